Background: an optimization exercise with open tools, aiming at small area, a short achievable clock period and few clock cycles per item. Do not read the settings as production practice.
At most, simulation tests tie the RTL to the original design; equivalence was not proved.
Order is by start time. A run may have started before the one above it ended, and the first run may already hold edits.
Not every run is shown, and edits may drop behaviour that the tests do not exercise.
No functional check of the RTL was part of runs 2 to 4.

--- flow/config.mk ---
export PLATFORM = sky130hd
export DESIGN_NAME = game2048_top
export DESIGN_NICKNAME = game2048_top
export VERILOG_FILES = /design/flow/design.v
export SDC_FILE = /design/flow/constraint.sdc
export NUM_CORES = 4
export LEC_CHECK = 0
export CAP_MARGIN = 20
export CORE_MARGIN = 2
export CORE_UTILIZATION = 40
export SLEW_MARGIN = 20
--- flow/constraint.sdc ---
create_clock -name core_clock -period 9.0 [get_ports {clk}]
set_input_delay 1.8000 -clock core_clock [delete_from_list [all_inputs] [get_ports {clk}]]
set_output_delay 1.8000 -clock core_clock [all_outputs]
set_load 0.01 [all_outputs]
--- flow/design.v ---
package game_pkg;
    localparam int CELL_BITS  = 5;
    localparam int LINE_CELLS = 4;
    localparam int NUM_LINES  = 4;
    localparam int LINE_BITS  = LINE_CELLS*CELL_BITS;
    typedef logic [CELL_BITS-1:0] cell_t;
    typedef logic [LINE_CELLS*CELL_BITS-1:0] line_t;
    typedef logic [NUM_LINES*LINE_CELLS*CELL_BITS-1:0] board_t;
    typedef logic [1:0] dir_t;
    typedef logic [3:0] pos_t;
    typedef logic [5:0] prob_t;
    typedef logic [1:0] line_idx_t;
    typedef logic [15:0] move_count_t;
    typedef logic [7:0] apb_addr_t;
    typedef logic [31:0] apb_data_t;
    typedef enum logic [1:0] {
        IDLE,
        LOAD,
        MERGE,
        STORE
    } move_state_t;
    localparam apb_addr_t ADDR_ROW0   = 8'h00;
    localparam apb_addr_t ADDR_ROW1   = 8'h04;
    localparam apb_addr_t ADDR_ROW2   = 8'h08;
    localparam apb_addr_t ADDR_ROW3   = 8'h0C;
    localparam apb_addr_t ADDR_CMD    = 8'h10;
    localparam apb_addr_t ADDR_STATUS = 8'h14;
    localparam cell_t SPAWN_FOUR = 5'd2;
    localparam cell_t SPAWN_TWO  = 5'd1;
endpackage
`timescale 1ns/1ns
module board_rotate #(
    parameter bit inverse = 1'b0
) (
    input  game_pkg::board_t board_in,
    input  game_pkg::dir_t   dir,
    output game_pkg::board_t board_out
);
    always_comb begin
        int src;
        int dst;
        board_out = '0;
        for (int k = 0; k < game_pkg::NUM_LINES; k++) begin
            for (int j = 0; j < game_pkg::LINE_CELLS; j++) begin
                case (dir)
                    2'd0: src = 4*k + j;
                    2'd1: src = 4*j + k;
                    2'd2: src = 4*k + 3 - j;
                    default: src = 12 - 4*j + k;
                endcase
                dst = 4*k + j;
                if (inverse) begin
                    board_out[src*game_pkg::CELL_BITS +: game_pkg::CELL_BITS] =
                        board_in[dst*game_pkg::CELL_BITS +: game_pkg::CELL_BITS];
                end else begin
                    board_out[dst*game_pkg::CELL_BITS +: game_pkg::CELL_BITS] =
                        board_in[src*game_pkg::CELL_BITS +: game_pkg::CELL_BITS];
                end
            end
        end
    end
endmodule
`timescale 1ns/1ns
module merge_engine (
    input  logic                 clk,
    input  logic                 reset,
    input  logic                 load,
    input  logic                 step,
    input  game_pkg::line_idx_t  line_idx,
    input  game_pkg::board_t     rotated,
    output game_pkg::board_t     work_board,
    output logic                 movable
);
    game_pkg::line_t cur_line;
    game_pkg::line_t merged_line;
    function automatic game_pkg::line_t merge_line(input game_pkg::line_t line_in);
        game_pkg::cell_t slid [game_pkg::LINE_CELLS+1];
        game_pkg::line_t line_out;
        int n;
        int k;
        bit skip;
        line_out = '0;
        n = 0;
        k = 0;
        skip = 1'b0;
        for (int i = 0; i <= game_pkg::LINE_CELLS; i++) begin
            slid[i] = '0;
        end
        for (int i = 0; i < game_pkg::LINE_CELLS; i++) begin
            if (line_in[i*game_pkg::CELL_BITS +: game_pkg::CELL_BITS] != '0) begin
                slid[n] = line_in[i*game_pkg::CELL_BITS +: game_pkg::CELL_BITS];
                n++;
            end
        end
        for (int i = 0; i < game_pkg::LINE_CELLS; i++) begin
            if (skip) begin
                skip = 1'b0;
            end else if (slid[i] != '0) begin
                if (slid[i] == slid[i+1]) begin
                    line_out[k*game_pkg::CELL_BITS +: game_pkg::CELL_BITS] = slid[i] + 1'b1;
                    skip = 1'b1;
                end else begin
                    line_out[k*game_pkg::CELL_BITS +: game_pkg::CELL_BITS] = slid[i];
                end
                k++;
            end
        end
        merge_line = line_out;
    endfunction
    assign cur_line    = work_board[line_idx*game_pkg::LINE_BITS +: game_pkg::LINE_BITS];
    assign merged_line = merge_line(cur_line);
    always_ff @(posedge clk) begin
        if (reset) begin
            movable <= 1'b0;
        end else if (load) begin
            movable <= 1'b0;
        end else if (step && (merged_line != cur_line)) begin
            movable <= 1'b1;
        end
    end
    always_ff @(posedge clk) begin
        if (load) begin
            work_board <= rotated;
        end else if (step) begin
            work_board[line_idx*game_pkg::LINE_BITS +: game_pkg::LINE_BITS] <=
                merged_line;
        end
    end
endmodule
`timescale 1ns/1ns
module tile_spawn (
    input  game_pkg::board_t board_in,
    input  game_pkg::pos_t   pos,
    input  game_pkg::prob_t  prob,
    input  logic             movable,
    output game_pkg::board_t new_board,
    output logic             spawned
);
    game_pkg::cell_t target;
    assign target = board_in[pos*game_pkg::CELL_BITS +: game_pkg::CELL_BITS];
    always_comb begin
        new_board = board_in;
        spawned   = 1'b0;
        if (movable && (target == '0)) begin
            if (prob == '0) begin
                new_board[pos*game_pkg::CELL_BITS +: game_pkg::CELL_BITS] =
                    game_pkg::SPAWN_FOUR;
            end else begin
                new_board[pos*game_pkg::CELL_BITS +: game_pkg::CELL_BITS] =
                    game_pkg::SPAWN_TWO;
            end
            spawned = 1'b1;
        end
    end
endmodule
`timescale 1ns/1ns
module move_counter (
    input  logic                   clk,
    input  logic                   reset,
    input  logic                   load,
    input  logic                   step,
    input  logic                   store,
    input  logic                   movable,
    output game_pkg::line_idx_t    line_idx,
    output logic                   last_line,
    output game_pkg::move_count_t  move_count
);
    always_ff @(posedge clk) begin
        if (reset) begin
            line_idx   <= '0;
            move_count <= '0;
        end else begin
            if (load) begin
                line_idx <= '0;
            end else if (step) begin
                line_idx <= line_idx + 1'b1;
            end
            if (store && movable) begin
                move_count <= move_count + 1'b1;
            end
        end
    end
    assign last_line = (line_idx == game_pkg::line_idx_t'(game_pkg::NUM_LINES - 1));
endmodule
`timescale 1ns/1ns
module move_fsm (
    input  logic clk,
    input  logic reset,
    input  logic start,
    input  logic last_line,
    output logic busy,
    output logic load,
    output logic step,
    output logic store
);
    game_pkg::move_state_t state;
    game_pkg::move_state_t state_next;
    always_ff @(posedge clk) begin
        if (reset) begin
            state <= game_pkg::IDLE;
        end else begin
            state <= state_next;
        end
    end
    always_comb begin
        state_next = state;
        case (state)
            game_pkg::IDLE: begin
                if (start) begin
                    state_next = game_pkg::LOAD;
                end
            end
            game_pkg::LOAD: begin
                state_next = game_pkg::MERGE;
            end
            game_pkg::MERGE: begin
                if (last_line) begin
                    state_next = game_pkg::STORE;
                end
            end
            default: begin
                state_next = game_pkg::IDLE;
            end
        endcase
    end
    assign busy  = (state != game_pkg::IDLE);
    assign load  = (state == game_pkg::LOAD);
    assign step  = (state == game_pkg::MERGE);
    assign store = (state == game_pkg::STORE);
endmodule
`timescale 1ns/1ns
module apb_board_regs (
    input  logic                   clk,
    input  logic                   reset,
    input  logic                   psel,
    input  logic                   penable,
    input  logic                   pwrite,
    input  game_pkg::apb_addr_t    paddr,
    input  game_pkg::apb_data_t    pwdata,
    input  logic                   busy,
    input  logic                   store,
    input  logic                   movable,
    input  logic                   spawned,
    input  game_pkg::move_count_t  move_count,
    input  game_pkg::board_t       new_board,
    output game_pkg::apb_data_t    prdata,
    output logic                   pready,
    output logic                   pslverr,
    output logic                   start,
    output game_pkg::board_t       board,
    output game_pkg::dir_t         dir,
    output game_pkg::pos_t         pos,
    output game_pkg::prob_t        prob
);
    logic                 access;
    logic                 wr;
    logic                 mapped;
    logic                 row_hit;
    logic                 cmd_hit;
    logic                 movable_q;
    logic                 spawned_q;
    game_pkg::line_idx_t  row_sel;
    assign pready = 1'b1;
    assign access  = psel && penable;
    assign wr      = access && pwrite;
    assign row_sel = paddr[3:2];
    assign cmd_hit = (paddr == game_pkg::ADDR_CMD);
    always_comb begin
        prdata  = '0;
        mapped  = 1'b1;
        row_hit = 1'b0;
        case (paddr)
            game_pkg::ADDR_ROW0, game_pkg::ADDR_ROW1,
            game_pkg::ADDR_ROW2, game_pkg::ADDR_ROW3: begin
                row_hit = 1'b1;
                prdata  = game_pkg::apb_data_t'(
                    board[row_sel*game_pkg::LINE_BITS +: game_pkg::LINE_BITS]);
            end
            game_pkg::ADDR_CMD: begin
                prdata = game_pkg::apb_data_t'({prob, pos, dir});
            end
            game_pkg::ADDR_STATUS: begin
                prdata = {move_count, 13'b0, spawned_q, movable_q, busy};
            end
            default: begin
                mapped = 1'b0;
            end
        endcase
    end
    assign pslverr = access && (!mapped || (pwrite && cmd_hit && busy));
    assign start   = wr && cmd_hit && !busy;
    always_ff @(posedge clk) begin
        if (reset) begin
            board     <= '0;
            dir       <= '0;
            pos       <= '0;
            prob      <= '0;
            movable_q <= 1'b0;
            spawned_q <= 1'b0;
        end else begin
            if (store) begin
                board     <= new_board;
                movable_q <= movable;
                spawned_q <= spawned;
            end else if (wr && row_hit && !busy) begin
                board[row_sel*game_pkg::LINE_BITS +: game_pkg::LINE_BITS] <=
                    pwdata[game_pkg::LINE_BITS-1:0];
            end
            if (start) begin
                dir  <= pwdata[1:0];
                pos  <= pwdata[5:2];
                prob <= pwdata[11:6];
            end
        end
    end
endmodule
`timescale 1ns/1ns
module game2048_top (
    input  logic                  clk,
    input  logic                  reset,
    input  logic                  psel,
    input  logic                  penable,
    input  logic                  pwrite,
    input  game_pkg::apb_addr_t   paddr,
    input  game_pkg::apb_data_t   pwdata,
    output game_pkg::apb_data_t   prdata,
    output logic                  pready,
    output logic                  pslverr
);
    logic                    start;
    logic                    busy;
    logic                    load;
    logic                    step;
    logic                    store;
    logic                    last_line;
    logic                    movable;
    logic                    spawned;
    game_pkg::board_t        board;
    game_pkg::board_t        rotated;
    game_pkg::board_t        work_board;
    game_pkg::board_t        restored;
    game_pkg::board_t        new_board;
    game_pkg::dir_t          dir;
    game_pkg::pos_t          pos;
    game_pkg::prob_t         prob;
    game_pkg::line_idx_t     line_idx;
    game_pkg::move_count_t   move_count;
    apb_board_regs u_regs (
        .clk        (clk),
        .reset      (reset),
        .psel       (psel),
        .penable    (penable),
        .pwrite     (pwrite),
        .paddr      (paddr),
        .pwdata     (pwdata),
        .busy       (busy),
        .store      (store),
        .movable    (movable),
        .spawned    (spawned),
        .move_count (move_count),
        .new_board  (new_board),
        .prdata     (prdata),
        .pready     (pready),
        .pslverr    (pslverr),
        .start      (start),
        .board      (board),
        .dir        (dir),
        .pos        (pos),
        .prob       (prob)
    );
    move_fsm u_fsm (
        .clk       (clk),
        .reset     (reset),
        .start     (start),
        .last_line (last_line),
        .busy      (busy),
        .load      (load),
        .step      (step),
        .store     (store)
    );
    move_counter u_counter (
        .clk        (clk),
        .reset      (reset),
        .load       (load),
        .step       (step),
        .store      (store),
        .movable    (movable),
        .line_idx   (line_idx),
        .last_line  (last_line),
        .move_count (move_count)
    );
    board_rotate #(.inverse(1'b0)) u_rotate_fwd (
        .board_in  (board),
        .dir       (dir),
        .board_out (rotated)
    );
    merge_engine u_merge (
        .clk        (clk),
        .reset      (reset),
        .load       (load),
        .step       (step),
        .line_idx   (line_idx),
        .rotated    (rotated),
        .work_board (work_board),
        .movable    (movable)
    );
    board_rotate #(.inverse(1'b1)) u_rotate_inv (
        .board_in  (work_board),
        .dir       (dir),
        .board_out (restored)
    );
    tile_spawn u_spawn (
        .board_in  (restored),
        .pos       (pos),
        .prob      (prob),
        .movable   (movable),
        .new_board (new_board),
        .spawned   (spawned)
    );
endmodule
--- flow/run.sh ---
#!/bin/bash
# synth_recipe.tcl (not shown) runs the flow's synth.tcl, then flattens the netlist and writes it again
# the make line also repeats each setting of config.mk as NAME=value (left out here)
make -C /OpenROAD-flow-scripts/flow DESIGN_CONFIG=/design/flow/config.mk WORK_HOME=/design/flow/orfs CLKGATE_MAP_FILE= SYNTH_SCRIPT=/design/flow/synth_recipe.tcl finish
==> run_results.csv, run 1 <==
group,metric,value,unit
sta,period_needed,8.73,ns
routing,drt_wl_total,192000,um
yosys,synth_nets,4571,
routing,wire_per_inst,35.2,um
yosys,synth_edf_count,80,
run_status,status,"finished clean",
sta,rsz0062_at_grt,"no",
sta,final_hold_viol_count,0,
sta,maxSlewHeadroom,16.0,%
clock_network,cts_root_buf,"clkbuf_16",
routing,firstDrtPassIters,12,
yosys,synth_ff_type,"dfxtp_1",
job,maxCapViolations,0,
worst_setup_path,arrival,9.11,ns
sta,drv_slew,0,
global_route,grt_max_degree,165,
sta,fin_crit_sh,97.0,%
sta,setup_tns,0,ns
worst_setup_path,critPathKind,"flop to flop",
worst_setup_path,cp-end-kind,"flop",
worst_setup_path,cp.required,9.39,ns
routing,ant_nets,0,
global_route,grt-ovfl-total,0,
clock_network,path_clk_slew,0.09,ns
floorplanning,die_h,291,um
floorplanning,boundaryPins,79,
layout,nets,4457,
worst_setup_path,path_buf_inv,9,
floorplanning,fp.dieW,291,um
yosys,synth_seq_cells,195,
clock_network,htreeDepth,4,
clock_network,cts.sinks,195,
sta,skew,0.0223,ns
place,hpwl,142000,um
worst_setup_path,crit_slowest_cell,"mux4_2",
routing,vias,41000,
place,port_buffers,65,
layout,layout_common_cells,"nand2_1 (501), nor2_1 (444), o21ai_0 (350)",
yosys,yosys_warnings,8,
routing,drt-initial-drc-count,7808,
layout,drive_gt1_share,14.8,%
routing,vias_per_cell,7.52,
sta,tightest_slew,1.25,ns
clock_network,insertion_delay,0.52,ns
yosys,ys_seq_area_share,14.3,%
yosys,syn_area,33000,um^2
yosys,synthArstFlopShare,0,%
hold_path,hold_class,"flop to flop",
routing,drcViolationCount,0,
global_route,grt_pass1_wl,272000,um
floorplanning,rows,105,
clock_network,cts_tree,"done",
global_route,grt_pass1_vias,37100,
worst_setup_path,start_kind,"flop",
clock_network,cts_buffer_depth,2,
layout,layout_commonest_cell,"nand2_1",
global_route,antenna_found_initial,9,
floorplanning,die_area,84700,um^2
yosys,syn_avg_cell_area,7.38,um^2
floorplanning,core-area,81800,um^2
global_route,grt_util_all_layers,43.3,%
worst_setup_path,crit_fanout,13,
layout,area_growth,9.66,%
sta,finalSetupViolCount,0,
yosys,post_synth_num_cell_types,110,
worst_setup_path,cp_slowest_stage_delay,0.56,ns
worst_setup_path,crit_top_cell,"buf_4",
place,place.gp.congestion,1.06,
worst_setup_path,cp_top_family,"simple AND/OR/NAND/NOR gates",
yosys,synth_cells,4468,
floorplanning,start_util,40.3,%
sta,fmax,115,MHz
clock_network,cts_made_buffers,17,
## cell families (layout without fill, tap and decap cells)
kind of cell             Yosys count  count (layout)  share of synthesized area (%)
AND/OR/NAND/NOR                 1578            1578                           22.6
other                              1               8                         0.0114
adder cells (fa/ha/maj)           58              58                           2.20
XOR/XNOR                          63              63                           1.67
AO/OA/AOI/OAI                   1671            1671                           35.2
multiplexers                     338             338                           17.4
buffers and inverters            564             463                           6.63
flip-flops                       195             195                           14.3
## through the flow
| stage | area [um^2] | worst slack (ns) | utilization [%] | hold slack (ns) | instances |
|---|---|---|---|---|---|
| after CTS | 36000 | 0.0439 | 44.0 | 0.504 | 5427 |
| after floorplan | 33100 | 0.00904 | - | 0.457 | 4468 |
| final | 36100 | 0.273 | 44.2 | 0.508 | 5444 |
| after global placement | 35400 | 0.154 | 43.2 | 0.474 | 5395 |
| after detailed placement | 35400 | 0.0266 | 43.2 | 0.484 | 5395 |
| after global routing | 36100 | 0.0111 | 44.1 | 0.563 | 5437 |
## layer usage
| layer | global-route usage [%] | wire [um] | part of all wire [%] | vias up |
|---|---|---|---|---|
| li1 | - | - | - | 17200 |
| met1 | 56.8 | 72100 | 38 | 19400 |
| met2 | 62.2 | 78100 | 41 | 3562 |
| met3 | 11.8 | 26000 | 14 | 841 |
| met4 | 28.5 | 15500 | 8.1 | 10 |
| met5 | 0 | 69 | 0.036 | - |
## layout make-up
| type | instances | area [um^2] |
|---|---|---|
| Multi-Input combinational cell | 3709 | 26400 |
| Inverter | 87 | 327 |
| Clock buffer | 17 | 425 |
| Tap cell | 1070 | 1340 |
| Fill cell | 8378 | 45700 |
| Clock inverter | 15 | 158 |
| Timing Repair Buffer | 344 | 2790 |
| Sequential cell | 195 | 4710 |
| Antenna cell | 7 | 17.5 |
## path summary, 6_finish.rpt
kind | start | end | slack [ns] | depth (start not counted)
worst max register to register | u_counter.line_idx[1] | u_merge.work_board[36] | 0.27 | 33
worst min-delay path | u_regs.movable_q | u_regs.movable_q | 0.51 | 2
worst min register to register | u_regs.movable_q | u_regs.movable_q | 0.51 | 2
worst max-delay path | u_counter.line_idx[1] | u_merge.work_board[36] | 0.27 | 33
## registers in the layout, indices dropped and copies added, names as in the netlist
name,cells
u_fsm.state,2
u_counter.move_count,16
u_regs.board,80
u_regs.pos,4
u_regs.prob,6
u_merge.work_board,80
u_regs.movable_q,1
u_counter.line_idx,2
u_regs.spawned_q,1
u_merge.movable,1
u_regs.dir,2
## synthesized netlist by cell type, drive strengths merged, types with 58 or more instances
library cell / number / area, um^2
ha: 58 / 726
clkbuf: 401 / 1510
inv: 77 / 289
buf: 76 / 353
a22o: 84 / 736
nand3: 107 / 541
nor3: 118 / 628
edfxtp: 80 / 2400
dfxtp: 115 / 2300
o22ai: 69 / 432
mux2i: 107 / 1090
mux4: 180 / 4050
nand2: 505 / 1910
o21ai: 358 / 1810
a222oi: 62 / 621
nor2: 448 / 1690
a211oi: 68 / 521
a22oi: 204 / 1530
a21oi: 317 / 1600
a221oi: 82 / 724
and2: 68 / 428
and3: 83 / 519
## worst min-delay path: stages, from the launching register on
cell	delay, ns
dfxtp_1	0.34
a21oi_1	0.06
nor2_1	0.07
## what timing repair did
| action | 4_1_cts | 5_1_grt |
|---|---|---|
| resized for setup | 2 | 13 |
| hold buffers | 0 | 0 |
| setup endpoints to repair | 1 | 77 |
| setup buffers | 0 | 9 |
| pin swaps | 0 | 11 |
Testbench counts, summed over its fixed seeds: cycles 76,032, moves 6,144.
Power of run 1 is not shown: the default activity estimate is doubtful for this run.
==> inputs of run 2 (changes only) <==
==> flow/design.v (replaced) <==
package game_pkg;
    localparam int CELL_BITS  = 5;
    localparam int LINE_CELLS = 4;
    localparam int NUM_LINES  = 4;
    localparam int LINE_BITS  = LINE_CELLS*CELL_BITS;
    typedef logic [CELL_BITS-1:0] cell_t;
    typedef logic [LINE_CELLS*CELL_BITS-1:0] line_t;
    typedef logic [NUM_LINES*LINE_CELLS*CELL_BITS-1:0] board_t;
    typedef logic [1:0] dir_t;
    typedef logic [3:0] pos_t;
    typedef logic [5:0] prob_t;
    typedef logic [1:0] line_idx_t;
    typedef logic [15:0] move_count_t;
    typedef logic [7:0] apb_addr_t;
    typedef logic [31:0] apb_data_t;
    typedef enum logic [1:0] {
        IDLE,
        LOAD,
        MERGE,
        STORE
    } move_state_t;
    localparam apb_addr_t ADDR_ROW0   = 8'h00;
    localparam apb_addr_t ADDR_ROW1   = 8'h04;
    localparam apb_addr_t ADDR_ROW2   = 8'h08;
    localparam apb_addr_t ADDR_ROW3   = 8'h0C;
    localparam apb_addr_t ADDR_CMD    = 8'h10;
    localparam apb_addr_t ADDR_STATUS = 8'h14;
    localparam cell_t SPAWN_FOUR = 5'd2;
    localparam cell_t SPAWN_TWO  = 5'd1;
endpackage
`timescale 1ns/1ns
module merge_engine (
    input  game_pkg::line_t line_in,
    output game_pkg::line_t line_out,
    output logic            moved
);
    game_pkg::cell_t c [4];
    game_pkg::cell_t s [4];
    game_pkg::cell_t o [4];
    logic [3:0] nz;
    logic m01, m12, m23;
    always_comb begin
        for (int i = 0; i < 4; i++) begin
            c[i]  = line_in[i*5 +: 5];
            nz[i] = (c[i] != '0);
        end
        for (int i = 0; i < 4; i++) s[i] = '0;
        begin
            int n;
            n = 0;
            for (int i = 0; i < 4; i++) begin
                if (nz[i]) begin
                    s[n] = c[i];
                    n++;
                end
            end
        end
        m01 = (s[0] != '0) && (s[0] == s[1]);
        m12 = (s[1] != '0) && (s[1] == s[2]);
        m23 = (s[2] != '0) && (s[2] == s[3]);
        if (m01) begin
            o[0] = s[0] + 5'd1;
            o[1] = m23 ? s[2] + 5'd1 : s[2];
            o[2] = m23 ? 5'd0 : s[3];
            o[3] = 5'd0;
        end else if (m12) begin
            o[0] = s[0];
            o[1] = s[1] + 5'd1;
            o[2] = s[3];
            o[3] = 5'd0;
        end else begin
            o[0] = s[0];
            o[1] = s[1];
            o[2] = m23 ? s[2] + 5'd1 : s[2];
            o[3] = m23 ? 5'd0 : s[3];
        end
        for (int i = 0; i < 4; i++) line_out[i*5 +: 5] = o[i];
        moved = m01 || m12 || m23 ||
                (!nz[0] && (nz[1] || nz[2] || nz[3])) ||
                (!nz[1] && (nz[2] || nz[3])) ||
                (!nz[2] && nz[3]);
    end
endmodule
`timescale 1ns/1ns
module game2048_top (
    input  logic                  clk,
    input  logic                  reset,
    input  logic                  psel,
    input  logic                  penable,
    input  logic                  pwrite,
    input  game_pkg::apb_addr_t   paddr,
    input  game_pkg::apb_data_t   pwdata,
    output game_pkg::apb_data_t   prdata,
    output logic                  pready,
    output logic                  pslverr
);
    game_pkg::board_t       board;
    game_pkg::board_t       rotated;
    game_pkg::board_t       merged_lines;
    game_pkg::board_t       merged;
    game_pkg::board_t       new_board;
    game_pkg::dir_t         dir;
    game_pkg::pos_t         pos;
    game_pkg::prob_t        prob;
    game_pkg::move_count_t  move_count;
    logic                   busy;
    logic                   movable_q;
    logic                   spawned_q;
    logic [3:0]             line_moved;
    logic                   movable;
    logic                   spawned;
    logic [15:0]            spawn_sel;
    logic access, wr, mapped, row_hit, cmd_hit, start;
    assign pready  = 1'b1;
    assign access  = psel && penable;
    assign wr      = access && pwrite;
    assign cmd_hit = (paddr == game_pkg::ADDR_CMD);
    always_comb begin
        prdata  = '0;
        mapped  = 1'b1;
        row_hit = 1'b0;
        case (paddr)
            game_pkg::ADDR_ROW0, game_pkg::ADDR_ROW1,
            game_pkg::ADDR_ROW2, game_pkg::ADDR_ROW3: begin
                row_hit = 1'b1;
                prdata  = game_pkg::apb_data_t'(
                    board[paddr[3:2]*game_pkg::LINE_BITS +: game_pkg::LINE_BITS]);
            end
            game_pkg::ADDR_CMD: begin
                prdata = game_pkg::apb_data_t'({prob, pos, dir});
            end
            game_pkg::ADDR_STATUS: begin
                prdata = {move_count, 13'b0, spawned_q, movable_q, busy};
            end
            default: begin
                mapped = 1'b0;
            end
        endcase
    end
    assign pslverr = access && (!mapped || (pwrite && cmd_hit && busy));
    assign start   = wr && cmd_hit && !busy;
    for (genvar k = 0; k < 4; k++) begin : g_rot
        for (genvar j = 0; j < 4; j++) begin : g_slot
            always_comb begin
                case (dir)
                    2'd0:    rotated[(4*k+j)*5 +: 5] = board[(4*k+j)*5 +: 5];
                    2'd1:    rotated[(4*k+j)*5 +: 5] = board[(4*j+k)*5 +: 5];
                    2'd2:    rotated[(4*k+j)*5 +: 5] = board[(4*k+3-j)*5 +: 5];
                    default: rotated[(4*k+j)*5 +: 5] = board[(12-4*j+k)*5 +: 5];
                endcase
            end
        end
    end
    for (genvar k = 0; k < 4; k++) begin : g_line
        merge_engine u_merge (
            .line_in  (rotated[k*game_pkg::LINE_BITS +: game_pkg::LINE_BITS]),
            .line_out (merged_lines[k*game_pkg::LINE_BITS +: game_pkg::LINE_BITS]),
            .moved    (line_moved[k])
        );
    end
    for (genvar r = 0; r < 4; r++) begin : g_inv
        for (genvar c = 0; c < 4; c++) begin : g_cell
            always_comb begin
                case (dir)
                    2'd0:    merged[(4*r+c)*5 +: 5] = merged_lines[(4*r+c)*5 +: 5];
                    2'd1:    merged[(4*r+c)*5 +: 5] = merged_lines[(4*c+r)*5 +: 5];
                    2'd2:    merged[(4*r+c)*5 +: 5] = merged_lines[(4*r+3-c)*5 +: 5];
                    default: merged[(4*r+c)*5 +: 5] = merged_lines[(4*c+3-r)*5 +: 5];
                endcase
            end
        end
    end
    assign movable = |line_moved;
    always_comb begin
        spawned = 1'b0;
        for (int i = 0; i < 16; i++) begin
            spawn_sel[i] = movable && (pos == 4'(i)) && (merged[i*5 +: 5] == '0);
            spawned = spawned | spawn_sel[i];
            new_board[i*5 +: 5] = merged[i*5 +: 5] |
                (spawn_sel[i] ? ((prob == '0) ? game_pkg::SPAWN_FOUR : game_pkg::SPAWN_TWO) : 5'd0);
        end
    end
    always_ff @(posedge clk) begin
        if (reset) begin
            board      <= '0;
            dir        <= '0;
            pos        <= '0;
            prob       <= '0;
            busy       <= 1'b0;
            movable_q  <= 1'b0;
            spawned_q  <= 1'b0;
            move_count <= '0;
        end else begin
            if (busy) begin
                board     <= new_board;
                movable_q <= movable;
                spawned_q <= spawned;
                if (movable) move_count <= move_count + 1'b1;
                busy      <= 1'b0;
            end else if (wr && row_hit) begin
                board[paddr[3:2]*game_pkg::LINE_BITS +: game_pkg::LINE_BITS] <=
                    pwdata[game_pkg::LINE_BITS-1:0];
            end
            if (start) begin
                dir  <= pwdata[1:0];
                pos  <= pwdata[5:2];
                prob <= pwdata[11:6];
                busy <= 1'b1;
            end
        end
    end
endmodule
==> run_results.csv, run 2 <==
group,metric,value,unit
yosys,synth_top_cell_by_area,"dfxtp_1",
global_route,antenna_found_initial,7,
routing,firstDrtPassIters,8,
worst_setup_path,critPathKind,"flop to flop",
yosys,yosys-top-cells-area,"dfxtp_1 (11%), mux4_2 (8.9%), nand2_1 (5.1%)",
global_route,grt_max_degree,79,
yosys,synth_ff_type,"dfxtp_1",
place,place.gp.congestion,1.12,
clock_network,ctsHoldBuffers,0,
job,maxCapViolations,0,
floorplanning,rows,80,
global_route,grt_util_all_layers,36.4,%
floorplanning,boundaryPins,79,
floorplanning,core-area,47800,um^2
hold_path,whs_path_depth,2,
floorplanning,fp.dieW,225,um
sta,skew,0.0112,ns
clock_network,cts_buffer_depth,2,
global_route,grt_pass1_wl,139000,um
sta,fmax,121,MHz
yosys,post_synth_num_cell_types,115,
yosys,synthArstFlopShare,0,%
worst_setup_path,rr_worst_depth,27,
worst_setup_path,crit_fanout,44,
clock_network,cts_made_buffers,9,
yosys,ys_seq_area_share,11.4,%
floorplanning,die_h,225,um
clock_network,post_cts_resized,0,
yosys,yosys-top-cells-count,"nand2_1 (262), nor2_1 (238), a21oi_1 (171)",
clock_network,cts_root_buf,"clkbuf_16",
routing,drt_wl_total,94500,um
routing,drt-initial-drc-count,3540,
yosys,yosysMostFrequentCell,"nand2_1",
floorplanning,start_util,40.7,%
yosys,synth_cells,2613,
routing,drcViolationCount,0,
worst_setup_path,cp-end-kind,"flop",
layout,layout_commonest_cell,"nand2_1",
worst_setup_path,cp.required,9.31,ns
place,port_buffers,65,
run_status,status,"finished clean",
routing,vias,23400,
sta,drv_slew,0,
sta,period_needed,8.28,ns
yosys,yosys_warnings,5,
hold_path,hold_class,"flop to flop",
clock_network,htreeDepth,3,
sta,maxSlewHeadroom,14.2,%
place,hpwl,72900,um
sta,setup_tns,0,ns
layout,drive_gt1_share,13.3,%
global_route,grt_pass1_vias,20900,
layout,reg_top3,"board: 80 flops, move_count: 16 flops, prob: 6 flops",
routing,wire_per_inst,29.6,um
layout,largest_reg_flops,80,
sta,fin_crit_sh,92.0,%
sta,rsz0062_at_grt,"no",
layout,layout_common_cells,"nand2_1 (262), nor2_1 (237), a21oi_1 (171)",
clock_network,cts_setup_buffers,0,
routing,vias_per_cell,7.32,
yosys,synth_top_cell_area_share,11.4,%
yosys,syn_avg_cell_area,7.45,um^2
sta,tightest_slew,1.29,ns
clock_network,path_clk_slew,0.09,ns
routing,ant_nets,0,
clock_network,cts_tree,"done",
worst_setup_path,arrival,8.59,ns
yosys,synth_nets,2701,
yosys,syn_area,19500,um^2
layout,area_growth,7.35,%
global_route,grt-ovfl-total,0,
layout,top_register,"board",
sta,final_hold_viol_count,0,
layout,n_fill_cell,4868,
clock_network,cts.sinks,111,
clock_network,insertion_delay,0.38,ns
worst_setup_path,start_kind,"flop",
layout,nets,2660,
yosys,synth_seq_cells,111,
floorplanning,die_area,50400,um^2
sta,finalSetupViolCount,0,
yosys,synth_edf_count,0,
## run 2: cell types whose count changed after synthesis, sizes merged, moves of 44 or more
cell,delta
clkbuf,-274
nand2,-242
o21ai,-231
nor2,-207
a22oi,-184
a21oi,-140
mux4,-103
edfxtp,-80
a222oi,-57
and3,-46
a22o,-44
## run 2: worst max-delay path, cell delays in order (launching register included)
cell	delay, ns
dfxtp_4	0.86
mux4_2	0.75
or4_1	0.55
nor2_1	0.27
inv_1	0.08
ha_1	0.43
inv_1	0.09
a21oi_1	0.37
nor2_1	0.22
nor3_1	0.40
or2_2	0.24
inv_2	0.05
ha_1	0.20
nand3_1	0.07
and4_1	0.19
a2111oi_0	0.06
a31o_2	0.31
nor2_1	0.28
and2_1	0.30
nor3_4	0.05
buf_4	0.18
and2_1	0.17
mux4_2	0.57
a2111oi_0	0.46
nand4_1	0.24
o211ai_1	0.41
o211ai_1	0.16
a21oi_1	0.15
## run 2: final cells by class
| class | instances | area, um^2 | area share [%] |
|---|---|---|---|
| Multi-Input combinational cell | 2236 | 16100 | 77.1 |
| Sequential cell | 111 | 2230 | 10.7 |
| Timing Repair Buffer | 139 | 1210 | 5.80 |
| Tap cell | 615 | 769 | 3.68 |
| Inverter | 75 | 284 | 1.36 |
| Clock buffer | 9 | 225 | 1.08 |
| Clock inverter | 7 | 56.3 | 0.269 |
| Antenna cell | 2 | 5.00 | 0.0240 |
## run 2: metal layers
metal | vias to the layer above | GRT usage (%) | part of all wire, %
met4 | 8 | 15.1 | 5.0
met2 | 1593 | 55.3 | 43
met1 | 11400 | 49.7 | 40
met3 | 278 | 8.14 | 11
li1 | 10100 | - | -
met5 | - | 0 | 0.060
## run 2: kinds of logic after synthesis
family	count (synthesis)	synth area share (%)
simple gates	999	26.0
compound gates	861	31.8
buf+inv	266	5.89
mux	247	18.3
flops	111	11.4
xor+xnor	85	3.82
fa+ha+maj	43	2.76
other cells	1	0.0193
## run 2: final timing paths
kind | start | endpoint | slack [ns]
min | prob[2] | prob[2] | 0.49
min reg2reg | prob[2] | prob[2] | 0.49
max reg2reg | dir[1] | board[15] | 0.72
max | dir[1] | board[15] | 0.72
## run 2: per-stage QoR
| step | setup WS (ns) | util (%) | hold slack [ns] | area [um^2] | std cells |
|---|---|---|---|---|---|
| 3_3_place_gp | 1.09 | 43.1 | 0.472 | 20600 | 3176 |
| 4_1_cts | 0.977 | 43.7 | 0.495 | 20900 | 3192 |
| 3_5_place_dp | 1.03 | 43.1 | 0.484 | 20600 | 3176 |
| 5_1_grt | 0.339 | 43.7 | 0.517 | 20900 | 3192 |
| 2_1_floorplan | 1.83 | - | 0.449 | 19500 | 2613 |
| 6_report | 0.717 | 43.7 | 0.490 | 20900 | 3194 |
Power of run 2 is not shown: the default activity estimate is doubtful for this run.
==> inputs of run 3 (changes only) <==
--- a/flow/design.v
+++ b/flow/design.v
@@ -95,14 +95,18 @@
     output logic                  pslverr
 );
     game_pkg::board_t       board;
-    game_pkg::board_t       rotated;
-    game_pkg::board_t       merged_lines;
+    game_pkg::board_t       permuted;
     game_pkg::board_t       merged;
     game_pkg::board_t       new_board;
     game_pkg::dir_t         dir;
+    game_pkg::dir_t         perm_dir;
     game_pkg::pos_t         pos;
+    game_pkg::pos_t         slot;
     game_pkg::prob_t        prob;
     game_pkg::move_count_t  move_count;
+    logic                   merging;     
+    logic                   restoring;   
+    logic                   pending;     
     logic                   busy;
     logic                   movable_q;
     logic                   spawned_q;
@@ -111,6 +115,7 @@
     logic                   spawned;
     logic [15:0]            spawn_sel;
     logic access, wr, mapped, row_hit, cmd_hit, start;
+    assign busy    = merging || pending;
     assign pready  = 1'b1;
     assign access  = psel && penable;
     assign wr      = access && pwrite;
@@ -139,42 +144,39 @@
     end
     assign pslverr = access && (!mapped || (pwrite && cmd_hit && busy));
     assign start   = wr && cmd_hit && !busy;
-    for (genvar k = 0; k < 4; k++) begin : g_rot
+    assign perm_dir = (restoring || pending) ? dir : pwdata[1:0];
+    for (genvar k = 0; k < 4; k++) begin : g_perm
         for (genvar j = 0; j < 4; j++) begin : g_slot
             always_comb begin
-                case (dir)
-                    2'd0:    rotated[(4*k+j)*5 +: 5] = board[(4*k+j)*5 +: 5];
-                    2'd1:    rotated[(4*k+j)*5 +: 5] = board[(4*j+k)*5 +: 5];
-                    2'd2:    rotated[(4*k+j)*5 +: 5] = board[(4*k+3-j)*5 +: 5];
-                    default: rotated[(4*k+j)*5 +: 5] = board[(12-4*j+k)*5 +: 5];
+                case (perm_dir)
+                    2'd0:    permuted[(4*k+j)*5 +: 5] = board[(4*k+j)*5 +: 5];
+                    2'd1:    permuted[(4*k+j)*5 +: 5] = board[(4*j+k)*5 +: 5];
+                    2'd2:    permuted[(4*k+j)*5 +: 5] = board[(4*k+3-j)*5 +: 5];
+                    default: permuted[(4*k+j)*5 +: 5] = board[(15-4*j-k)*5 +: 5];
                 endcase
             end
         end
     end
     for (genvar k = 0; k < 4; k++) begin : g_line
         merge_engine u_merge (
-            .line_in  (rotated[k*game_pkg::LINE_BITS +: game_pkg::LINE_BITS]),
-            .line_out (merged_lines[k*game_pkg::LINE_BITS +: game_pkg::LINE_BITS]),
+            .line_in  (board[k*game_pkg::LINE_BITS +: game_pkg::LINE_BITS]),
+            .line_out (merged[k*game_pkg::LINE_BITS +: game_pkg::LINE_BITS]),
             .moved    (line_moved[k])
         );
     end
-    for (genvar r = 0; r < 4; r++) begin : g_inv
-        for (genvar c = 0; c < 4; c++) begin : g_cell
-            always_comb begin
-                case (dir)
-                    2'd0:    merged[(4*r+c)*5 +: 5] = merged_lines[(4*r+c)*5 +: 5];
-                    2'd1:    merged[(4*r+c)*5 +: 5] = merged_lines[(4*c+r)*5 +: 5];
-                    2'd2:    merged[(4*r+c)*5 +: 5] = merged_lines[(4*r+3-c)*5 +: 5];
-                    default: merged[(4*r+c)*5 +: 5] = merged_lines[(4*c+3-r)*5 +: 5];
-                endcase
-            end
-        end
-    end
     assign movable = |line_moved;
+    always_comb begin
+        case (dir)
+            2'd0:    slot = pos;
+            2'd1:    slot = {pos[1:0], pos[3:2]};
+            2'd2:    slot = {pos[3:2], ~pos[1:0]};
+            default: slot = {~pos[1:0], ~pos[3:2]};
+        endcase
+    end
     always_comb begin
         spawned = 1'b0;
         for (int i = 0; i < 16; i++) begin
-            spawn_sel[i] = movable && (pos == 4'(i)) && (merged[i*5 +: 5] == '0);
+            spawn_sel[i] = movable && (slot == 4'(i)) && (merged[i*5 +: 5] == '0);
             spawned = spawned | spawn_sel[i];
             new_board[i*5 +: 5] = merged[i*5 +: 5] |
                 (spawn_sel[i] ? ((prob == '0) ? game_pkg::SPAWN_FOUR : game_pkg::SPAWN_TWO) : 5'd0);
@@ -186,17 +188,23 @@
             dir        <= '0;
             pos        <= '0;
             prob       <= '0;
-            busy       <= 1'b0;
+            merging    <= 1'b0;
+            restoring  <= 1'b0;
+            pending    <= 1'b0;
             movable_q  <= 1'b0;
             spawned_q  <= 1'b0;
             move_count <= '0;
         end else begin
-            if (busy) begin
+            merging   <= (start && !restoring) || pending;
+            restoring <= merging;
+            pending   <= start && restoring;
+            if (merging) begin
                 board     <= new_board;
                 movable_q <= movable;
                 spawned_q <= spawned;
                 if (movable) move_count <= move_count + 1'b1;
-                busy      <= 1'b0;
+            end else if (restoring || pending || start) begin
+                board <= permuted;
             end else if (wr && row_hit) begin
                 board[paddr[3:2]*game_pkg::LINE_BITS +: game_pkg::LINE_BITS] <=
                     pwdata[game_pkg::LINE_BITS-1:0];
@@ -205,7 +213,6 @@
                 dir  <= pwdata[1:0];
                 pos  <= pwdata[5:2];
                 prob <= pwdata[11:6];
-                busy <= 1'b1;
             end
         end
     end
==> run_results.csv, run 3 <==
group,metric,value,unit
hold_path,worstHoldStart,"prob[0]",
global_route,grt_pass1_vias,19400,
layout,layout_commonest_cell,"nand2_1",
worst_setup_path,cp.required,9.30,ns
layout,area_growth,9.42,%
yosys,yosys-top-cells-count,"clkbuf_1 (222), nand2_1 (209), nor2_1 (198)",
routing,drcViolationCount,0,
clock_network,post_cts_resized,0,
clock_network,ctsHoldBuffers,0,
layout,top_register,"board",
hold_path,whs_endpoint,"prob[0]",
worst_setup_path,critPathKind,"flop to flop",
place,port_buffers,65,
yosys,synth_seq_cells,113,
clock_network,cts_tree,"done",
yosys,synth_edf_count,0,
yosys,synth_compound_area_share,38.6,%
routing,route.met2.wl,37200,um
worst_setup_path,start_kind,"flop",
global_route,grt-ovfl-total,0,
global_route,antenna_found_initial,0,
sta,fmax,126,MHz
layout,largest_reg_flops,80,
floorplanning,die_area,44900,um^2
clock_network,cts_made_buffers,17,
sta,tightest_slew,1.29,ns
floorplanning,core-area,42900,um^2
clock_network,cts_setup_buffers,0,
global_route,grt_max_degree,82,
routing,wire_per_inst,28.8,um
yosys,syn_avg_cell_area,6.90,um^2
routing,ant_nets,0,
floorplanning,rows,76,
floorplanning,die_h,212,um
sta,final_hold_viol_count,0,
floorplanning,start_util,40.3,%
yosys,post_synth_num_cell_types,93,
routing,dr_wl_met3,8970,um
layout,nets,2503,
routing,drt-initial-drc-count,3290,
yosys,syn_area,17300,um^2
worst_setup_path,rr_worst_depth,22,
floorplanning,fp.dieW,212,um
floorplanning,boundaryPins,79,
job,maxCapViolations,0,
yosys,synth_top_cell_by_area,"dfxtp_1",
yosys,synthMuxAreaShare,9.48,%
clock_network,cts.sinks,113,
worst_setup_path,startpoint,"board[26]",
sta,skew,0.0135,ns
sta,setup_tns,0,ns
routing,vias,21400,
sta,fin_crit_sh,88.1,%
routing,drt_wl_total,86700,um
yosys,synthArstFlopShare,0,%
global_route,grt_pass1_wl,128000,um
hold_path,whs_path_depth,2,
yosys,synthSimpleGateAreaFrac,23.0,%
routing,firstDrtPassIters,6,
sta,period_needed,7.93,ns
clock_network,path_clk_slew,0.07,ns
worst_setup_path,r2r-start,"board[26]",
yosys,yosys_warnings,5,
routing,top_layer_used,"met4",
place,hpwl,63600,um
hold_path,hold_class,"flop to flop",
clock_network,cts_root_buf,"clkbuf_16",
worst_setup_path,reg2reg_to,"spawned_q",
yosys,synth_top_cell_area_share,13.1,%
yosys,synth_comb_area_leader,"compound AO/OA/AOI/OAI gates",
sta,finalSetupViolCount,0,
yosys,synth_xor_area_share,4.41,%
yosys,yosysMostFrequentCell,"clkbuf_1",
worst_setup_path,arrival,8.23,ns
yosys,synth_ff_type,"dfxtp_1",
global_route,grt_util_all_layers,38.0,%
sta,maxSlewHeadroom,13.7,%
routing,vias_per_cell,7.10,
worst_setup_path,reg2reg_slack,1.07,ns
layout,reg_top3,"board: 80 flops, move_count: 16 flops, prob: 6 flops",
clock_network,insertion_delay,0.46,ns
run_status,status,"finished clean",
yosys,synthAdderAreaFrac,3.62,%
sta,rsz0062_at_grt,"no",
yosys,ys_seq_area_share,13.1,%
layout,drive_gt1_share,8.72,%
place,place.gp.congestion,1.06,
layout,layout_common_cells,"nand2_1 (208), nor2_1 (198), o21ai_0 (176)",
routing,wl_met1,33500,um
yosys,yosys-top-cells-area,"dfxtp_1 (13%), a21oi_1 (5.2%), mux2i_1 (5.2%)",
worst_setup_path,crit_fanout,28,
yosys,synth_cells,2502,
clock_network,htreeDepth,4,
sta,drv_slew,0,
yosys,synth_nets,2597,
clock_network,cts_buffer_depth,2,
worst_setup_path,cp-end-kind,"flop",
run 3: how the worst max path moves through the flow:
| stage | end | slack [ns] | depth (start not counted) |
|---|---|---|---|
| floorplan | prdata[2] | 2.89 | 8 |
| global placement | spawned_q | 1.58 | 21 |
| detailed placement | spawned_q | 1.43 | 22 |
| CTS | spawned_q | 1.42 | 22 |
| global route | board[36] | 0.82 | 18 |
| finish | spawned_q | 1.07 | 22 |
run 3: cell families (layout without fill, tap and decap cells):
group,count (synthesis),after routing
AO/OA/AOI/OAI,966,966
XOR/XNOR,87,87
adder cells (fa/ha/maj),50,50
buffers and inverters,351,270
flip-flops,113,113
multiplexers,135,135
other,1,3
AND/OR/NAND/NOR,799,799
run 3: cell type report:
cell class	count	area [um^2]
clock buffers	21	450
flip-flops and latches	113	2260
diodes	2	5.00
well taps	585	732
clock inverters	11	109
inverters	103	387
fillers	4476	24000
repair buffers	135	1180
multi-input cells	2038	13800
run 3: worst max-delay path, cell delays in order (launching register included):
cell and delay, ns:
dfxtp_1 0.43, or4_1 0.55, nor2_1 0.46, inv_1 0.14, ha_1 0.88, nand2_1 0.10
a21oi_1 0.23, o21a_1 0.41, o21ai_0 0.30, inv_1 0.17, ha_1 0.18, o21a_1 0.12
a21boi_0 0.07, o211ai_1 0.38, nor2_1 0.09, buf_4 0.22, nor2_1 0.69, nand4_1 0.88
nand2_1 0.56, buf_4 0.22, o211ai_1 0.11, nor4b_1 0.40, a311oi_1 0.14
run 3: per-stage QoR:
step	setup slack [ns]	util [%]	std cells	area (um^2)	hold slack (ns)
6_report	1.07	44.1	3008	18900	0.480
5_1_grt	0.822	44.1	3006	18900	0.510
4_1_cts	1.42	43.9	3004	18800	0.480
3_5_place_dp	1.43	42.6	2972	18300	0.472
3_3_place_gp	1.58	42.6	2972	18300	0.462
2_1_floorplan	2.89	-	2502	17300	0.446
run 3: routing by layer:
metal | GRT usage [%] | up-vias
met2 | 57.5 | 1397
met3 | 8.40 | 356
met1 | 47.4 | 10200
met5 | 0 | -
met4 | 27.4 | 0
li1 | - | 9462
Power of run 3 is not shown: the default activity estimate is doubtful for this run.
==> inputs of run 4 (changes only) <==
--- a/flow/design.v
+++ b/flow/design.v
@@ -115,34 +115,35 @@
     logic                   spawned;
     logic [15:0]            spawn_sel;
     logic access, wr, mapped, row_hit, cmd_hit, start;
+    logic [5:0] sel_d, sel_q;    
+    logic       err_d, err_q;
     assign busy    = merging || pending;
     assign pready  = 1'b1;
     assign access  = psel && penable;
     assign wr      = access && pwrite;
     assign cmd_hit = (paddr == game_pkg::ADDR_CMD);
-    always_comb begin
-        prdata  = '0;
-        mapped  = 1'b1;
-        row_hit = 1'b0;
-        case (paddr)
-            game_pkg::ADDR_ROW0, game_pkg::ADDR_ROW1,
-            game_pkg::ADDR_ROW2, game_pkg::ADDR_ROW3: begin
-                row_hit = 1'b1;
-                prdata  = game_pkg::apb_data_t'(
-                    board[paddr[3:2]*game_pkg::LINE_BITS +: game_pkg::LINE_BITS]);
-            end
-            game_pkg::ADDR_CMD: begin
-                prdata = game_pkg::apb_data_t'({prob, pos, dir});
-            end
-            game_pkg::ADDR_STATUS: begin
-                prdata = {move_count, 13'b0, spawned_q, movable_q, busy};
-            end
-            default: begin
-                mapped = 1'b0;
-            end
-        endcase
-    end
-    assign pslverr = access && (!mapped || (pwrite && cmd_hit && busy));
+    assign row_hit = (paddr[7:4] == 4'd0) && (paddr[1:0] == 2'd0);
+    assign mapped  = row_hit || cmd_hit || (paddr == game_pkg::ADDR_STATUS);
+    always_comb begin
+        for (int r = 0; r < 4; r++) sel_d[r] = row_hit && (paddr[3:2] == 2'(r));
+        sel_d[4] = cmd_hit;
+        sel_d[5] = (paddr == game_pkg::ADDR_STATUS);
+        err_d = !mapped || (pwrite && cmd_hit && !reset && (start || pending));
+    end
+    always_ff @(posedge clk) begin
+        sel_q <= sel_d;
+        err_q <= err_d;
+    end
+    always_comb begin
+        prdata = '0;
+        for (int r = 0; r < 4; r++) begin
+            prdata[game_pkg::LINE_BITS-1:0] = prdata[game_pkg::LINE_BITS-1:0] |
+                (board[r*game_pkg::LINE_BITS +: game_pkg::LINE_BITS] & {game_pkg::LINE_BITS{sel_q[r]}});
+        end
+        prdata[11:0] = prdata[11:0] | ({prob, pos, dir} & {12{sel_q[4]}});
+        prdata = prdata | ({move_count, 13'b0, spawned_q, movable_q, busy} & {32{sel_q[5]}});
+    end
+    assign pslverr = err_q;
     assign start   = wr && cmd_hit && !busy;
     assign perm_dir = (restoring || pending) ? dir : pwdata[1:0];
     for (genvar k = 0; k < 4; k++) begin : g_perm
--- a/flow/config.mk
+++ b/flow/config.mk
@@ -8,4 +8,5 @@
 export CAP_MARGIN = 20
 export CORE_MARGIN = 2
 export CORE_UTILIZATION = 40
+export SETUP_SLACK_MARGIN = 4.0
 export SLEW_MARGIN = 20
==> run_results.csv, run 4 <==
group,metric,value,unit
yosys,synth_nets,2596,
global_route,grt-ovfl-total,0,
routing,wire_per_inst,30.0,um
worst_setup_path,arrival,5.71,ns
clock_network,path_clk_slew,0.06,ns
floorplanning,core-area,42900,um^2
floorplanning,die_area,44900,um^2
clock_network,insertion_delay,0.47,ns
worst_setup_path,cp_slowest_stage_delay,0.38,ns
layout,area_growth,26.8,%
clock_network,htreeDepth,4,
global_route,grt_pass1_wl,136000,um
floorplanning,rows,76,
yosys,synthArstFlopShare,0,%
worst_setup_path,crit_slowest_cell,"or3_4",
yosys,syn_avg_cell_area,6.91,um^2
place,port_buffers,65,
floorplanning,fp.dieW,212,um
routing,vias,22800,
yosys,post_synth_num_cell_types,105,
layout,drive_gt1_share,22.8,%
hold_path,hold_class,"flop to flop",
routing,ant_nets,0,
worst_setup_path,cp.required,9.37,ns
sta,skew,0.0126,ns
run_status,status,"finished clean",
clock_network,cts_buffer_depth,2,
worst_setup_path,start_kind,"flop",
layout,layout_commonest_cell,"nor2_1",
clock_network,ctsHoldBuffers,0,
floorplanning,die_h,212,um
yosys,yosys-top-cells-count,"nor2_1 (255), nand2_1 (205), clkbuf_1 (201)",
yosys,synth_ff_type,"dfxtp_1",
floorplanning,start_util,40.3,%
worst_setup_path,crit_top_cell,"buf_4",
sta,period_needed,5.34,ns
yosys,yosys-top-cells-area,"dfxtp_1 (14%), nor2_1 (5.5%), mux2i_1 (5.1%)",
place,hpwl,66200,um
global_route,grt_max_degree,85,
yosys,synth_cells,2500,
layout,reg_top3,"board: 80 flops, move_count: 16 flops",
yosys,synth_top_cell_by_area,"dfxtp_1",
yosys,yosys_warnings,5,
layout,nets,2669,
global_route,antenna_found_initial,2,
yosys,ys_seq_area_share,13.9,%
yosys,synth_seq_cells,120,
sta,finalSetupViolCount,0,
layout,top_register,"board",
global_route,grt_pass1_vias,20500,
routing,drcViolationCount,0,
yosys,yosysMostFrequentCell,"nor2_1",
sta,fin_crit_sh,59.3,%
sta,setup_tns,0,ns
yosys,synth_top_cell_area_share,13.9,%
floorplanning,boundaryPins,79,
yosys,syn_area,17300,um^2
routing,firstDrtPassIters,10,
yosys,synth_edf_count,0,
clock_network,cts_root_buf,"clkbuf_16",
routing,vias_per_cell,7.19,
layout,layout_common_cells,"nor2_1 (242), buf_4 (202), nand2_1 (196)",
job,maxCapViolations,0,
sta,drv_slew,0,
place,place.gp.congestion,1.07,
clock_network,cts_made_buffers,17,
layout,largest_reg_flops,80,
routing,drt-initial-drc-count,3855,
global_route,grt_util_all_layers,40.6,%
worst_setup_path,crit_fanout,5,
clock_network,cts.sinks,120,
worst_setup_path,cp-end-kind,"flop",
sta,tightest_slew,1.24,ns
routing,drt_wl_total,95300,um
sta,rsz0062_at_grt,"yes",
sta,final_hold_viol_count,0,
sta,maxSlewHeadroom,16.8,%
sta,fmax,187,MHz
clock_network,cts_tree,"done",
worst_setup_path,critPathKind,"flop to flop",
[run 4: cell count changes after synthesis, moves of 14 or more]
cell / delta
o21ai_0: -52
clkbuf_1: -21
nor2_1: +57
o221ai_1: +26
o22ai_1: -35
o21ai_1: +14
mux4_2: -20
nand3_1: -27
a222oi_1: +17
a22oi_1: +17
a211oi_1: +25
buf_2: +15
[run 4: path summary, 6_finish.rpt]
check | from | end | slack, ns | depth (start not counted)
worst min register to register | prob[0] | prob[0] | 0.50 | 2
worst max-delay path | board[29] | spawned_q | 3.66 | 25
worst min-delay path | prob[0] | prob[0] | 0.50 | 2
worst max register to register | board[29] | spawned_q | 3.66 | 25
[run 4: repair_timing]
action                     in CTS  in global routing
setup buffers                 107                 70
pin swaps                      82                 96
hold endpoints to repair        0                  0
gates cloned                    3                  1
gates resized for setup       217                147
setup endpoints to repair      98                 85
[run 4: final cells by class]
cell class	instances	area, um^2
inverter	117	448
fill	4119	21000
sequential	120	2450
antenna	2	5.00
multi-input combinational	2028	15200
clock inverter	11	171
tap	585	732
clock buffer	21	460
timing repair buffer	289	2460
[run 4: logic make-up (layout without fill, tap and decap cells)]
| family | Yosys count | count (layout) | synth area share [%] |
|---|---|---|---|
| multiplexers | 119 | 119 | 7.13 |
| other | 1 | 3 | 0.0217 |
| flip-flops | 120 | 120 | 13.9 |
| XOR/XNOR | 89 | 89 | 4.51 |
| buffers and inverters | 356 | 438 | 7.98 |
| AND/OR/NAND/NOR | 810 | 812 | 23.1 |
| AO/OA/AOI/OAI | 954 | 956 | 39.7 |
| adder cells (fa/ha/maj) | 51 | 51 | 3.69 |
[run 4: layer usage]
layer / vias to the layer above / global-route usage, % / routed length, um
met3: 447 / 10.4 / 12500
met4: 4 / 24.2 / 6850
met1: 10800 / 54.2 / 37400
met2: 1837 / 58.5 / 38600
met5: - / 0 / 27
li1: 9722 / - / -
[run 4: critical path: cells and delay by family (launching register included)]
kind | cells | cell delay (ns)
AOI/OAI and AO/OA | 10 | 1.45
xor gates and xnor gates | 1 | 0.21
adders and majority gates | 2 | 0.46
buffers and inverters | 6 | 0.84
DFF | 1 | 0.35
muxes | 1 | 0.20
and+or+nand+nor | 5 | 1.72
[run 4: metrics by stage]
stage	instances	worst slack [ns]	area [um^2]	utilization, %	hold slack [ns]
after floorplan	2500	4.00	17400	-	0.449
after CTS	3100	3.78	20700	48.3	0.494
after global routing	3171	3.51	21900	51.1	0.523
after global placement	2958	2.04	18200	42.6	0.467
after detailed placement	2958	2.01	18200	42.6	0.486
final	3173	3.66	21900	51.1	0.503
Power of run 4 is not shown: the default activity estimate is doubtful for this run.
==> inputs of run 5 (changes only) <==
--- a/flow/design.v
+++ b/flow/design.v
@@ -32,53 +32,64 @@
 module merge_engine (
     input  game_pkg::line_t line_in,
     output game_pkg::line_t line_out,
+    output logic [3:0]      out_zero,    
     output logic            moved
 );
     game_pkg::cell_t c [4];
     game_pkg::cell_t s [4];
+    game_pkg::cell_t sp [3];
     game_pkg::cell_t o [4];
     logic [3:0] nz;
-    logic m01, m12, m23;
+    logic [3:0] ns;      
+    logic [2:0] top;     
+    logic e01, e02, e03, e12, e13, e23;
+    logic m01, m12, m23, gap;
     always_comb begin
         for (int i = 0; i < 4; i++) begin
             c[i]  = line_in[i*5 +: 5];
             nz[i] = (c[i] != '0);
         end
-        for (int i = 0; i < 4; i++) s[i] = '0;
-        begin
-            int n;
-            n = 0;
-            for (int i = 0; i < 4; i++) begin
-                if (nz[i]) begin
-                    s[n] = c[i];
-                    n++;
-                end
-            end
-        end
-        m01 = (s[0] != '0) && (s[0] == s[1]);
-        m12 = (s[1] != '0) && (s[1] == s[2]);
-        m23 = (s[2] != '0) && (s[2] == s[3]);
-        if (m01) begin
-            o[0] = s[0] + 5'd1;
-            o[1] = m23 ? s[2] + 5'd1 : s[2];
-            o[2] = m23 ? 5'd0 : s[3];
-            o[3] = 5'd0;
-        end else if (m12) begin
-            o[0] = s[0];
-            o[1] = s[1] + 5'd1;
-            o[2] = s[3];
-            o[3] = 5'd0;
-        end else begin
-            o[0] = s[0];
-            o[1] = s[1];
-            o[2] = m23 ? s[2] + 5'd1 : s[2];
-            o[3] = m23 ? 5'd0 : s[3];
-        end
+        e01 = (c[0] == c[1]);
+        e02 = (c[0] == c[2]);
+        e03 = (c[0] == c[3]);
+        e12 = (c[1] == c[2]);
+        e13 = (c[1] == c[3]);
+        e23 = (c[2] == c[3]);
+        s[0] = nz[0] ? c[0] : nz[1] ? c[1] : nz[2] ? c[2] : c[3];
+        s[1] = (nz[0] && nz[1]) ? c[1] :
+               ((nz[0] || nz[1]) && nz[2]) ? c[2] :
+               ((nz[0] || nz[1] || nz[2]) ? c[3] : 5'd0);
+        s[2] = (nz[0] && nz[1] && nz[2]) ? c[2] :
+               (((nz[0] && nz[1]) || (nz[0] && nz[2]) || (nz[1] && nz[2])) ? c[3] : 5'd0);
+        s[3] = (nz[0] && nz[1] && nz[2]) ? c[3] : 5'd0;
+        ns[0] = |nz;
+        ns[1] = (nz[0] && (nz[1] || nz[2] || nz[3])) || (nz[1] && (nz[2] || nz[3])) ||
+                (nz[2] && nz[3]);
+        ns[2] = (nz[0] && nz[1] && (nz[2] || nz[3])) || (nz[2] && nz[3] && (nz[0] || nz[1]));
+        ns[3] = &nz;
+        for (int k = 0; k < 3; k++) begin
+            sp[k]  = s[k] + 5'd1;
+            top[k] = &s[k];
+        end
+        m01 = nz[0] ? (nz[1] ? e01 : nz[2] ? e02 : e03) :
+              nz[1] ? (nz[2] ? e12 : e13) :
+              (nz[2] && e23);
+        m12 = (nz[0] && nz[1] && (nz[2] ? e12 : e13)) ||
+              ((nz[0] ^ nz[1]) && nz[2] && e23);
+        m23 = nz[0] && nz[1] && nz[2] && e23;
+        gap = (!nz[0] && (nz[1] || nz[2] || nz[3])) ||
+              (!nz[1] && (nz[2] || nz[3])) ||
+              (!nz[2] && nz[3]);
+        o[0] = m01 ? sp[0] : s[0];
+        o[1] = m01 ? (m23 ? sp[2] : s[2]) : (m12 ? sp[1] : s[1]);
+        o[2] = m01 ? (m23 ? 5'd0 : s[3]) : (m12 ? s[3] : (m23 ? sp[2] : s[2]));
+        o[3] = (m01 || m12 || m23) ? 5'd0 : s[3];
+        out_zero[0] = m01 ? top[0] : !ns[0];
+        out_zero[1] = m01 ? (m23 ? top[2] : !ns[2]) : (m12 ? top[1] : !ns[1]);
+        out_zero[2] = m01 ? (m23 || !ns[3]) : (m12 ? !ns[3] : (m23 ? top[2] : !ns[2]));
+        out_zero[3] = m01 || m12 || m23 || !ns[3];
         for (int i = 0; i < 4; i++) line_out[i*5 +: 5] = o[i];
-        moved = m01 || m12 || m23 ||
-                (!nz[0] && (nz[1] || nz[2] || nz[3])) ||
-                (!nz[1] && (nz[2] || nz[3])) ||
-                (!nz[2] && nz[3]);
+        moved = m01 || m12 || m23 || gap;
     end
 endmodule
 `timescale 1ns/1ns
@@ -114,6 +125,7 @@
     logic                   movable;
     logic                   spawned;
     logic [15:0]            spawn_sel;
+    logic [15:0]            merged_zero;
     logic access, wr, mapped, row_hit, cmd_hit, start;
     logic [5:0] sel_d, sel_q;    
     logic       err_d, err_q;
@@ -145,7 +157,7 @@
     end
     assign pslverr = err_q;
     assign start   = wr && cmd_hit && !busy;
-    assign perm_dir = (restoring || pending) ? dir : pwdata[1:0];
+    assign perm_dir = (restoring || pending) ? dir : (start ? pwdata[1:0] : 2'd0);
     for (genvar k = 0; k < 4; k++) begin : g_perm
         for (genvar j = 0; j < 4; j++) begin : g_slot
             always_comb begin
@@ -162,6 +174,7 @@
         merge_engine u_merge (
             .line_in  (board[k*game_pkg::LINE_BITS +: game_pkg::LINE_BITS]),
             .line_out (merged[k*game_pkg::LINE_BITS +: game_pkg::LINE_BITS]),
+            .out_zero (merged_zero[4*k +: 4]),
             .moved    (line_moved[k])
         );
     end
@@ -177,7 +190,7 @@
     always_comb begin
         spawned = 1'b0;
         for (int i = 0; i < 16; i++) begin
-            spawn_sel[i] = movable && (slot == 4'(i)) && (merged[i*5 +: 5] == '0);
+            spawn_sel[i] = movable && (slot == 4'(i)) && merged_zero[i];
             spawned = spawned | spawn_sel[i];
             new_board[i*5 +: 5] = merged[i*5 +: 5] |
                 (spawn_sel[i] ? ((prob == '0) ? game_pkg::SPAWN_FOUR : game_pkg::SPAWN_TWO) : 5'd0);
@@ -204,11 +217,11 @@
                 movable_q <= movable;
                 spawned_q <= spawned;
                 if (movable) move_count <= move_count + 1'b1;
-            end else if (restoring || pending || start) begin
-                board <= permuted;
-            end else if (wr && row_hit) begin
+            end else if (wr && row_hit && !restoring && !pending) begin
                 board[paddr[3:2]*game_pkg::LINE_BITS +: game_pkg::LINE_BITS] <=
                     pwdata[game_pkg::LINE_BITS-1:0];
+            end else begin
+                board <= permuted;
             end
             if (start) begin
                 dir  <= pwdata[1:0];
==> run_results.csv, run 5 <==
group,metric,value,unit
run_status,status,"finished clean",
sta,final_hold_viol_count,0,
yosys,synthArstFlopShare,0,%
yosys,yosys_warnings,6,
place,port_buffers,65,
layout,area_growth,11.5,%
layout,top_register,"board",
yosys,synth_cells,2323,
worst_setup_path,reg2reg_to,"spawned_q",
place,hpwl,57400,um
floorplanning,boundaryPins,79,
routing,vias_per_cell,7.20,
floorplanning,core-area,38900,um^2
hold_path,hold_class,"flop to flop",
yosys,yosys-top-cells-count,"nand2_1 (227), nor2_1 (221), clkbuf_1 (209)",
routing,drt-initial-drc-count,3284,
sta,finalSetupViolCount,0,
worst_setup_path,start_kind,"input port",
layout,n_fill_cell,4001,
layout,nets,2320,
layout,drive_gt1_share,9.31,%
layout,diodes,0,
clock_network,htreeDepth,4,
hold_path,whs_endpoint,"pending",
place,pre_cts_slack,2.76,ns
layout,layout_commonest_cell,"nand2_1",
routing,firstDrtPassIters,10,
worst_setup_path,path_buf_inv,4,
yosys,synth_edf_count,0,
worst_setup_path,cp_slowest_stage_delay,0.86,ns
worst_setup_path,cp-end-kind,"flop",
global_route,grt_pass1_vias,18200,
global_route,gr-max-usage-layer,"met2",
sta,tightest_slew,1.12,ns
sta,fmax,198,MHz
routing,ant_nets,0,
worst_setup_path,reg2reg_slack,4.04,ns
worst_setup_path,cp.required,9.38,ns
sta,rsz0062_at_grt,"yes",
layout,layout_common_cells,"nand2_1 (224), nor2_1 (209), a21oi_1 (198)",
worst_setup_path,cp_top_family,"compound AO/OA/AOI/OAI gates",
worst_setup_path,r2r-start,"board[12]",
floorplanning,die_area,41300,um^2
hold_path,whs_path_depth,2,
worst_setup_path,crit_chain,"clkdlybuf4s50_1 > buf_12 > inv_1 > ha_1 > buf_6 > mux2i_1 > a211oi_1 > a21oi_1 > o221ai_1 > nand4_1 > a21oi_1",
global_route,antenna_found_initial,1,
place,place.gp.congestion,1.04,
global_route,grt_pass1_wl,119000,um
job,maxCapViolations,0,
global_route,grt_max_degree,69,
worst_setup_path,crit_slowest_cell,"a211oi_1",
layout,reg_top3,"board: 80 flops, move_count: 16 flops",
floorplanning,start_util,40.8,%
yosys,yosysMostFrequentCell,"nand2_1",
yosys,synth_seq_cells,120,
sta,fin_crit_sh,56.0,%
yosys,syn_area,15900,um^2
worst_setup_path,crit_top_cell,"a21oi_1",
clock_network,cts_made_buffers,17,
global_route,use_met3,10.9,%
sta,setup_tns,0,ns
worst_setup_path,rr_worst_depth,11,
clock_network,path_clk_slew,0.06,ns
sta,skew,0.00747,ns
clock_network,cts_root_buf,"clkbuf_16",
global_route,grt-ovfl-total,0,
sta,maxSlewHeadroom,24.9,%
worst_setup_path,critPathKind,"input port to flop",
clock_network,cts_buffer_depth,2,
clock_network,cts.sinks,120,
routing,drcViolationCount,0,
yosys,ys_seq_area_share,15.1,%
yosys,syn_avg_cell_area,6.83,um^2
sta,fin_ws,3.96,ns
layout,multi_input_area,12300,um^2
clock_network,insertion_delay,0.46,ns
global_route,use_met1,51.5,%
routing,vias,19900,
sta,drv_slew,0,
clock_network,cts_tree,"done",
routing,wire_per_inst,29.4,um
yosys,synth_ff_type,"dfxtp_1",
routing,drt_wl_total,81100,um
yosys,post_synth_num_cell_types,94,
floorplanning,rows,72,
yosys,synth_nets,2411,
yosys,yosys-top-cells-area,"dfxtp_1 (15%), a21oi_1 (6.3%), nand2_1 (5.4%)",
yosys,synth_top_cell_by_area,"dfxtp_1",
hold_path,worstHoldStart,"restoring",
global_route,grtUsageMet2,53.5,%
floorplanning,die_h,203,um
yosys,synth_top_cell_area_share,15.1,%
worst_setup_path,crit_fanout,42,
floorplanning,fp.dieW,203,um
sta,period_needed,5.04,ns
layout,largest_reg_flops,80,
clock_network,ctsHoldBuffers,0,
layout,seqCellArea,2410,um^2
worst_setup_path,arrival,5.42,ns
global_route,grt_util_all_layers,38.3,%
==> run 5: cell types whose count changed in the layout (fill, tap and decap cells not counted), moves of 19 or more <==
cell       previous run  this run
nor2b_1              12        32
nor2_1              242       209
a21oi_1             147       198
o22ai_1              51        29
o211ai_1             20        54
buf_4               202        57
a222oi_1             57        28
xnor2_1              55        35
a2111oi_0             1        20
o21ai_1              30         1
nand2_1             196       224
==> run 5: worst max-delay path by stage <==
| stage | slack [ns] | cells past startpoint | startpoint | end |
|---|---|---|---|---|
| after floorplan | 4.03 | 15 | paddr[2] | board[18] |
| after CTS | 4.00 | 11 | board[12] | spawned_q |
| after global placement | 2.77 | 15 | paddr[2] | board[63] |
| after global routing | 3.98 | 15 | paddr[2] | board[29] |
| after detailed placement | 2.76 | 15 | paddr[2] | board[62] |
| final | 3.96 | 11 | paddr[2] | board[52] |
==> run 5: final cells by class <==
type / count / share of cell area (%)
clock buffers: 21 / 2.55
clock inverters: 11 / 0.983
inverters: 105 / 2.27
multi-input cells: 1855 / 69.7
flip-flops and latches: 120 / 13.6
well taps: 518 / 3.66
repair buffers: 133 / 7.24
==> run 5: kinds of logic (layout without fill, tap and decap cells) <==
logic type | count (synthesis) | after routing | share of synthesized area [%]
compound gates | 856 | 856 | 38.0
xor+xnor | 72 | 72 | 3.97
flops | 120 | 120 | 15.1
mux | 99 | 99 | 6.63
fa+ha+maj | 45 | 45 | 3.52
other cells | 1 | 1 | 0.0236
simple gates | 782 | 782 | 24.0
buf+inv | 348 | 270 | 8.70
==> run 5: per-layer routing <==
layer	up-vias	routed length [um]
met5	-	26
li1	8587	-
met1	9314	31700
met2	1662	32000
met4	2	5630
met3	339	11700
==> run 5: per-stage QoR <==
step	cells	hold WS [ns]	area, um^2	utilization [%]
2_1_floorplan	2323	0.435	15900	-
3_3_place_gp	2719	0.441	16600	42.8
3_5_place_dp	2719	0.453	16600	42.8
4_1_cts	2760	0.456	17600	45.1
5_1_grt	2763	0.492	17700	45.5
6_report	2763	0.463	17700	45.5
==> run 5: timing repair <==
action,4_1_cts,5_1_grt
pin swaps,5,2
setup buffers,8,3
cloned,1,0
endpoints found under the setup margin,84,77
gates resized for setup,38,33
==> run 5: worst register-to-register path: cells and delay by family, from the launching register on <==
kind                   cells  cell delay [ns]
and+or+nand+nor            4             2.01
AOI/OAI and AO/OA          6             2.29
buffers and inverters      1             0.23
DFF                        1             0.30
Testbench counts for the RTL of run 5, summed over its fixed seeds: cycles 39,168, moves 6,144.
Power of run 5 is not shown: the default activity estimate is doubtful for this run.
==> inputs of run 6 (changes only) <==
--- a/flow/design.v
+++ b/flow/design.v
@@ -106,9 +106,8 @@
     output logic                  pslverr
 );
     game_pkg::board_t       board;
-    game_pkg::board_t       permuted;
+    game_pkg::board_t       next_board;
     game_pkg::board_t       merged;
-    game_pkg::board_t       new_board;
     game_pkg::dir_t         dir;
     game_pkg::dir_t         perm_dir;
     game_pkg::pos_t         pos;
@@ -124,26 +123,30 @@
     logic [3:0]             line_moved;
     logic                   movable;
     logic                   spawned;
-    logic [15:0]            spawn_sel;
     logic [15:0]            merged_zero;
-    logic access, wr, mapped, row_hit, cmd_hit, start;
+    logic [15:0]            count_carry;     
+    logic access, start;
+    logic row_hit, cmd_hit, status_hit, mapped;
     logic [5:0] sel_d, sel_q;    
+    logic       wr_q;
     logic       err_d, err_q;
-    assign busy    = merging || pending;
-    assign pready  = 1'b1;
-    assign access  = psel && penable;
-    assign wr      = access && pwrite;
-    assign cmd_hit = (paddr == game_pkg::ADDR_CMD);
-    assign row_hit = (paddr[7:4] == 4'd0) && (paddr[1:0] == 2'd0);
-    assign mapped  = row_hit || cmd_hit || (paddr == game_pkg::ADDR_STATUS);
+    assign busy       = merging || pending;
+    assign pready     = 1'b1;
+    assign access     = psel && penable;
+    assign cmd_hit    = (paddr == game_pkg::ADDR_CMD);
+    assign status_hit = (paddr == game_pkg::ADDR_STATUS);
+    assign row_hit    = (paddr[7:4] == 4'd0) && (paddr[1:0] == 2'd0);
+    assign mapped     = row_hit || cmd_hit || status_hit;
     always_comb begin
         for (int r = 0; r < 4; r++) sel_d[r] = row_hit && (paddr[3:2] == 2'(r));
         sel_d[4] = cmd_hit;
-        sel_d[5] = (paddr == game_pkg::ADDR_STATUS);
+        sel_d[5] = status_hit;
         err_d = !mapped || (pwrite && cmd_hit && !reset && (start || pending));
     end
     always_ff @(posedge clk) begin
+        board <= next_board;
         sel_q <= sel_d;
+        wr_q  <= pwrite;
         err_q <= err_d;
     end
     always_comb begin
@@ -156,18 +159,33 @@
         prdata = prdata | ({move_count, 13'b0, spawned_q, movable_q, busy} & {32{sel_q[5]}});
     end
     assign pslverr = err_q;
-    assign start   = wr && cmd_hit && !busy;
-    assign perm_dir = (restoring || pending) ? dir : (start ? pwdata[1:0] : 2'd0);
-    for (genvar k = 0; k < 4; k++) begin : g_perm
-        for (genvar j = 0; j < 4; j++) begin : g_slot
-            always_comb begin
-                case (perm_dir)
-                    2'd0:    permuted[(4*k+j)*5 +: 5] = board[(4*k+j)*5 +: 5];
-                    2'd1:    permuted[(4*k+j)*5 +: 5] = board[(4*j+k)*5 +: 5];
-                    2'd2:    permuted[(4*k+j)*5 +: 5] = board[(4*k+3-j)*5 +: 5];
-                    default: permuted[(4*k+j)*5 +: 5] = board[(15-4*j-k)*5 +: 5];
-                endcase
-            end
+    assign start   = access && wr_q && sel_q[4] && !busy;
+    logic [3:0] perm_sel;        
+    logic       merge_sel;
+    logic [3:0] row_sel;
+    logic [15:0] tile_sel;
+    logic       row_write;
+    game_pkg::cell_t tile;
+    assign perm_dir  = (restoring || pending) ? dir : (start ? pwdata[1:0] : 2'd0);
+    assign row_write = access && wr_q && !restoring && !pending && !merging;
+    always_comb begin
+        merge_sel = merging && !reset;
+        for (int r = 0; r < 4; r++) row_sel[r] = row_write && sel_q[r] && !reset;
+        for (int d = 0; d < 4; d++) perm_sel[d] = (perm_dir == 2'(d)) && !reset && !merging;
+        for (int i = 0; i < 16; i++)
+            tile_sel[i] = restoring && spawned_q && (pos == 4'(i)) && !reset;
+        tile = (prob == '0) ? game_pkg::SPAWN_FOUR : game_pkg::SPAWN_TWO;
+    end
+    for (genvar k = 0; k < 4; k++) begin : g_next
+        for (genvar j = 0; j < 4; j++) begin : g_cell
+            assign next_board[(4*k+j)*5 +: 5] =
+                ({5{perm_sel[0] && !row_sel[k]}} & board[(4*k+j)*5 +: 5]) |
+                ({5{perm_sel[1]}} & board[(4*j+k)*5 +: 5]) |
+                ({5{perm_sel[2]}} & board[(4*k+3-j)*5 +: 5]) |
+                ({5{perm_sel[3]}} & board[(15-4*j-k)*5 +: 5]) |
+                ({5{merge_sel}}   & merged[(4*k+j)*5 +: 5]) |
+                ({5{row_sel[k]}}  & pwdata[j*5 +: 5]) |
+                ({5{tile_sel[4*k+j]}} & tile);
         end
     end
     for (genvar k = 0; k < 4; k++) begin : g_line
@@ -187,18 +205,13 @@
             default: slot = {~pos[1:0], ~pos[3:2]};
         endcase
     end
-    always_comb begin
-        spawned = 1'b0;
-        for (int i = 0; i < 16; i++) begin
-            spawn_sel[i] = movable && (slot == 4'(i)) && merged_zero[i];
-            spawned = spawned | spawn_sel[i];
-            new_board[i*5 +: 5] = merged[i*5 +: 5] |
-                (spawn_sel[i] ? ((prob == '0) ? game_pkg::SPAWN_FOUR : game_pkg::SPAWN_TWO) : 5'd0);
-        end
+    assign spawned = movable && merged_zero[slot];
+    always_comb begin
+        count_carry[0] = 1'b1;
+        for (int i = 1; i < 16; i++) count_carry[i] = count_carry[i-1] && move_count[i-1];
     end
     always_ff @(posedge clk) begin
         if (reset) begin
-            board      <= '0;
             dir        <= '0;
             pos        <= '0;
             prob       <= '0;
@@ -213,15 +226,9 @@
             restoring <= merging;
             pending   <= start && restoring;
             if (merging) begin
-                board     <= new_board;
                 movable_q <= movable;
                 spawned_q <= spawned;
-                if (movable) move_count <= move_count + 1'b1;
-            end else if (wr && row_hit && !restoring && !pending) begin
-                board[paddr[3:2]*game_pkg::LINE_BITS +: game_pkg::LINE_BITS] <=
-                    pwdata[game_pkg::LINE_BITS-1:0];
-            end else begin
-                board <= permuted;
+                move_count <= move_count ^ (count_carry & {16{movable}});
             end
             if (start) begin
                 dir  <= pwdata[1:0];
==> flow/flow/run.sh (new file) <==
#!/bin/bash
set -euo pipefail
W=$(pwd)
{
  cat <<'TCL'
# map the logic with the script named by MY_ABC_SCRIPT instead of ORFS's
proc abc {args} {
  set new {}
  set skip 0
  foreach a $args {
    if {$skip} { set skip 0; lappend new $::env(MY_ABC_SCRIPT); continue }
    if {$a eq "-script"} { set skip 1 }
    lappend new $a
  }
  yosys abc {*}$new
}
TCL
  cat "$W/synth_recipe.tcl"
} > "$W/own_synth.tcl"
sed "s|SYNTH_SCRIPT=[^ ]*synth_recipe.tcl|SYNTH_SCRIPT=$W/own_synth.tcl|" "$W/standard.sh" > "$W/own_standard.sh"
grep -q own_synth.tcl "$W/own_standard.sh"
export MY_ABC_SCRIPT="$W/flow/abc_area.script"
bash "$W/own_standard.sh" ADDER_MAP_FILE= SETUP_SLACK_MARGIN=5.5 \
  "BUFFER_PORTS_ARGS=-buffer_cell sky130_fd_sc_hd__buf_1" finish > "$W/own_flow.log" 2>&1
test -s "$W/out/final.def"
==> flow/flow/abc_area.script (new file) <==
strash
&get -n
&fraig -x
&put
scorr
dc2
strash
&get -n
&dch -f
&nf
&put
==> flow/standard.sh (new file) <==
#!/bin/bash
# synth_recipe.tcl (not shown) runs the flow's synth.tcl, then flattens the netlist and writes it again
# the make line also repeats each setting of config.mk as NAME=value (left out here)
make -C /OpenROAD-flow-scripts/flow DESIGN_CONFIG=/design/flow/config.mk WORK_HOME=/design/flow/orfs CLKGATE_MAP_FILE= SYNTH_SCRIPT=/design/flow/synth_recipe.tcl "${@:-finish}"
--- a/flow/config.mk
+++ b/flow/config.mk
@@ -8,5 +8,5 @@
 export CAP_MARGIN = 20
 export CORE_MARGIN = 2
 export CORE_UTILIZATION = 40
-export SETUP_SLACK_MARGIN = 4.0
+export SETUP_SLACK_MARGIN = 5
 export SLEW_MARGIN = 20
removed: flow/run.sh
==> run_results.csv, run 6 <==
group,metric,value,unit
run_status,status,"finished clean",
yosys,synth_seq_cells,121,
floorplanning,die_area,26900,um^2
yosys,yosysMostFrequentCell,"nand2_1",
clock_network,ctsHoldBuffers,0,
worst_setup_path,cp.required,9.39,ns
worst_setup_path,crit_slowest_cell,"dfxtp_4",
global_route,grt_util_all_layers,37.7,%
worst_setup_path,r2r-start,"board[10]",
sta,fmax,261,MHz
yosys,synth_cells,1404,
yosys,syn_avg_cell_area,7.28,um^2
clock_network,cts.sinks,121,
place,hpwl,34100,um
routing,wire_per_inst,27.3,um
clock_network,cts_root_buf,"clkbuf_16",
layout,largest_reg_flops,80,
layout,layout_commonest_cell,"nand2_1",
yosys,synth_nets,1449,
layout,reg_top3,"board: 80 flops, move_count: 16 flops",
global_route,grt_pass1_vias,12600,
place,place.gp.congestion,0.965,
sta,tightest_slew,1.24,ns
yosys,yosys_warnings,6,
yosys,synth_top_cell_by_area,"dfxtp_1",
job,maxCapViolations,0,
worst_setup_path,startpoint,"board[10]",
hold_path,hold_class,"flop to flop",
layout,top_register,"board",
yosys,synth_top_cell_area_share,23.7,%
yosys,ys_seq_area_share,23.7,%
floorplanning,boundaryPins,79,
floorplanning,rows,58,
worst_setup_path,cp_slowest_stage_delay,0.48,ns
global_route,grt-ovfl-total,0,
global_route,grt_max_degree,61,
yosys,yosys-top-cells-count,"nand2_1 (194), nor2_1 (136), dfxtp_1 (121)",
layout,nets,1655,
worst_setup_path,start_kind,"flop",
worst_setup_path,arrival,4.22,ns
worst_setup_path,cp-end-kind,"flop",
clock_network,cts_made_buffers,17,
sta,setup_tns,0,ns
routing,drt_wl_total,53300,um
layout,drive_gt1_share,23.8,%
hold_path,worstHoldStart,"movable_q",
yosys,synthArstFlopShare,0,%
sta,rsz0062_at_grt,"yes",
sta,maxSlewHeadroom,17.1,%
global_route,grt_pass1_wl,77200,um
routing,drt-initial-drc-count,3217,
clock_network,htreeDepth,4,
yosys,synth_edf_count,0,
yosys,post_synth_num_cell_types,60,
floorplanning,die_h,164,um
worst_setup_path,crit_top_cell,"buf_4",
clock_network,insertion_delay,0.44,ns
routing,ant_nets,0,
yosys,yosys-top-cells-area,"dfxtp_1 (24%), a222oi_1 (8.1%), nand2_1 (7.1%)",
sta,skew,0.0118,ns
routing,drcViolationCount,0,
floorplanning,fp.dieW,164,um
layout,area_growth,34.7,%
worst_setup_path,crit_chain,"nor4_4 > buf_4 > a31oi_2 > xor2_1 > o2111ai_1 > a211o_1 > buf_4 > o21ai_4 > nor3b_2 > buf_4 > nand3_1 > o22a_1 > o21ai_0 > nand3_1 > o311a_1 > o22ai_2 > a22o_1",
routing,firstDrtPassIters,13,
sta,final_hold_viol_count,0,
place,port_buffers,65,
global_route,antenna_found_initial,0,
floorplanning,start_util,40.7,%
routing,vias,14200,
sta,finalSetupViolCount,0,
clock_network,path_clk_slew,0.07,ns
sta,fin_crit_sh,42.6,%
yosys,syn_area,10200,um^2
yosys,synth_ff_type,"dfxtp_1",
worst_setup_path,critPathKind,"flop to flop",
sta,period_needed,3.84,ns
routing,vias_per_cell,7.26,
floorplanning,core-area,25100,um^2
sta,drv_slew,0,
sta,holdWs,0.480,ns
layout,layout_common_cells,"nand2_1 (178), nor2_1 (114), buf_4 (98)",
clock_network,cts_buffer_depth,2,
clock_network,cts_tree,"done",
worst_setup_path,crit_fanout,10,
[run 6: cell count changes after synthesis, sizes merged, moves of 55 or more]
cell,before,now
nor2,225,136
a21oi,202,99
clkbuf,209,0
inv,103,0
a211oi,68,9
mux2i,77,5
a222oi,28,83
[run 6: metrics by stage]
stage / util [%] / setup slack [ns] / instance area [um^2] / cells
5_1_grt: 54.8 / 5.09 / 13800 / 1953
2_1_floorplan: - / 4.89 / 10600 / 1404
6_report: 54.8 / 5.16 / 13800 / 1954
3_3_place_gp: 45.1 / 4.13 / 11300 / 1815
4_1_cts: 52.3 / 5.37 / 13100 / 1911
3_5_place_dp: 45.1 / 4.04 / 11300 / 1815
[run 6: logic make-up after synthesis]
| family | Yosys count | synth area share (%) |
|---|---|---|
| AO/OA/AOI/OAI | 530 | 37.9 |
| XOR/XNOR | 100 | 8.57 |
| buffers and inverters | 24 | 0.918 |
| flip-flops | 121 | 23.7 |
| multiplexers | 6 | 0.600 |
| other | 1 | 0.0367 |
| AND/OR/NAND/NOR | 622 | 28.3 |
[run 6: per-layer routing]
layer / wire length [um] / global-route usage, %
met3: 7940 / 11.0
met5: 43 / 0
met1: 20000 / 50.4
met4: 4310 / 19.5
met2: 21000 / 54.7
[run 6: cell type report]
cell class / count / area [um^2]
diodes: 1 / 2.50
inverters: 23 / 100
clock buffers: 17 / 425
clock inverters: 15 / 148
repair buffers: 182 / 1290
multi-input cells: 1265 / 8840
flip-flops and latches: 121 / 2550
well taps: 330 / 413
fillers: 2425 / 11300
[run 6: path summary, 6_finish.rpt]
kind	cells after the start	to	slack, ns
max reg2reg	17	spawned_q	5.16
max	17	spawned_q	5.16
min reg2reg	1	movable_q	0.48
min	1	movable_q	0.48
[run 6: repair_timing]
action                                  4_1_cts  5_1_grt
gates cloned                                  7        2
pin swaps                                    52       40
setup buffers                                57       40
endpoints found under the setup margin      118       96
gates resized for setup                     205       84
[run 6: worst max-delay path, delay by kind of cell (launching register included)]
kind / cells / cell delay (ns)
flops: 1 / 0.48
xor+xnor: 1 / 0.19
simple gates: 4 / 0.52
compound gates: 9 / 2.11
buf+inv: 3 / 0.48
Testbench counts for the RTL of run 6, summed over its fixed seeds: cycles 39,168, moves 6,144.
Power of run 6 is not shown: the default activity estimate is doubtful for this run.
==> inputs of run 7 (changes only) <==
--- a/flow/design.v
+++ b/flow/design.v
@@ -37,7 +37,8 @@
 );
     game_pkg::cell_t c [4];
     game_pkg::cell_t s [4];
-    game_pkg::cell_t sp [3];
+    game_pkg::cell_t y, inc_a, inc_b;
+    logic iy, take1;
     game_pkg::cell_t o [4];
     logic [3:0] nz;
     logic [3:0] ns;      
@@ -67,10 +68,7 @@
                 (nz[2] && nz[3]);
         ns[2] = (nz[0] && nz[1] && (nz[2] || nz[3])) || (nz[2] && nz[3] && (nz[0] || nz[1]));
         ns[3] = &nz;
-        for (int k = 0; k < 3; k++) begin
-            sp[k]  = s[k] + 5'd1;
-            top[k] = &s[k];
-        end
+        for (int k = 0; k < 3; k++) top[k] = &s[k];
         m01 = nz[0] ? (nz[1] ? e01 : nz[2] ? e02 : e03) :
               nz[1] ? (nz[2] ? e12 : e13) :
               (nz[2] && e23);
@@ -80,9 +78,14 @@
         gap = (!nz[0] && (nz[1] || nz[2] || nz[3])) ||
               (!nz[1] && (nz[2] || nz[3])) ||
               (!nz[2] && nz[3]);
-        o[0] = m01 ? sp[0] : s[0];
-        o[1] = m01 ? (m23 ? sp[2] : s[2]) : (m12 ? sp[1] : s[1]);
-        o[2] = m01 ? (m23 ? 5'd0 : s[3]) : (m12 ? s[3] : (m23 ? sp[2] : s[2]));
+        take1 = m12 && !m01;
+        y     = take1 ? s[1] : s[2];
+        iy    = take1 || m23;
+        inc_a = s[0] + {4'd0, m01};
+        inc_b = y + {4'd0, iy};
+        o[0] = inc_a;
+        o[1] = (m01 || m12) ? inc_b : s[1];
+        o[2] = m01 ? (m23 ? 5'd0 : s[3]) : (m12 ? s[3] : inc_b);
         o[3] = (m01 || m12 || m23) ? 5'd0 : s[3];
         out_zero[0] = m01 ? top[0] : !ns[0];
         out_zero[1] = m01 ? (m23 ? top[2] : !ns[2]) : (m12 ? top[1] : !ns[1]);
--- a/flow/flow/run.sh
+++ b/flow/flow/run.sh
@@ -20,6 +20,6 @@
 sed "s|SYNTH_SCRIPT=[^ ]*synth_recipe.tcl|SYNTH_SCRIPT=$W/own_synth.tcl|" "$W/standard.sh" > "$W/own_standard.sh"
 grep -q own_synth.tcl "$W/own_standard.sh"
 export MY_ABC_SCRIPT="$W/flow/abc_area.script"
-bash "$W/own_standard.sh" ADDER_MAP_FILE= SETUP_SLACK_MARGIN=5.5 \
+bash "$W/own_standard.sh" ADDER_MAP_FILE= SETUP_SLACK_MARGIN=5.3 \
   "BUFFER_PORTS_ARGS=-buffer_cell sky130_fd_sc_hd__buf_1" finish > "$W/own_flow.log" 2>&1
 test -s "$W/out/final.def"
==> run_results.csv, run 7 <==
group,metric,value,unit
sta,finalSetupViolCount,0,
worst_setup_path,rr_worst_depth,15,
layout,multi_input_area,8130,um^2
layout,top_register,"board",
yosys,synth_top_cell_by_area,"dfxtp_1",
place,place.gp.congestion,1.03,
yosys,synth_nets,1417,
global_route,grt-ovfl-total,0,
sta,fmax,259,MHz
routing,firstDrtPassIters,19,
global_route,grtUsageMet2,54.4,%
hold_path,hold_class,"flop to flop",
layout,seqCellArea,2520,um^2
run_status,status,"finished clean",
layout,reg_top3,"board: 80 flops, move_count: 16 flops",
layout,layout_common_cells,"nand2_1 (211), nor2_1 (123), a222oi_1 (97)",
worst_setup_path,cp.required,9.33,ns
layout,fin_util,51.3,%
global_route,antenna_found_initial,1,
sta,final_hold_viol_count,0,
global_route,use_met1,49.0,%
floorplanning,die_area,26200,um^2
layout,layout_commonest_cell,"nand2_1",
sta,setup_tns,0,ns
floorplanning,rows,57,
place,hpwl,34200,um
clock_network,insertion_delay,0.44,ns
routing,ant_nets,0,
yosys,post_synth_num_cell_types,58,
worst_setup_path,critPathKind,"flop to flop",
floorplanning,boundaryPins,79,
yosys,synth_seq_cells,121,
layout,largest_reg_flops,80,
worst_setup_path,reg2reg_to,"move_count[14]",
layout,n_fill_cell,2445,
global_route,grt_util_all_layers,37.4,%
layout,area_growth,25.5,%
worst_setup_path,r2r-start,"board[45]",
global_route,gr-max-usage-layer,"met2",
yosys,synth_top_cell_area_share,24.3,%
clock_network,cts_buffer_depth,2,
yosys,syn_area,9960,um^2
floorplanning,start_util,40.9,%
clock_network,cts_made_buffers,17,
yosys,synth_edf_count,0,
floorplanning,fp.dieW,162,um
routing,vias_per_cell,7.25,
worst_setup_path,start_kind,"flop",
hold_path,whs_endpoint,"prob[0]",
worst_setup_path,reg2reg_slack,5.15,ns
worst_setup_path,crit_fanout,7,
sta,drv_slew,0,
yosys,yosys-top-cells-count,"nand2_1 (218), nor2_1 (144), dfxtp_1 (121)",
sta,maxSlewHeadroom,33.5,%
worst_setup_path,cp-end-kind,"flop",
sta,period_needed,3.85,ns
routing,vias,13400,
clock_network,htreeDepth,4,
floorplanning,core-area,24400,um^2
layout,nets,1562,
yosys,synth_cells,1372,
routing,drcViolationCount,0,
routing,drt-initial-drc-count,2895,
yosys,yosys-top-cells-area,"dfxtp_1 (24%), a222oi_1 (9.7%), nand2_1 (8.2%)",
routing,wire_per_inst,27.3,um
clock_network,cts_root_buf,"clkbuf_16",
yosys,syn_avg_cell_area,7.26,um^2
hold_path,whs_path_depth,2,
yosys,ys_seq_area_share,24.3,%
layout,diodes,0,
layout,drive_gt1_share,17.1,%
sta,rsz0062_at_grt,"yes",
routing,drt_wl_total,50500,um
job,maxCapViolations,0,
global_route,use_met3,10.8,%
yosys,synthArstFlopShare,0,%
yosys,yosysMostFrequentCell,"nand2_1",
sta,skew,0.0191,ns
worst_setup_path,arrival,4.18,ns
clock_network,cts_tree,"done",
clock_network,cts.sinks,121,
yosys,yosys_warnings,5,
hold_path,worstHoldStart,"prob[0]",
place,port_buffers,65,
clock_network,path_clk_slew,0.07,ns
global_route,grt_pass1_vias,12300,
yosys,synth_ff_type,"dfxtp_1",
sta,fin_crit_sh,42.8,%
sta,tightest_slew,0.994,ns
floorplanning,die_h,162,um
global_route,grt_max_degree,65,
global_route,grt_pass1_wl,75800,um
==> run 7: changes by cell type after synthesis, moves of 7 or more <==
cell | before | now
a21oi_1 | 99 | 80
a221oi_1 | 27 | 20
a222oi_1 | 83 | 97
a22oi_1 | 59 | 50
a311oi_1 | 12 | 1
a41oi_1 | 13 | 5
nand2_1 | 194 | 218
nor2_1 | 136 | 144
nor3_1 | 73 | 65
o211ai_1 | 23 | 35
o21ai_0 | 74 | 57
xnor2_1 | 52 | 37
xor2_1 | 48 | 34
==> run 7: what timing repair did <==
action	in CTS	in global routing
setup endpoints to repair	88	83
hold endpoints to repair	0	0
setup buffers	31	10
gates resized for setup	114	61
hold buffers	0	0
gates cloned	2	1
pin swaps	22	10
==> run 7: final cells by class <==
type	count	area share (%)
Clock buffer	17	3.40
Multi-Input combinational cell	1230	65.0
Tap cell	324	3.24
Timing Repair Buffer	125	5.90
Sequential cell	121	20.1
Clock inverter	15	1.54
Inverter	22	0.751
==> run 7: cells by family after synthesis <==
| logic type | synth area share [%] |
|---|---|
| flip-flops | 24.3 |
| multiplexers | 0.615 |
| other | 0.0376 |
| AND/OR/NAND/NOR | 30.6 |
| XOR/XNOR | 6.24 |
| buffers and inverters | 0.904 |
| AO/OA/AOI/OAI | 37.3 |
==> run 7: worst max-delay path, cell delays in order (launching register included) <==
cell	delay [ns]
dfxtp_4	0.35
or4_4	0.54
or2_4	0.31
o21ba_1	0.24
xor2_1	0.14
nand4_1	0.15
o21a_4	0.26
nand3_4	0.11
nor3_4	0.08
a311oi_2	0.34
and4_4	0.29
and4_4	0.22
and4_4	0.23
and4_4	0.26
and3_4	0.20
nor3_2	0.03
==> run 7: worst max-delay path by stage <==
stage	from	end	slack [ns]	depth (start not counted)
2_1_floorplan	board[10]	move_count[15]	5.08	15
3_3_place_gp	board[71]	move_count[15]	4.18	15
3_5_place_dp	board[70]	move_count[15]	4.17	15
4_1_cts	board[8]	move_count[14]	5.20	15
5_1_grt	board[12]	move_count[15]	5.02	16
6_report	board[45]	move_count[14]	5.15	15
==> run 7: layer usage <==
layer / vias up / wire length (um)
met1: 6189 / 19100
met3: 276 / 6920
li1: 5856 / -
met4: 6 / 3700
met5: - / 112
met2: 1122 / 20700
==> run 7: through the flow <==
| stage | area, um^2 | std cells | setup WS, ns | hold slack [ns] |
|---|---|---|---|---|
| floorplan | 10200 | 1372 | 5.08 | 0.427 |
| global placement | 11000 | 1778 | 4.18 | 0.438 |
| detailed placement | 11000 | 1778 | 4.17 | 0.448 |
| CTS | 12200 | 1843 | 5.20 | 0.467 |
| global route | 12500 | 1854 | 5.02 | 0.493 |
| finish | 12500 | 1854 | 5.15 | 0.472 |
Testbench counts for the RTL of run 7, summed over its fixed seeds: cycles 39,168, moves 6,144.
Power of run 7 is not shown: the default activity estimate is doubtful for this run.

==> static timing again, ports no longer ideal <==
In the flow no input, the clock included, has a driving cell. The finished layouts below were timed again as built, in two steps.
Step 1, drivers: a clkbuf_16 drives clk and a buf_2 each remaining input, both assumed.
Step 2 moves the port delays by t, midway between the first and last clock arrival at a register: inputs arrive t later, outputs are due t later. That takes back most of the time a late clock gives input paths.
a / b / c = no drivers / after step 1 / after step 2; a / b = the first two.
| run | t, ns | setup slack, ns | clock arrival spread, ns |
|---|---|---|---|
| run 1 | 0.569 | 0.273 / 0.273 / 0.273 | 0.023 / 0.022 |
| run 2 | 0.420 | 0.717 / 0.717 / 0.717 | 0.011 / 0.012 |
| run 3 | 0.507 | 1.069 / 1.069 / 1.069 | 0.013 / 0.014 |
| run 4 | 0.516 | 3.662 / 3.662 / 3.607 | 0.012 / 0.013 |
| run 5 | 0.516 | 3.958 / 3.994 / 3.478 | 0.008 / 0.007 |
| run 6 | 0.483 | 5.164 / 5.164 / 5.015 | 0.013 / 0.014 |
| run 7 | 0.482 | 5.146 / 5.146 / 4.782 | 0.020 / 0.019 |
After both steps every run listed still meets setup and hold. For run 5, which loses most, drivers alone change the setup slack by +0.036 ns; drivers and shift together by -0.480 ns.
